This is an optimization exercise on Yosys and OpenROAD, whose aim is small area and few clock cycles per item, not a production implementation. RTL that was checked went through simulation tests only; none was proved equivalent to the original. The runs stand in the order in which they began. Some may have run side by side, so a run need not build on the results above it, and the first need not be the original design. The series may have gaps, and a smaller design here may also do less where the tests do not look. For runs 3 to 5, only the layout was checked, not whether the RTL still works. Power is estimated from default activity; no workload was simulated.

`run.sh`:
```
#!/bin/bash
# synth_recipe.tcl (not shown) runs the flow's synth.tcl, then flattens the netlist and writes it again
# the make line also repeats each setting of config.mk as NAME=value (left out here)
make -C /OpenROAD-flow-scripts/flow DESIGN_CONFIG=/design/flow/config.mk WORK_HOME=/design/flow/orfs CLKGATE_MAP_FILE= SYNTH_SCRIPT=/design/flow/synth_recipe.tcl finish
```
`config.mk`:
```
export PLATFORM = sky130hd
export DESIGN_NAME = sorted_priority_queue_unit
export DESIGN_NICKNAME = sorted_priority_queue_unit
export VERILOG_FILES = /design/flow/design.v
export SDC_FILE = /design/flow/constraint.sdc
export NUM_CORES = 4
export LEC_CHECK = 0
export CAP_MARGIN = 20
export CORE_MARGIN = 2
export CORE_UTILIZATION = 40
export PLACE_DENSITY = 0.6
export SLEW_MARGIN = 20
```
`constraint.sdc`:
```
create_clock -name core_clock -period 5.0 [get_ports {clk_i}]
set_input_delay 1.0000 -clock core_clock [delete_from_list [all_inputs] [get_ports {clk_i}]]
set_output_delay 1.0000 -clock core_clock [all_outputs]
set_load 0.01 [all_outputs]
```
`design.v`:
```
package spq_pkg;
  localparam int Depth  = 16;
  localparam int DataW  = 32;
  localparam int PrioW  = 16;
  localparam int CountW = $clog2(Depth + 1);
  localparam logic [1:0] StInserted = 2'd0;
  localparam logic [1:0] StRemoved  = 2'd1;
  localparam logic [1:0] StEmpty    = 2'd2;
  localparam logic [1:0] StFull     = 2'd3;
  localparam logic OpInsert = 1'b0;
  localparam logic OpRemove = 1'b1;
endpackage
module spq_cell (
  input  logic             clk_i,
  input  logic             rst_ni,
  input  logic             cmd_ins_i,
  input  logic             cmd_rem_i,
  input  logic [DataW-1:0] cmd_data_i,
  input  logic [PrioW-1:0] cmd_prio_i,
  input  logic             left_valid_i,
  input  logic             left_keep_i,
  input  logic [DataW-1:0] left_data_i,
  input  logic [PrioW-1:0] left_prio_i,
  input  logic             right_valid_i,
  input  logic [DataW-1:0] right_data_i,
  input  logic [PrioW-1:0] right_prio_i,
  output logic             valid_o,
  output logic             keep_o,    
  output logic [DataW-1:0] data_o,
  output logic [PrioW-1:0] prio_o
);
  localparam int DataW = spq_pkg::DataW;
  localparam int PrioW = spq_pkg::PrioW;
  logic             valid_q, valid_d;
  logic [DataW-1:0] data_q, data_d;
  logic [PrioW-1:0] prio_q, prio_d;
  logic             keep;
  assign keep = valid_q && (prio_q >= cmd_prio_i);
  always_comb begin
    valid_d = valid_q;
    data_d  = data_q;
    prio_d  = prio_q;
    if (cmd_ins_i && !keep) begin
      if (left_keep_i) begin
        valid_d = 1'b1;
        data_d  = cmd_data_i;
        prio_d  = cmd_prio_i;
      end else begin
        valid_d = left_valid_i;
        data_d  = left_data_i;
        prio_d  = left_prio_i;
      end
    end else if (cmd_rem_i) begin
      valid_d = right_valid_i;
      data_d  = right_data_i;
      prio_d  = right_prio_i;
    end
  end
  always_ff @(posedge clk_i or negedge rst_ni) begin
    if (!rst_ni) begin
      valid_q <= 1'b0;
    end else begin
      valid_q <= valid_d;
    end
  end
  always_ff @(posedge clk_i) begin
    data_q <= data_d;
    prio_q <= prio_d;
  end
  assign valid_o = valid_q;
  assign keep_o  = keep;
  assign data_o  = data_q;
  assign prio_o  = prio_q;
endmodule
module sorted_priority_queue_unit (
  input  logic              clk_i,
  input  logic              rst_ni,
  input  logic              start,
  output logic              busy,
  input  logic              operation_i,
  input  logic [31:0]       entry_data_i,
  input  logic [15:0]       entry_priority_i,
  output logic              done_o,
  output logic [31:0]       result_data_o,
  output logic [1:0]        status_o,
  output logic [4:0]        entry_count_o
);
  localparam int Depth = spq_pkg::Depth;
  localparam int DataW = spq_pkg::DataW;
  localparam int PrioW = spq_pkg::PrioW;
  localparam int CountW = spq_pkg::CountW;
  localparam logic [1:0] StInserted = spq_pkg::StInserted;
  localparam logic [1:0] StRemoved = spq_pkg::StRemoved;
  localparam logic [1:0] StEmpty = spq_pkg::StEmpty;
  localparam logic [1:0] StFull = spq_pkg::StFull;
  localparam logic OpInsert = spq_pkg::OpInsert;
  localparam logic OpRemove = spq_pkg::OpRemove;
  logic [Depth-1:0]       cell_valid;
  logic [Depth-1:0]       cell_keep;
  logic [DataW-1:0]       cell_data [Depth];
  logic [PrioW-1:0]       cell_prio [Depth];
  logic                   cmd_ins, cmd_rem;
  logic                   accept, full, empty;
  logic [CountW-1:0]      occupancy_q, occupancy_d;
  logic                   done_q;
  logic [DataW-1:0]       result_data_q, result_data_d;
  logic [1:0]             status_q, status_d;
  assign busy   = 1'b0;
  assign accept = start && !busy;
  assign full   = (occupancy_q == Depth[CountW-1:0]);
  assign empty  = (occupancy_q == '0);
  assign cmd_ins = accept && (operation_i == OpInsert) && !full;
  assign cmd_rem = accept && (operation_i == OpRemove) && !empty;
  for (genvar g = 0; g < Depth; g++) begin : g_cell
    logic             left_valid, left_keep, right_valid;
    logic [DataW-1:0] left_data, right_data;
    logic [PrioW-1:0] left_prio, right_prio;
    if (g == 0) begin : g_head
      assign left_valid = 1'b1;
      assign left_keep  = 1'b1;
      assign left_data  = '0;
      assign left_prio  = '0;
    end else begin : g_mid
      assign left_valid = cell_valid[g-1];
      assign left_keep  = cell_keep[g-1];
      assign left_data  = cell_data[g-1];
      assign left_prio  = cell_prio[g-1];
    end
    if (g == Depth - 1) begin : g_tail
      assign right_valid = 1'b0;
      assign right_data  = '0;
      assign right_prio  = '0;
    end else begin : g_body
      assign right_valid = cell_valid[g+1];
      assign right_data  = cell_data[g+1];
      assign right_prio  = cell_prio[g+1];
    end
    spq_cell u_cell (
      .clk_i         (clk_i),
      .rst_ni        (rst_ni),
      .cmd_ins_i     (cmd_ins),
      .cmd_rem_i     (cmd_rem),
      .cmd_data_i    (entry_data_i),
      .cmd_prio_i    (entry_priority_i),
      .left_valid_i  (left_valid),
      .left_keep_i   (left_keep),
      .left_data_i   (left_data),
      .left_prio_i   (left_prio),
      .right_valid_i (right_valid),
      .right_data_i  (right_data),
      .right_prio_i  (right_prio),
      .valid_o       (cell_valid[g]),
      .keep_o        (cell_keep[g]),
      .data_o        (cell_data[g]),
      .prio_o        (cell_prio[g])
    );
  end
  always_comb begin
    occupancy_d   = occupancy_q;
    result_data_d = '0;
    status_d      = StInserted;
    if (operation_i == OpInsert) begin
      if (full) begin
        status_d = StFull;
      end else begin
        status_d    = StInserted;
        occupancy_d = occupancy_q + 1'b1;
      end
    end else begin
      if (empty) begin
        status_d = StEmpty;
      end else begin
        status_d      = StRemoved;
        result_data_d = cell_data[0];
        occupancy_d   = occupancy_q - 1'b1;
      end
    end
  end
  always_ff @(posedge clk_i or negedge rst_ni) begin
    if (!rst_ni) begin
      occupancy_q <= '0;
      done_q      <= 1'b0;
    end else begin
      done_q <= accept;
      if (accept) begin
        occupancy_q <= occupancy_d;
      end
    end
  end
  always_ff @(posedge clk_i) begin
    if (accept) begin
      result_data_q <= result_data_d;
      status_q      <= status_d;
    end
  end
  assign done_o        = done_q;
  assign result_data_o = result_data_q;
  assign status_o      = status_q;
  assign entry_count_o = occupancy_q;
endmodule
```
==> flow_metrics.tcl, run 1 <==
set metrics [dict create \
    viasPerCell 5.97 \
    grt_max_degree 95 \
    overflow 0 \
    final_max_slew_viol_count 0 \
    cap_violations 0 \
    start_util 0.403 \
    r2r_slack_ps 1630 \
    area_growth_pct 11.6 \
    post_cts_buffers 0 \
    reg2reg_to "g_cell[10].u_cell.data_q[12]$_DFFE_PP_" \
    synth_compound_area_frac 0.193 \
    wl_per_cell_um 21.6 \
    cts_buffers 91 \
    skew_ps 39.5 \
    port_buffers 91 \
    die_w_um 368 \
    synth_fa_ha_area_frac 0.0615 \
    grt_pass1_vias 37000 \
    crit_type "input port to flip-flop" \
    drc 0 \
    place_inst 6319 \
    gp_congestion 0.881 \
    fp-row-count 133 \
    cts_max_path_buffers 3 \
    netlist_area_um2 53100 \
    tightest_slew_ps 1160 \
    yosys.area_share.simple 0.0736 \
    period_needed_ps 4090 \
    grt_usage 0.201 \
    fp.dieH_um 368 \
    cts_root_buffer "clkbuf_16" \
    post-dp-hpwl_um 103000 \
    cts.sinks 824 \
    power_leakage_uw 0.0213 \
    synth_area_per_cell_um2 11.1 \
    tns_ps 0 \
    stdcell_count 6491 \
    vdd_drop_max_v 0.000351 \
    syn_nets 5100 \
    pin_count 93 \
    finalHoldViolCount 0 \
    drive_gt1_frac 0.140 \
    antenna_found_initial 5 \
    synth-xor-area-share 0.000991 \
    synthCells 4788 \
    drt-initial-drc-count 3677 \
    layout_common_cells "802 x edfxtp_1, 584 x nand2_1, 259 x ha_1" \
    clk_pin_slew_worst_paths_ps 60 \
    timing.fmax_ghz 0.245 \
    drtAntennaViolNets 0 \
    startpoint "entry_priority_i[1]" \
    min_period_over_period 0.817 \
    crit_fanout 36 \
    yosysUniqueCellTypes 78 \
    critPathArrivalTime_ps 4510 \
    synthMuxAreaShare 0.158 \
    min_path_type "flip-flop to flip-flop" \
    grt_pass1_wl_um 222000 \
    route.vias.total 38800 \
    wl_um 140000 \
    relSlewSlack 0.225 \
    status "no timing/DRC/antenna violations" \
    setup_violations 0 \
    ys.flop_type "edfxtp_1" \
    cts_tree "done" \
    cp.required_ps 5430 \
    clk_latency_ps 690 \
    rsz0062_at_grt "false" \
    core_area_um2 132000 \
    crit_path_start_kind "input port" \
    synth_edf_count 802 \
    synth_warnings 4 \
    r2r-start "g_cell[10].u_cell.prio_q[14]$_DFFE_PP_" \
    yosysSeqAreaShare 0.464 \
    p_per_area_nw_per_um2 567 \
    postCtsHoldBufs 0 \
    dr.pass1.iters 6 \
    htreeDepth 3 \
    r2r_cells 7 \
    power_uw 33600 \
    crit_end "g_cell[4].u_cell.data_q[14]$_DFFE_PP_" \
    ctsResizeCount 0 \
    synth_comb_area_leader "compound AO/OA/AOI/OAI gates" \
    crit_path_end_kind "flip-flop" \
    async_flop_share 0.0267 \
    ys_ff_latch 824 \
    nets 4970 \
    die_area_um2 136000 \
    final_common_cell "edfxtp_1" \
]
## metrics by stage
stage | hold slack, ps | instance area, µm² | setup slack, ps | utilization
floorplan | 487 | 53100 | 44.4 | -
global placement | 523 | 56400 | 266 | 0.428
detailed placement | 533 | 56400 | 219 | 0.428
CTS | 547 | 59100 | 943 | 0.449
global route | 557 | 59200 | 717 | 0.450
finish | 543 | 59200 | 913 | 0.450
## routing by layer
metal  GRT usage  share of wire
met5           0              0
met4      0.0687          0.028
met3      0.0176          0.054
met2       0.315           0.45
met1       0.291           0.47
## layout make-up
type                       count  area, µm²
sequential                   824      24600
timing repair buffer         277       2870
antenna                        5       12.5
tap                         1755       2200
multi-input combinational   3337      26200
clock buffer                 108       2380
clock inverter                58        387
inverter                     127        477
fill                       12000      72400
## cells by family after synthesis
kind of cell / Yosys count
AO/OA/AOI/OAI: 1422
XOR/XNOR: 6
adder cells (fa/ha/maj): 260
buffers and inverters: 627
flip-flops: 824
multiplexers: 755
other: 1
AND/OR/NAND/NOR: 893
## how the worst min path moves through the flow
stage / slack [ps] / end / cells after the start / start
floorplan: 490 / g_cell[5].u_cell.valid_q$_DFFE_PN0P_ / 1 / g_cell[4].u_cell.valid_q$_DFFE_PN0P_
global placement: 520 / g_cell[6].u_cell.valid_q$_DFFE_PN0P_ / 2 / g_cell[6].u_cell.valid_q$_DFFE_PN0P_
detailed placement: 530 / g_cell[14].u_cell.data_q[3]$_DFFE_PP_ / 1 / g_cell[15].u_cell.data_q[3]$_SDFFCE_PN0P_
CTS: 550 / g_cell[14].u_cell.data_q[3]$_DFFE_PP_ / 1 / g_cell[15].u_cell.data_q[3]$_SDFFCE_PN0P_
global route: 560 / g_cell[14].u_cell.data_q[25]$_DFFE_PP_ / 1 / g_cell[15].u_cell.data_q[25]$_SDFFCE_PN0P_
finish: 540 / g_cell[14].u_cell.data_q[3]$_DFFE_PP_ / 1 / g_cell[15].u_cell.data_q[3]$_SDFFCE_PN0P_
## power breakdown
part | switching (µW) | leakage, µW | internal [µW]
combinational | 7680 | 0.0118 | 6310
sequential | 1880 | 0.00808 | 11200
clock | 2920 | 0.00137 | 3520
## Yosys cell counts, drive strengths merged, types with 124 or more instances
master | count | area share
mux2i | 246 | 0.046
o21ai | 309 | 0.029
a21oi | 228 | 0.022
nand2 | 593 | 0.042
clkbuf | 370 | 0.026
buf | 130 | 0.014
mux2 | 509 | 0.11
edfxtp | 802 | 0.45
a221oi | 205 | 0.034
a221o | 124 | 0.023
o2bb2ai | 250 | 0.041
ha | 259 | 0.061
## state kept, by name, indices dropped and copies added, names as in the netlist
name / count
g_cell.u_cell.valid_q: 16
occupancy_q: 5
g_cell.u_cell.prio_q: 256
status_q: 2
g_cell.u_cell.data_q: 512
done_q: 1
result_data_q: 32
## worst max-delay path, stage by stage
cell,delay [ps]
clkdlybuf4s50_1,470
inv_1,480
buf_4,280
ha_1,240
a2111oi_0,660
o31ai_1,250
o21ai_4,190
buf_4,510
mux2i_1,280
a21oi_1,110
Testbench counts, summed over its fixed seeds: cycles 24,008, requests 24,000.
==> inputs of run 2 (changes only) <==
==> design.v (replaced) <==
package spq_pkg;
  localparam int Depth  = 16;
  localparam int DataW  = 32;
  localparam int PrioW  = 16;
  localparam int CountW = $clog2(Depth + 1);
  localparam logic [1:0] StInserted = 2'd0;
  localparam logic [1:0] StRemoved  = 2'd1;
  localparam logic [1:0] StEmpty    = 2'd2;
  localparam logic [1:0] StFull     = 2'd3;
  localparam logic OpInsert = 1'b0;
  localparam logic OpRemove = 1'b1;
endpackage
module spq_cell #(
  parameter logic [3:0] Init = 4'd0
) (
  input  logic        clk_i,
  input  logic        rst_ni,
  input  logic        ins_i,       
  input  logic        rem_i,       
  input  logic [31:0] cmd_data_i,
  input  logic [15:0] cmd_prio_i,
  input  logic [4:0]  count_i,     
  input  logic [3:0]  pos_i,       
  output logic        ge_o,        
  output logic        last_o,      
  output logic [31:0] data_o
);
  localparam int DataW = spq_pkg::DataW;
  localparam int PrioW = spq_pkg::PrioW;
  logic [3:0]       rank_q, rank_d;
  logic [DataW-1:0] data_q;
  logic [PrioW-1:0] prio_q;
  logic             valid, fill, ge;
  function automatic logic ge16(input logic [15:0] a, input logic [15:0] b);
    logic gt, eq;
    gt = 1'b0;
    eq = 1'b1;
    for (int i = 15; i >= 0; i--) begin
      gt = gt | (eq & a[i] & ~b[i]);
      eq = eq & ~(a[i] ^ b[i]);
    end
    ge16 = gt | eq;
  endfunction
  function automatic logic lt5(input logic [4:0] a, input logic [4:0] b);
    logic lt, eq;
    lt = 1'b0;
    eq = 1'b1;
    for (int i = 4; i >= 0; i--) begin
      lt = lt | (eq & ~a[i] & b[i]);
      eq = eq & ~(a[i] ^ b[i]);
    end
    lt5 = lt;
  endfunction
  function automatic logic [3:0] inc4(input logic [3:0] a);
    inc4 = {a[3] ^ (&a[2:0]), a[2] ^ (&a[1:0]), a[1] ^ a[0], ~a[0]};
  endfunction
  function automatic logic [3:0] dec4(input logic [3:0] a);
    dec4 = {a[3] ^ ~(|a[2:0]), a[2] ^ ~(|a[1:0]), a[1] ^ ~a[0], ~a[0]};
  endfunction
  assign valid = lt5({1'b0, rank_q}, count_i);
  assign fill  = (rank_q == count_i[3:0]);
  assign ge    = ge16(prio_q, cmd_prio_i);
  always_comb begin
    rank_d = rank_q;
    if (rem_i) begin
      rank_d = dec4(rank_q);
    end else if (ins_i) begin
      if (fill) rank_d = pos_i;
      else if (valid && !ge) rank_d = inc4(rank_q);
    end
  end
  always_ff @(posedge clk_i or negedge rst_ni) begin
    if (!rst_ni) begin
      rank_q <= Init;
    end else begin
      rank_q <= rank_d;
    end
  end
  always_ff @(posedge clk_i) begin
    if (ins_i && fill) begin
      data_q <= cmd_data_i;
      prio_q <= cmd_prio_i;
    end
  end
  assign ge_o   = valid && ge;
  assign last_o = (rank_q == 4'd15);
  assign data_o = data_q;
endmodule
module sorted_priority_queue_unit (
  input  logic              clk_i,
  input  logic              rst_ni,
  input  logic              start,
  output logic              busy,
  input  logic              operation_i,
  input  logic [31:0]       entry_data_i,
  input  logic [15:0]       entry_priority_i,
  output logic              done_o,
  output logic [31:0]       result_data_o,
  output logic [1:0]        status_o,
  output logic [4:0]        entry_count_o
);
  localparam int Depth = spq_pkg::Depth;
  localparam int DataW = spq_pkg::DataW;
  localparam int CountW = spq_pkg::CountW;
  localparam logic [1:0] StInserted = spq_pkg::StInserted;
  localparam logic [1:0] StRemoved = spq_pkg::StRemoved;
  localparam logic [1:0] StEmpty = spq_pkg::StEmpty;
  localparam logic [1:0] StFull = spq_pkg::StFull;
  localparam logic OpInsert = spq_pkg::OpInsert;
  logic [Depth-1:0]       slot_ge, slot_last;
  logic [DataW-1:0]       slot_data [Depth];
  logic                   accept, full, empty, ins, rem;
  logic [CountW-1:0]      count_q;
  logic [3:0]             pos;
  logic                   done_q, removed_q;
  logic [1:0]             status_q, status_d;
  logic [DataW-1:0]       result;
  assign busy   = 1'b0;
  assign accept = start;
  assign full   = count_q[4];
  assign empty  = (count_q == '0);
  assign ins    = accept && (operation_i == OpInsert) && !full;
  assign rem    = accept && (operation_i != OpInsert) && !empty;
  for (genvar g = 0; g < Depth; g++) begin : g_slot
    spq_cell #(.Init(4'(g))) u_cell (
      .clk_i      (clk_i),
      .rst_ni     (rst_ni),
      .ins_i      (ins),
      .rem_i      (rem),
      .cmd_data_i (entry_data_i),
      .cmd_prio_i (entry_priority_i),
      .count_i    (count_q),
      .pos_i      (pos),
      .ge_o       (slot_ge[g]),
      .last_o     (slot_last[g]),
      .data_o     (slot_data[g])
    );
  end
  always_comb begin
    pos = '0;
    for (int i = 0; i < Depth; i++) pos = pos + 4'(slot_ge[i]);
  end
  always_comb begin
    if (operation_i == OpInsert) status_d = full ? StFull : StInserted;
    else                         status_d = empty ? StEmpty : StRemoved;
  end
  always_ff @(posedge clk_i or negedge rst_ni) begin
    if (!rst_ni) begin
      count_q   <= '0;
      done_q    <= 1'b0;
      removed_q <= 1'b0;
    end else begin
      done_q    <= accept;
      removed_q <= rem;
      if (ins)      count_q <= count_q + 1'b1;
      else if (rem) count_q <= count_q - 1'b1;
    end
  end
  always_ff @(posedge clk_i) begin
    if (accept) status_q <= status_d;
  end
  always_comb begin
    result = '0;
    for (int i = 0; i < Depth; i++) begin
      if (slot_last[i]) result = result | slot_data[i];
    end
  end
  assign done_o        = done_q;
  assign result_data_o = removed_q ? result : '0;
  assign status_o      = status_q;
  assign entry_count_o = count_q;
endmodule
==> run 2 against run 1 <==
  * Now fails the layout checks on negative setup slack
  * Synthesized area decreased by 28%
  * Final cell count decreased by 28%
  * Hold slack got worse by 140 ps
  * Combinational power increased by about 10%
==> flow_metrics.tcl, run 2 <==
set metrics [dict create \
    whs_ps 407 \
    cts_tree "done" \
    yosysTopAreaCell "edfxtp_1" \
    cp.required_ps 5520 \
    postCtsHoldBufs 0 \
    nets 3464 \
    wl_met3_um 8180 \
    synth_edf_count 770 \
    finalHoldViolCount 0 \
    pin_count 93 \
    min_path_type "input port to async pin" \
    utilization 0.506 \
    crit_fanout 6 \
    route.vias.total 27500 \
    synthTopCellsByCount "770 x edfxtp_1, 161 x a22oi_1, 150 x nand2_1" \
    gp_congestion 0.894 \
    min_period_over_period 1.16 \
    htreeDepth 3 \
    rsz0062_at_grt "true" \
    dr.pass1.iters 6 \
    tightest_slew_ps 1220 \
    crit_path_end_kind "flip-flop" \
    grt_max_degree 91 \
    synth_fa_ha_area_frac 0.0435 \
    drt-met1-wl_um 50600 \
    synth_warnings 18 \
    synth_comb_area_leader "compound AO/OA/AOI/OAI gates" \
    power_leakage_uw 0.0170 \
    top_regs "g_slot.u_cell.data_q x512, g_slot.u_cell.prio_q x256, g_slot.u_cell.rank_q x64" \
    final_max_slew_viol_count 0 \
    highest_layer "met5" \
    port_buffers 91 \
    drive_gt1_frac 0.250 \
    area_growth_pct 25.9 \
    period_needed_ps 5790 \
    viasPerCell 5.92 \
    r2r-start "g_slot[5].u_cell.prio_q[13]$_DFFE_PP_" \
    netlist_top_cells_area "edfxtp_1 61%, a22oi_1 3.2%, ha_1 2.9%" \
    post-dp-hpwl_um 75800 \
    critPathArrivalTime_ps 6310 \
    ys_ff_latch 841 \
    r2r_cells 20 \
    multi_input_area_um2 12900 \
    synth_area_per_cell_um2 13.5 \
    fp-row-count 113 \
    drtAntennaViolNets 0 \
    overflow 0 \
    antenna_found_initial 4 \
    antennaDiodeCount 0 \
    synth_most_common_cell "edfxtp_1" \
    ys.flop_type "edfxtp_1" \
    clk_pin_slew_worst_paths_ps 60 \
    fp.dieH_um 313 \
    final_common_cell "edfxtp_1" \
    syn_nets 2964 \
    crit_path_start_kind "input port" \
    cts_root_buffer "clkbuf_16" \
    status "finished with violations" \
    cts.sinks 841 \
    die_w_um 313 \
    synth_top_area_frac 0.607 \
    seq_area_um2 24900 \
    vdd_drop_max_v 0.000860 \
    crit_type "input port to flip-flop" \
    yosysUniqueCellTypes 95 \
    setup_slack_ps -790 \
    synth-xor-area-share 0.0294 \
    synth_compound_area_frac 0.154 \
    setup_violations 55 \
    drc 0 \
    die_area_um2 97700 \
    relSlewSlack 0.185 \
    wl_um 121000 \
    power_uw 30900 \
    largest_reg_flops 512 \
    netlist_area_um2 38100 \
    wl_met2_um 57600 \
    start_util 0.402 \
    yosys.area_share.simple 0.0820 \
    grt_pass1_vias 27800 \
    cts_buffers 88 \
    layout_common_cells "770 x edfxtp_1, 400 x buf_4, 159 x a22oi_1" \
    drt-initial-drc-count 2643 \
    skew_ps 50.9 \
    yosysSeqAreaShare 0.655 \
    clk_latency_ps 680 \
    cts_max_path_buffers 3 \
    grt_usage 0.243 \
    synthCells 2813 \
    failed_layout_checks "negative setup slack" \
    wl_per_cell_um 26.0 \
    async_flop_share 0.0844 \
    synthMuxAreaShare 0.00700 \
    regMostFlops "g_slot.u_cell.data_q" \
    p_per_area_nw_per_um2 643 \
    grt_pass1_wl_um 178000 \
    fillCellCount 8022 \
    startpoint "entry_priority_i[15]" \
    core_area_um2 94700 \
    timing.fmax_ghz 0.173 \
    cap_violations 0 \
]
run 2: cell types whose count changed after synthesis, moves of 171 or more:
cell,previous run,this run
ha_1,259,88
mux2i_1,246,15
o21ai_1,206,3
clkbuf_1,370,104
nand2_1,593,150
mux2_1,235,0
o2bb2ai_1,250,0
mux2_2,226,9
run 2: critical path, cell delays in order:
cell	delay, ps
buf_8	80
clkinvlp_4	110
buf_12	170
ha_4	260
nand4_1	80
nor4_2	330
buf_4	170
buf_4	100
nand3_1	80
a31o_2	290
fa_1	530
fa_2	460
fa_2	540
inv_2	40
fa_2	540
ha_4	140
inv_2	40
fa_2	680
buf_12	160
nor3_2	30
a21oi_1	120
o21ai_1	70
mux2_4	260
run 2: cell type report:
class	instances	area share
Clock inverter	59	0.0135
Clock buffer	102	0.0474
Multi-Input combinational cell	1702	0.269
Inverter	106	0.00869
Timing Repair Buffer	574	0.108
Tap cell	1265	0.0330
Sequential cell	841	0.520
run 2: logic make-up after synthesis:
group	after synthesis
DFF	841
xor gates and xnor gates	128
muxes	25
and+or+nand+nor	608
other	1
adders and majority gates	132
buffers and inverters	270
AOI/OAI and AO/OA	808
run 2: worst paths after layout:
kind | to | slack [ps]
worst max-delay path | g_slot[8].u_cell.rank_q[1]$_DFFE_PN0P_ | -790
worst max register to register | g_slot[8].u_cell.rank_q[1]$_DFFE_PN0P_ | -600
worst min-delay path | removed_q$_DFF_PN0_ | 410
max in group asynchronous | g_slot[5].u_cell.rank_q[2]$_DFFE_PN1P_ | 3620
worst min register to register | g_slot[6].u_cell.rank_q[1]$_DFFE_PN1P_ | 510
min in group core_clock | g_slot[6].u_cell.rank_q[1]$_DFFE_PN1P_ | 510
run 2: per-layer routing:
layer,GRT usage,vias up
met5,0,-
met4,0.0884,8
met3,0.0350,261
met2,0.400,1170
met1,0.328,14000
li1,-,12100
run 2: repair_timing:
action	in CTS	in global routing
resized for setup	123	90
gates cloned	2	1
endpoints found under the setup margin	64	63
setup buffers	63	17
endpoints found under the hold margin	0	0
pin swaps	55	68
run 2: power breakdown:
part / switching (µW) / total (µW) / internal [µW]
Sequential: 397 / 8750 / 8360
Combinational: 8100 / 15400 / 7350
Clock: 2840 / 6650 / 3800
run 2: metrics by stage:
step           TNS [ps]  setup WS, ps  std cells  area (µm²)
2_1_floorplan    -45570         -1070       2813       38400
3_3_place_gp     -96640         -1870       4426       43800
3_5_place_dp    -103110         -1910       4426       43800
4_1_cts          -35180          -845       4646       47600
5_1_grt          -37750          -914       4649       47900
6_report         -31120          -790       4649       47900
Testbench counts for the RTL of run 2, summed over its fixed seeds: cycles 24,008, requests 24,000.
==> inputs of run 3 (changes only) <==
--- a/design.v
+++ b/design.v
@@ -16,20 +16,23 @@
   input  logic        clk_i,
   input  logic        rst_ni,
-  input  logic        ins_i,       
-  input  logic        rem_i,       
+  input  logic        wr_i,        
   input  logic [31:0] cmd_data_i,
   input  logic [15:0] cmd_prio_i,
   input  logic [4:0]  count_i,     
-  input  logic [3:0]  pos_i,       
-  output logic        ge_o,        
-  output logic        last_o,      
+  input  logic        pend_i,      
+  input  logic [4:0]  held_i,      
+  input  logic [15:0] pend_prio_i,
+  input  logic [3:0]  depth_i,     
+  output logic        behind_o,    
+  output logic        free_o,      
   output logic [31:0] data_o
 );
   localparam int DataW = spq_pkg::DataW;
   localparam int PrioW = spq_pkg::PrioW;
-  logic [3:0]       rank_q, rank_d;
+  logic [3:0]       depth_q;
   logic [DataW-1:0] data_q;
   logic [PrioW-1:0] prio_q;
-  logic             valid, fill, ge;
+  logic             new_q;         
+  logic             valid, free, ge;
   function automatic logic ge16(input logic [15:0] a, input logic [15:0] b);
     logic gt, eq;
@@ -55,35 +58,25 @@
     inc4 = {a[3] ^ (&a[2:0]), a[2] ^ (&a[1:0]), a[1] ^ a[0], ~a[0]};
   endfunction
-  function automatic logic [3:0] dec4(input logic [3:0] a);
-    dec4 = {a[3] ^ ~(|a[2:0]), a[2] ^ ~(|a[1:0]), a[1] ^ ~a[0], ~a[0]};
-  endfunction
-  assign valid = lt5({1'b0, rank_q}, count_i);
-  assign fill  = (rank_q == count_i[3:0]);
-  assign ge    = ge16(prio_q, cmd_prio_i);
-  always_comb begin
-    rank_d = rank_q;
-    if (rem_i) begin
-      rank_d = dec4(rank_q);
-    end else if (ins_i) begin
-      if (fill) rank_d = pos_i;
-      else if (valid && !ge) rank_d = inc4(rank_q);
-    end
-  end
+  assign valid = lt5({1'b0, depth_q}, held_i);
+  assign free  = (depth_q == count_i[3:0]);
+  assign ge    = ge16(prio_q, pend_prio_i);
   always_ff @(posedge clk_i or negedge rst_ni) begin
     if (!rst_ni) begin
-      rank_q <= Init;
-    end else begin
-      rank_q <= rank_d;
+      depth_q <= Init;
+    end else if (pend_i) begin
+      if (new_q) depth_q <= depth_i;
+      else if (valid && ge) depth_q <= inc4(depth_q);
     end
   end
   always_ff @(posedge clk_i) begin
-    if (ins_i && fill) begin
+    new_q <= wr_i && free;
+    if (wr_i && free) begin
       data_q <= cmd_data_i;
       prio_q <= cmd_prio_i;
     end
   end
-  assign ge_o   = valid && ge;
-  assign last_o = (rank_q == 4'd15);
-  assign data_o = data_q;
+  assign behind_o = valid && !ge;
+  assign free_o   = free;
+  assign data_o   = data_q;
 endmodule
 module sorted_priority_queue_unit (
@@ -102,4 +95,5 @@
   localparam int Depth = spq_pkg::Depth;
   localparam int DataW = spq_pkg::DataW;
+  localparam int PrioW = spq_pkg::PrioW;
   localparam int CountW = spq_pkg::CountW;
   localparam logic [1:0] StInserted = spq_pkg::StInserted;
@@ -108,10 +102,11 @@
   localparam logic [1:0] StFull = spq_pkg::StFull;
   localparam logic OpInsert = spq_pkg::OpInsert;
-  logic [Depth-1:0]       slot_ge, slot_last;
+  logic [Depth-1:0]       slot_behind, slot_free;
   logic [DataW-1:0]       slot_data [Depth];
   logic                   accept, full, empty, ins, rem;
-  logic [CountW-1:0]      count_q;
-  logic [3:0]             pos;
-  logic                   done_q, removed_q;
+  logic [CountW-1:0]      count_q, held;
+  logic [3:0]             depth;
+  logic                   done_q, removed_q, pend_q;
+  logic [PrioW-1:0]       pend_prio_q;
   logic [1:0]             status_q, status_d;
   logic [DataW-1:0]       result;
@@ -122,22 +117,25 @@
   assign ins    = accept && (operation_i == OpInsert) && !full;
   assign rem    = accept && (operation_i != OpInsert) && !empty;
+  assign held = count_q - CountW'(pend_q);
   for (genvar g = 0; g < Depth; g++) begin : g_slot
     spq_cell #(.Init(4'(g))) u_cell (
-      .clk_i      (clk_i),
-      .rst_ni     (rst_ni),
-      .ins_i      (ins),
-      .rem_i      (rem),
-      .cmd_data_i (entry_data_i),
-      .cmd_prio_i (entry_priority_i),
-      .count_i    (count_q),
-      .pos_i      (pos),
-      .ge_o       (slot_ge[g]),
-      .last_o     (slot_last[g]),
-      .data_o     (slot_data[g])
+      .clk_i       (clk_i),
+      .rst_ni      (rst_ni),
+      .wr_i        (ins),
+      .cmd_data_i  (entry_data_i),
+      .cmd_prio_i  (entry_priority_i),
+      .count_i     (count_q),
+      .pend_i      (pend_q),
+      .held_i      (held),
+      .pend_prio_i (pend_prio_q),
+      .depth_i     (depth),
+      .behind_o    (slot_behind[g]),
+      .free_o      (slot_free[g]),
+      .data_o      (slot_data[g])
     );
   end
   always_comb begin
-    pos = '0;
-    for (int i = 0; i < Depth; i++) pos = pos + 4'(slot_ge[i]);
+    depth = '0;
+    for (int i = 0; i < Depth; i++) depth = depth + 4'(slot_behind[i]);
   end
   always_comb begin
@@ -150,7 +148,9 @@
       done_q    <= 1'b0;
       removed_q <= 1'b0;
+      pend_q    <= 1'b0;
     end else begin
       done_q    <= accept;
       removed_q <= rem;
+      pend_q    <= ins;
       if (ins)      count_q <= count_q + 1'b1;
       else if (rem) count_q <= count_q - 1'b1;
@@ -158,4 +158,5 @@
   end
   always_ff @(posedge clk_i) begin
+    pend_prio_q <= entry_priority_i;
     if (accept) status_q <= status_d;
   end
@@ -163,5 +164,5 @@
     result = '0;
     for (int i = 0; i < Depth; i++) begin
-      if (slot_last[i]) result = result | slot_data[i];
+      if (slot_free[i]) result = result | slot_data[i];
     end
   end
==> run 3 against run 2 <==
  * Still fails the layout checks on negative setup slack
  * Via count fell by 5.8%
  * Flip-flop and latch count rose by 33
  * Final cell count fell by 5.1%
  * Synthesized cell count fell by 3.6%
  * Synthesized area fell by 0.13%
  * Power fell by 10%
  * Highest routed layer unchanged
==> flow_metrics.tcl, run 3 <==
set metrics [dict create \
    seq_area_um2 25600 \
    synthMuxAreaShare 0.000855 \
    synth_most_common_cell "edfxtp_1" \
    skew_ps 33.1 \
    crit_top_cell "inv_2" \
    slowest_stage "fa_2" \
    intPower_uw 17500 \
    area_growth_pct 22.8 \
    p_comb_frac 0.446 \
    setup_slack_ps -582 \
    power_uw 27600 \
    crit_type "flip-flop to flip-flop" \
    p_switching_uw 10100 \
    fp.dieH_um 312 \
    nets 3193 \
    syn_nets 2833 \
    cts.sinks 874 \
    post-dp-hpwl_um 68200 \
    port_buffers 91 \
    period_needed_ps 5580 \
    cp_cell_sequence "nor2b_4, maj3_2, o211ai_1, nand3_2, a21oi_4, o21ai_1, or3_4, fa_1, inv_2, fa_1, inv_2, fa_2, inv_2, fa_1, ha_4, inv_2, fa_2, buf_12, a22oi_2, o22a_1" \
    cpPeakStageDelay_ps 660 \
    utilization 0.494 \
    tightest_slew_ps 1060 \
    setup_violations 53 \
    grt_pass1_vias 25900 \
    multi_input_area_um2 12400 \
    synthCells 2712 \
    clk_latency_ps 670 \
    antenna_found_initial 5 \
    layout_common_cells "770 x edfxtp_1, 268 x buf_4, 197 x a22oi_1" \
    cts_tree "done" \
    synth_top_area_frac 0.608 \
    die_w_um 312 \
    yosys.area_share.simple 0.0793 \
    grt_usage 0.231 \
    failed_layout_checks "negative setup slack" \
    power_frac_seq 0.315 \
    yosysTopAreaCell "edfxtp_1" \
    cp_top_family "adder cells" \
    power_leakage_uw 0.0161 \
    cp.required_ps 5540 \
    cap_violations 0 \
    cts_root_buffer "clkbuf_16" \
    final_max_slew_viol_count 0 \
    core_area_um2 94600 \
    wl_per_cell_um 26.0 \
    wl_um 115000 \
    crit_fanout 7 \
    synth_comb_area_leader "compound AO/OA/AOI/OAI gates" \
    min_period_over_period 1.12 \
    netlist_area_um2 38000 \
    viasPerCell 5.88 \
    clk_pin_slew_worst_paths_ps 60 \
    largest_reg_flops 512 \
    gp_congestion 0.866 \
    drc 0 \
    whs_ps 327 \
    netlist_top_cells_area "edfxtp_1 61%, a22oi_1 4.0%, dfrtp_1 2.6%" \
    relSlewSlack 0.290 \
    clockPowerShare 0.239 \
    crit_path_end_kind "flip-flop" \
    grt_max_degree 71 \
    async_flop_share 0.0824 \
    synth-xor-area-share 0.0364 \
    route.vias.total 25900 \
    start_util 0.402 \
    yosysSeqAreaShare 0.673 \
    dr.pass1.iters 5 \
    ys_ff_latch 874 \
    drtAntennaViolNets 0 \
    place_ws_ps -803 \
    final_area_um2 46700 \
    final_common_cell "edfxtp_1" \
    finalHoldViolCount 0 \
    pin_count 93 \
    synth_area_per_cell_um2 14.0 \
    crit_path_start_kind "flip-flop" \
    p_per_area_nw_per_um2 592 \
    regMostFlops "g_slot.u_cell.data_q" \
    synth_edf_count 770 \
    top_regs "g_slot.u_cell.data_q x512, g_slot.u_cell.prio_q x256, g_slot.u_cell.depth_q x64" \
    min_path_type "input port to async pin" \
    yosysUniqueCellTypes 84 \
    grt_pass1_wl_um 170000 \
    die_area_um2 97600 \
    placed_cell_area_um2 42900 \
    synth_compound_area_frac 0.137 \
    fillCellCount 7932 \
    synthTopCellsByCount "770 x edfxtp_1, 201 x a22oi_1, 118 x nand2_1" \
    drive_gt1_frac 0.218 \
    overflow 0 \
    ys.flop_type "edfxtp_1" \
    synth_fa_ha_area_frac 0.0469 \
    cts_buffers 90 \
    htreeDepth 3 \
    status "finished with violations" \
    p_sw_frac 0.366 \
    drt-initial-drc-count 2538 \
    fp-row-count 113 \
    rsz0062_at_grt "true" \
    critPathArrivalTime_ps 6120 \
    path_buf_inv 5 \
    cts_max_path_buffers 3 \
    timing.fmax_ghz 0.179 \
    synth_warnings 18 \
    vdd_drop_max_v 0.00166 \
]
[run 3: worst reg2reg max path, cell delays in order (launching register included)]
cell      delay, ps
edfxtp_1        390
nor2b_4         150
maj3_2          290
o211ai_1        230
nand3_2         150
a21oi_4         190
o21ai_1         100
or3_4           410
fa_1            520
inv_2            40
fa_1            500
inv_2            50
fa_2            560
inv_2            40
fa_1            530
ha_4            150
inv_2            30
fa_2            660
buf_12          200
a22oi_2          90
o22a_1          210
[run 3: stage by stage]
| stage | std cells | setup TNS (ps) |
|---|---|---|
| finish | 4413 | -22250 |
| global route | 4412 | -32370 |
| CTS | 4402 | -19220 |
| detailed placement | 4215 | -35800 |
| global placement | 4215 | -32710 |
| floorplan | 2712 | -19520 |
[run 3: final cells by class]
type,count,area share
Antenna cell,1,0.0000536
Clock buffer,119,0.0514
Clock inverter,48,0.0102
Inverter,114,0.00954
Multi-Input combinational cell,1583,0.265
Sequential cell,874,0.549
Tap cell,1265,0.0339
Timing Repair Buffer,408,0.0813
Timing Repair inverter,1,0.000241
[run 3: final timing paths]
| check | to | depth (start not counted) | slack, ps | start |
|---|---|---|---|---|
| worst max register to register | g_slot[13].u_cell.depth_q[1]$_DFFE_PN0P_ | 20 | -580 | g_slot[15].u_cell.prio_q[7]$_DFFE_PP_ |
| worst min register to register | g_slot[14].u_cell.depth_q[2]$_DFFE_PN1P_ | 2 | 520 | g_slot[14].u_cell.depth_q[2]$_DFFE_PN1P_ |
| worst min-delay path | g_slot[10].u_cell.depth_q[0]$_DFFE_PN0P_ | 1 | 330 | rst_ni |
| max in group asynchronous | count_q[1]$_DFFE_PN0P_ | 2 | 3680 | rst_ni |
| min in group core_clock | g_slot[14].u_cell.depth_q[2]$_DFFE_PN1P_ | 2 | 520 | g_slot[14].u_cell.depth_q[2]$_DFFE_PN1P_ |
| worst max-delay path | g_slot[13].u_cell.depth_q[1]$_DFFE_PN0P_ | 20 | -580 | g_slot[15].u_cell.prio_q[7]$_DFFE_PP_ |
[run 3: metal layers]
metal / share of wire / routed length (µm) / global-route usage / vias to the layer above
li1: - / - / - / 11400
met1: 0.42 / 48000 / 0.312 / 13300
met2: 0.49 / 55600 / 0.387 / 1022
met3: 0.068 / 7840 / 0.0341 / 209
met4: 0.027 / 3140 / 0.0703 / 8
met5: 0.00044 / 51 / 0 / -
[run 3: power by group through the flow]
stage / Combinational (µW) / Clock, µW / Sequential (µW)
floorplan: 5530 / 0 / 8790
global placement: 9950 / 0 / 8800
detailed placement: 10100 / 0 / 8820
CTS: 11300 / 6720 / 8680
global route: 13000 / 7030 / 8740
finish: 12300 / 6620 / 8700
[run 3: repair_timing]
item,CTS,global route
pin swaps,38,28
hold buffers,0,0
setup buffers,19,9
cloned,1,2
resized for setup,105,70
endpoints found under the setup margin,64,64
[run 3: logic make-up (layout without fill, tap and decap cells)]
family	Yosys count	in the layout
muxes	3	3
other	1	2
buffers and inverters	256	690
adders and majority gates	152	152
and+or+nand+nor	566	567
xor gates and xnor gates	158	158
AOI/OAI and AO/OA	702	702
DFF	874	874
==> inputs of run 4 (changes only) <==
--- a/config.mk
+++ b/config.mk
@@ -8,5 +8,6 @@
 export CAP_MARGIN = 20
 export CORE_MARGIN = 2
-export CORE_UTILIZATION = 40
-export PLACE_DENSITY = 0.6
+export CORE_UTILIZATION = 60
+export CTS_BUF_LIST = sky130_fd_sc_hd__clkbuf_4 sky130_fd_sc_hd__clkbuf_8
+export PLACE_DENSITY = 0.7
 export SLEW_MARGIN = 20
==> run 4 against run 3 <==
  * The layout still fails its checks (negative setup slack)
  * Clock-buffer cell count is 82 higher
  * Combinational power about the same
  * Critical path depth up 4
  * Critical endpoint is now g_slot[2].u_cell.depth_q[2]$_DFFE_PN0P_
  * Synthesized cell count stayed put
  * Global-route usage rose by 11 points
  * Die area decreased by 33%
  * Via count rose by 1.9%
  * Flip-flop and latch count stayed put
  * Fmax up 0.97%
  * Design area fell by 1.7%
  * Clock power is 8.0% lower
==> flow_metrics.tcl, run 4 <==
set metrics [dict create \
    regMostFlops "g_slot.u_cell.data_q" \
    synth_area_per_cell_um2 14.0 \
    yosysUniqueCellTypes 84 \
    skew_ps 29.1 \
    fp-row-count 92 \
    final_max_slew_viol_count 0 \
    antenna_found_initial 3 \
    min_path_type "input port to async pin" \
    synthTopCellsByCount "770 x edfxtp_1, 201 x a22oi_1, 118 x nand2_1" \
    cap_violations 0 \
    power_leakage_uw 0.0161 \
    dr.pass1.iters 5 \
    grt_usage 0.341 \
    crit_top_cell "fa_1" \
    highest_layer "met5" \
    netlist_top_cells_area "edfxtp_1 61%, a22oi_1 4.0%, dfrtp_1 2.6%" \
    crit_fanout 11 \
    tns_ps -19900 \
    cts_tree "done" \
    largest_reg_flops 512 \
    fp.dieH_um 256 \
    ys.flop_type "edfxtp_1" \
    timing.fmax_ghz 0.181 \
    synth_most_common_cell "edfxtp_1" \
    crit_path_end_kind "flip-flop" \
    period_needed_ps 5530 \
    crit_type "flip-flop to flip-flop" \
    area_growth_pct 20.7 \
    cts_buffers 143 \
    netlist_area_um2 38000 \
    cts.sinks 874 \
    status "finished with violations" \
    pin_count 93 \
    grt_pass1_vias 26800 \
    layout_common_cells "770 x edfxtp_1, 266 x buf_4, 198 x a22oi_1" \
    tightest_slew_ps 1100 \
    cp.required_ps 5670 \
    grt_pass1_wl_um 166000 \
    relSlewSlack 0.265 \
    rsz0062_at_grt "true" \
    wl_per_cell_um 27.2 \
    die_w_um 256 \
    die_area_um2 65400 \
    htreeDepth 4 \
    p_per_area_nw_per_um2 597 \
    clk_pin_slew_worst_paths_ps 60 \
    postCtsHoldBufs 0 \
    cts_max_path_buffers 3 \
    async_flop_share 0.0824 \
    route.vias.total 26400 \
    synth_edf_count 770 \
    core_area_um2 62900 \
    antennaDiodeCount 0 \
    critPathArrivalTime_ps 6200 \
    drt-met1-wl_um 43400 \
    synth_top_area_frac 0.608 \
    clk_latency_ps 810 \
    post-dp-hpwl_um 64800 \
    slowest_stage "fa_1" \
    min_period_over_period 1.11 \
    setup_slack_ps -528 \
    wl_um 111000 \
    yosysTopAreaCell "edfxtp_1" \
    power_uw 27400 \
    drt-initial-drc-count 2785 \
    cts_root_buffer "clkbuf_8" \
    gp_congestion 0.939 \
    r2r_slack_ps -530 \
    synth_warnings 18 \
    viasPerCell 6.49 \
    finalHoldViolCount 0 \
    syn_nets 2833 \
    wl_met2_um 52800 \
    ys_ff_latch 874 \
    yosysSeqAreaShare 0.673 \
    wl_met3_um 10500 \
    cp_cell_sequence "inv_1, buf_4, ha_1, nand3_1, nor3b_1, a211oi_2, o21ai_1, or3_4, fa_1, inv_1, fa_1, inv_2, fa_1, inv_1, fa_1, ha_4, inv_2, fa_2, xor2_4, buf_8, buf_12, nand3_1, o21ai_1, nor2_1" \
    overflow 0 \
    cpPeakStageDelay_ps 520 \
    vdd_drop_max_v 0.00117 \
    failed_layout_checks "negative setup slack" \
    grt_max_degree 73 \
    drc 0 \
    placed_cell_area_um2 42100 \
    final_common_cell "edfxtp_1" \
    crit_path_start_kind "flip-flop" \
    drtAntennaViolNets 0 \
    final_area_um2 45900 \
    setup_violations 49 \
    start_util 0.605 \
    top_regs "g_slot.u_cell.data_q x512, g_slot.u_cell.prio_q x256, g_slot.u_cell.depth_q x64" \
    synthCells 2712 \
    port_buffers 91 \
    drive_gt1_frac 0.238 \
    nets 3241 \
]
-- run 4: cell counts after synthesis --
Identical to the previous run, type by type.
-- run 4: critical path, delay by kind of cell (launching register included) --
| kind | cells | cell delay [ps] |
|---|---|---|
| adder cells (fa/ha/maj) | 7 | 2890 |
| AND/OR/NAND/NOR | 5 | 680 |
| buffers and inverters | 8 | 820 |
| AO/OA/AOI/OAI | 3 | 500 |
| flip-flops | 1 | 300 |
| XOR/XNOR | 1 | 210 |
-- run 4: area by class of cell --
class	instances	area [µm²]
tap	846	1060
clock inverter	52	337
inverter	114	443
fill	4102	16900
timing repair buffer	404	3700
sequential	874	25600
timing repair inverter	1	11.3
multi-input combinational	1582	12300
clock buffer	201	2440
-- run 4: stage by stage --
stage / std cells / util / worst slack, ps / hold WS (ps)
2_1_floorplan: 2712 / - / -533 / 461
3_3_place_gp: 3776 / 0.670 / -620 / 481
3_5_place_dp: 3776 / 0.670 / -704 / 504
4_1_cts: 4071 / 0.726 / -464 / 353
5_1_grt: 4074 / 0.731 / -716 / 74.2
6_report: 4074 / 0.731 / -528 / 86.7
-- run 4: worst paths after layout --
kind | start | to | cells after the start
min in group core_clock | g_slot[14].u_cell.depth_q[2]$_DFFE_PN1P_ | g_slot[14].u_cell.depth_q[2]$_DFFE_PN1P_ | 2
max reg2reg | pend_prio_q[15]$_DFF_P_ | g_slot[2].u_cell.depth_q[2]$_DFFE_PN0P_ | 24
min | rst_ni | g_slot[3].u_cell.depth_q[3]$_DFFE_PN0P_ | 1
max | pend_prio_q[15]$_DFF_P_ | g_slot[2].u_cell.depth_q[2]$_DFFE_PN0P_ | 24
max in group asynchronous | rst_ni | g_slot[15].u_cell.depth_q[1]$_DFFE_PN1P_ | 2
min reg2reg | g_slot[14].u_cell.depth_q[2]$_DFFE_PN1P_ | g_slot[14].u_cell.depth_q[2]$_DFFE_PN1P_ | 2
-- run 4: cells by family after synthesis --
family / count (synthesis) / synth area share
DFF: 874 / 0.673
AOI/OAI and AO/OA: 702 / 0.137
and+or+nand+nor: 566 / 0.0793
buffers and inverters: 256 / 0.0269
xor gates and xnor gates: 158 / 0.0364
adders and majority gates: 152 / 0.0469
muxes: 3 / 0.000855
other: 1 / 0.0000986
-- run 4: power breakdown --
group,total (µW),internal (µW),switching (µW)
clock network,6090,3230,2860
registers,8700,8370,328
logic,12600,5490,7130
-- run 4: timing repair --
item | 4_1_cts | 5_1_grt
pin swaps | 29 | 16
resized for setup | 104 | 57
setup endpoints to repair | 64 | 71
setup buffers | 44 | 8
gates cloned | 0 | 1
hold endpoints to repair | 0 | 0
-- run 4: layer usage --
layer  track usage  up-vias
li1              -    11400
met2         0.553     1478
met4         0.136        4
met3        0.0617      251
met1         0.462    13300
met5             0        -
==> inputs of run 5 (changes only) <==
--- a/design.v
+++ b/design.v
@@ -23,6 +23,9 @@
   input  logic [4:0]  held_i,      
   input  logic [15:0] pend_prio_i,
+  input  logic        late_head_i,  
   input  logic [3:0]  depth_i,     
+  input  logic [3:0]  depth_inc_i,  
   output logic        behind_o,    
+  output logic        ahead_o,     
   output logic        free_o,      
   output logic [31:0] data_o
@@ -34,5 +37,6 @@
   logic [PrioW-1:0] prio_q;
   logic             new_q;         
-  logic             valid, free, ge;
+  logic             late_q;        
+  logic             valid, ge, ahead;
   function automatic logic ge16(input logic [15:0] a, input logic [15:0] b);
     logic gt, eq;
@@ -59,17 +63,27 @@
   endfunction
   assign valid = lt5({1'b0, depth_q}, held_i);
-  assign free  = (depth_q == count_i[3:0]);
   assign ge    = ge16(prio_q, pend_prio_i);
+  assign ahead = pend_i && valid && ge;
+  assign free_o = (depth_q == count_i[3:0]) && !(late_q && !late_head_i);
   always_ff @(posedge clk_i or negedge rst_ni) begin
     if (!rst_ni) begin
       depth_q <= Init;
-    end else if (pend_i) begin
-      if (new_q) depth_q <= depth_i;
-      else if (valid && ge) depth_q <= inc4(depth_q);
+    end else if (late_q) begin
+      depth_q <= ahead ? depth_inc_i : depth_i;
+    end else if (ahead) begin
+      depth_q <= inc4(depth_q);
+    end
+  end
+  always_ff @(posedge clk_i or negedge rst_ni) begin
+    if (!rst_ni) begin
+      new_q  <= 1'b0;
+      late_q <= 1'b0;
+    end else begin
+      new_q  <= wr_i && free_o;
+      late_q <= new_q;
     end
   end
   always_ff @(posedge clk_i) begin
-    new_q <= wr_i && free;
-    if (wr_i && free) begin
+    if (wr_i && free_o) begin
       data_q <= cmd_data_i;
       prio_q <= cmd_prio_i;
@@ -77,5 +91,5 @@
   end
   assign behind_o = valid && !ge;
-  assign free_o   = free;
+  assign ahead_o  = ahead;
   assign data_o   = data_q;
 endmodule
@@ -102,9 +116,11 @@
   localparam logic [1:0] StFull = spq_pkg::StFull;
   localparam logic OpInsert = spq_pkg::OpInsert;
-  logic [Depth-1:0]       slot_behind, slot_free;
+  logic [Depth-1:0]       slot_behind, slot_ahead, slot_free;
   logic [DataW-1:0]       slot_data [Depth];
   logic                   accept, full, empty, ins, rem;
   logic [CountW-1:0]      count_q, held;
-  logic [3:0]             depth;
+  logic [Depth-1:0]       behind_q;
+  logic                   late_head_q;
+  logic [3:0]             depth, depth_inc;
   logic                   done_q, removed_q, pend_q;
   logic [PrioW-1:0]       pend_prio_q;
@@ -129,6 +145,9 @@
       .held_i      (held),
       .pend_prio_i (pend_prio_q),
+      .late_head_i (late_head_q),
       .depth_i     (depth),
+      .depth_inc_i (depth_inc),
       .behind_o    (slot_behind[g]),
+      .ahead_o     (slot_ahead[g]),
       .free_o      (slot_free[g]),
       .data_o      (slot_data[g])
@@ -136,7 +155,13 @@
   end
   always_comb begin
-    depth = '0;
-    for (int i = 0; i < Depth; i++) depth = depth + 4'(slot_behind[i]);
-  end
+    logic [1:0] s2 [8];
+    logic [2:0] s4 [4];
+    logic [3:0] s8 [2];
+    for (int i = 0; i < 8; i++) s2[i] = {1'b0, behind_q[2*i]} + {1'b0, behind_q[2*i+1]};
+    for (int i = 0; i < 4; i++) s4[i] = {1'b0, s2[2*i]} + {1'b0, s2[2*i+1]};
+    for (int i = 0; i < 2; i++) s8[i] = {1'b0, s4[2*i]} + {1'b0, s4[2*i+1]};
+    depth = s8[0] + s8[1];
+  end
+  assign depth_inc = depth + 4'd1;
   always_comb begin
     if (operation_i == OpInsert) status_d = full ? StFull : StInserted;
@@ -159,4 +184,6 @@
   always_ff @(posedge clk_i) begin
     pend_prio_q <= entry_priority_i;
+    behind_q    <= slot_behind;
+    late_head_q <= !(|slot_ahead);
     if (accept) status_q <= status_d;
   end
--- a/config.mk
+++ b/config.mk
@@ -9,5 +9,4 @@
 export CORE_MARGIN = 2
 export CORE_UTILIZATION = 60
-export CTS_BUF_LIST = sky130_fd_sc_hd__clkbuf_4 sky130_fd_sc_hd__clkbuf_8
 export PLACE_DENSITY = 0.7
 export SLEW_MARGIN = 20
==> run 5 against run 4 <==
  * Now clean on timing, DRC and antenna
  * First-iteration DRC count increased by 17%
  * Final cell count decreased by 8.0%
  * Largest power group unchanged
  * Global-route usage decreased by 1.8 points
  * Power increased by 8.7%
  * Core utilization decreased by 3.7 points
  * Critical path type is now flip-flop to output port
  * Synthesized area increased by 2.6%
  * Wire length decreased by 3.0%
  * Design area decreased by 2.7%
  * Clock skew increased by 14 ps
  * Die area increased by 2.6%
==> flow_metrics.tcl, run 5 <==
set metrics [dict create \
    cap_violations 0 \
    setup_violations 0 \
    post_cts_buffers 0 \
    ctsResizeCount 0 \
    drive_gt1_frac 0.119 \
    fp-row-count 93 \
    clk_pin_slew_worst_paths_ps 60 \
    grt_pass1_vias 25000 \
    min_path_type "flip-flop to flip-flop" \
    r2r_cells 15 \
    synth_most_common_cell "edfxtp_1" \
    synthTopCellsByCount "770 x edfxtp_1, 139 x a22oi_1, 104 x nand2_1" \
    synth_top_area_frac 0.592 \
    skew_ps 43.1 \
    power_uw 29800 \
    ys.flop_type "edfxtp_1" \
    tightest_slew_ps 1240 \
    antenna_found_initial 5 \
    cts_buffers 91 \
    largest_reg_flops 512 \
    port_buffers 91 \
    power_leakage_uw 0.0153 \
    crit_path_start_kind "flip-flop" \
    overflow 0 \
    wl_um 107000 \
    synth_edf_count 770 \
    cts_root_buffer "clkbuf_16" \
    synth_warnings 24 \
    dr.pass1.iters 6 \
    netlist_area_um2 39000 \
    period_needed_ps 4820 \
    post-dp-hpwl_um 62300 \
    fp.dieH_um 259 \
    cts.sinks 907 \
    cts_max_path_buffers 3 \
    area_growth_pct 14.5 \
    grtUsageMet2 0.505 \
    finalHoldViolCount 0 \
    drtAntennaViolNets 0 \
    ys_ff_latch 907 \
    timing.fmax_ghz 0.207 \
    relSlewSlack 0.162 \
    cts_tree "done" \
    drc 0 \
    grt.met1_usage 0.461 \
    die_area_um2 67100 \
    r2r_slack_ps 240 \
    nets 2938 \
    syn_nets 2806 \
    postCtsHoldBufs 0 \
    gp_congestion 0.920 \
    pin_count 93 \
    synthCells 2684 \
    clk_latency_ps 660 \
    rsz0062_at_grt "false" \
    hold_end "g_slot[7].u_cell.late_q$_DFF_PN0_" \
    drt-initial-drc-count 3259 \
    top_regs "g_slot.u_cell.data_q x512, g_slot.u_cell.prio_q x256, g_slot.u_cell.depth_q x64" \
    r2r-start "behind_q[0]$_DFF_P_" \
    grt_busiest_layer "met2" \
    critPathArrivalTime_ps 3820 \
    holdPathStages 0 \
    final_max_slew_viol_count 0 \
    grt_max_degree 77 \
    core_area_um2 64300 \
    cp.required_ps 4000 \
    grt_pass1_wl_um 159000 \
    route.vias.total 25100 \
    wl_per_cell_um 28.6 \
    status "no timing/DRC/antenna violations" \
    vdd_drop_max_v 0.00200 \
    start_util 0.607 \
    min_period_over_period 0.964 \
    die_w_um 259 \
    reg2reg_to "g_slot[2].u_cell.depth_q[3]$_DFFE_PN0P_" \
    crit_path_end_kind "output port" \
    final_common_cell "edfxtp_1" \
    layout_common_cells "770 x edfxtp_1, 139 x a22oi_1, 104 x nand2_1" \
    yosysSeqAreaShare 0.677 \
    yosysTopAreaCell "edfxtp_1" \
    hold_path.startpoint "g_slot[7].u_cell.new_q$_DFF_PN0_" \
    antennaDiodeCount 0 \
    viasPerCell 6.70 \
    yosysUniqueCellTypes 87 \
    crit_type "flip-flop to output port" \
    p_per_area_nw_per_um2 667 \
    netlist_top_cells_area "edfxtp_1 59%, dfrtp_1 4.6%, a22oi_1 2.7%" \
    crit_fanout 33 \
    startpoint "count_q[3]$_DFFE_PN0P_" \
    async_flop_share 0.115 \
    tns_ps 0 \
    htreeDepth 3 \
    grt_usage 0.323 \
    use_met3 0.0593 \
    synth_area_per_cell_um2 14.5 \
    regMostFlops "g_slot.u_cell.data_q" \
]
## run 5: worst max path at each step
stage	depth (start not counted)	to	slack [ps]
5_1_grt	14	g_slot[11].u_cell.depth_q[3]$_DFFE_PN1P_	30
4_1_cts	10	result_data_o[27]	150
3_5_place_dp	10	g_slot[0].u_cell.depth_q[1]$_DFFE_PN0P_	270
6_report	10	result_data_o[29]	180
2_1_floorplan	16	g_slot[1].u_cell.depth_q[3]$_DFFE_PN0P_	320
3_3_place_gp	10	g_slot[13].u_cell.depth_q[1]$_DFFE_PN0P_	360
## run 5: final cells by class
type                            count  area, µm²
Multi-Input combinational cell   1534      11800
Clock inverter                     44        508
Sequential cell                   907      26400
Inverter                          104        390
Clock buffer                      127       2520
Tap cell                          855       1070
Fill cell                        4227      19700
Timing Repair Buffer              178       1970
## run 5: cell families (layout without fill, tap and decap cells)
family,count (synthesis),in the layout,synth area share
buffers and inverters,243,453,0.0251
xor gates and xnor gates,176,176,0.0395
DFF,907,907,0.677
and+or+nand+nor,501,501,0.0686
adders and majority gates,149,149,0.0453
other,1,1,0.0000961
muxes,57,57,0.0199
AOI/OAI and AO/OA,650,650,0.124
## run 5: per-layer routing
metal,share of wire,vias up
met4,0.034,6
li1,-,10800
met5,0.00028,-
met2,0.47,1458
met3,0.10,244
met1,0.40,12700
## run 5: report_power, final
part	internal (µW)	total [µW]	switching, µW
Combinational	5410	13700	8250
Sequential	8810	9300	493
Clock	3930	6830	2900
## run 5: worst max-delay path, stage by stage, from the launching register on
cell             delay, ps
dfrtp_1                530
inv_1                   70
buf_4                  280
a222oi_1               380
nor4b_2                360
buf_12                 300
a22o_1                 190
a221oi_1                50
nand3_1                100
o21a_1                 280
clkdlybuf4s50_1        600
## run 5: per-stage QoR
stage	hold WS (ps)	setup slack [ps]	util	std cells	area, µm²
final	347	179	0.694	3749	44700
after global placement	332	360	0.647	3578	41600
after CTS	345	149	0.694	3749	44700
after detailed placement	335	274	0.647	3578	41600
after floorplan	331	322	-	2684	39000
after global routing	349	32.4	0.694	3749	44700
==> inputs of run 6 (changes only) <==
--- a/design.v
+++ b/design.v
@@ -21,11 +21,12 @@
   input  logic [4:0]  count_i,     
   input  logic        pend_i,      
+  input  logic        pend2_i,     
   input  logic [4:0]  held_i,      
   input  logic [15:0] pend_prio_i,
   input  logic        late_head_i,  
   input  logic [3:0]  depth_i,     
-  input  logic [3:0]  depth_inc_i,  
   output logic        behind_o,    
   output logic        ahead_o,     
+  output logic        late_ahead_o,  
   output logic        free_o,      
   output logic [31:0] data_o
@@ -38,14 +39,10 @@
   logic             new_q;         
   logic             late_q;        
-  logic             valid, ge, ahead;
+  logic             late, valid, ge, ahead;
   function automatic logic ge16(input logic [15:0] a, input logic [15:0] b);
-    logic gt, eq;
-    gt = 1'b0;
-    eq = 1'b1;
-    for (int i = 15; i >= 0; i--) begin
-      gt = gt | (eq & a[i] & ~b[i]);
-      eq = eq & ~(a[i] ^ b[i]);
-    end
-    ge16 = gt | eq;
+    logic c;
+    c = 1'b1;
+    for (int i = 0; i < 16; i++) c = (a[i] & ~b[i]) | (a[i] & c) | (~b[i] & c);
+    ge16 = c;
   endfunction
   function automatic logic lt5(input logic [4:0] a, input logic [4:0] b);
@@ -65,24 +62,16 @@
   assign ge    = ge16(prio_q, pend_prio_i);
   assign ahead = pend_i && valid && ge;
-  assign free_o = (depth_q == count_i[3:0]) && !(late_q && !late_head_i);
+  assign late  = pend2_i && late_q;
+  assign free_o = (depth_q == count_i[3:0]) && !(late && !late_head_i);
   always_ff @(posedge clk_i or negedge rst_ni) begin
     if (!rst_ni) begin
       depth_q <= Init;
-    end else if (late_q) begin
-      depth_q <= ahead ? depth_inc_i : depth_i;
-    end else if (ahead) begin
-      depth_q <= inc4(depth_q);
-    end
-  end
-  always_ff @(posedge clk_i or negedge rst_ni) begin
-    if (!rst_ni) begin
-      new_q  <= 1'b0;
-      late_q <= 1'b0;
     end else begin
-      new_q  <= wr_i && free_o;
-      late_q <= new_q;
+      depth_q <= late ? depth_i : (ahead ? inc4(depth_q) : depth_q);
     end
   end
   always_ff @(posedge clk_i) begin
+    new_q  <= wr_i && free_o;
+    late_q <= new_q;
     if (wr_i && free_o) begin
       data_q <= cmd_data_i;
@@ -92,4 +81,5 @@
   assign behind_o = valid && !ge;
   assign ahead_o  = ahead;
+  assign late_ahead_o = late && ahead;
   assign data_o   = data_q;
 endmodule
@@ -116,5 +106,5 @@
   localparam logic [1:0] StFull = spq_pkg::StFull;
   localparam logic OpInsert = spq_pkg::OpInsert;
-  logic [Depth-1:0]       slot_behind, slot_ahead, slot_free;
+  logic [Depth-1:0]       slot_behind, slot_ahead, slot_late_ahead, slot_free;
   logic [DataW-1:0]       slot_data [Depth];
   logic                   accept, full, empty, ins, rem;
@@ -122,6 +112,6 @@
   logic [Depth-1:0]       behind_q;
   logic                   late_head_q;
-  logic [3:0]             depth, depth_inc;
-  logic                   done_q, removed_q, pend_q;
+  logic [3:0]             depth, late_depth;
+  logic                   done_q, removed_q, pend_q, pend2_q;
   logic [PrioW-1:0]       pend_prio_q;
   logic [1:0]             status_q, status_d;
@@ -143,11 +133,12 @@
       .count_i     (count_q),
       .pend_i      (pend_q),
+      .pend2_i     (pend2_q),
       .held_i      (held),
       .pend_prio_i (pend_prio_q),
       .late_head_i (late_head_q),
-      .depth_i     (depth),
-      .depth_inc_i (depth_inc),
+      .depth_i     (late_depth),
       .behind_o    (slot_behind[g]),
       .ahead_o     (slot_ahead[g]),
+      .late_ahead_o (slot_late_ahead[g]),
       .free_o      (slot_free[g]),
       .data_o      (slot_data[g])
@@ -163,5 +154,5 @@
     depth = s8[0] + s8[1];
   end
-  assign depth_inc = depth + 4'd1;
+  assign late_depth = depth + 4'(|slot_late_ahead);
   always_comb begin
     if (operation_i == OpInsert) status_d = full ? StFull : StInserted;
@@ -174,8 +165,10 @@
       removed_q <= 1'b0;
       pend_q    <= 1'b0;
+      pend2_q   <= 1'b0;
     end else begin
       done_q    <= accept;
       removed_q <= rem;
       pend_q    <= ins;
+      pend2_q   <= pend_q;
       if (ins)      count_q <= count_q + 1'b1;
       else if (rem) count_q <= count_q - 1'b1;
@@ -186,5 +179,5 @@
     behind_q    <= slot_behind;
     late_head_q <= !(|slot_ahead);
-    if (accept) status_q <= status_d;
+    status_q    <= status_d;
   end
   always_comb begin
--- a/config.mk
+++ b/config.mk
@@ -9,4 +9,7 @@
 export CORE_MARGIN = 2
 export CORE_UTILIZATION = 60
+export CTS_BUF_LIST = sky130_fd_sc_hd__clkbuf_8
+export CTS_CLUSTER_DIAMETER = 60
+export CTS_CLUSTER_SIZE = 12
 export PLACE_DENSITY = 0.7
 export SLEW_MARGIN = 20
==> run 6 against run 5 <==
  * The layout now fails its checks (negative setup slack)
  * Final cell count grew 7.8%
  * Register-to-register slack got worse by 1400 ps
  * Fmax is 22% lower
  * Hold slack worse by 170 ps
  * Die area is 2.9% lower
  * Clock power is 39% lower
  * Global-route usage grew 2.2 points
  * Critical endpoint is now g_slot[4].u_cell.depth_q[2]$_DFFE_PN1P_
==> flow_metrics.tcl, run 6 <==
set metrics [dict create \
    tightest_slew_ps 928 \
    grt_pass1_vias 25800 \
    status "finished with violations" \
    stdcell_count 4040 \
    cts_buffers 88 \
    place_ws_ps -1410 \
    netlist_top_cells_area "edfxtp_1 61%, dfxtp_1 3.5%, a22oi_1 2.9%" \
    p_sw_frac 0.400 \
    rsz0062_at_grt "true" \
    crit_path_start_kind "flip-flop" \
    tns_ps -57210 \
    skew_ps 41.8 \
    synth_area_per_cell_um2 14.3 \
    min_period_over_period 1.23 \
    setup_slack_ps -1150 \
    synth_top_area_frac 0.609 \
    vdd_drop_max_v 0.00158 \
    cts_max_path_buffers 3 \
    timing.fmax_ghz 0.163 \
    final_max_slew_viol_count 0 \
    cap_violations 0 \
    syn_nets 2751 \
    fp.dieH_um 255 \
    crit_type "flip-flop to flip-flop" \
    power_leakage_uw 0.0163 \
    wl_per_cell_um 27.7 \
    drt-initial-drc-count 2883 \
    wl_um 112000 \
    antenna_found_initial 4 \
    drtAntennaViolNets 0 \
    power_uw 27900 \
    netlist_area_um2 37900 \
    yosysUniqueCellTypes 92 \
    nets 3254 \
    cts.sinks 908 \
    htreeDepth 3 \
    setup_violations 64 \
    synth_warnings 24 \
    relSlewSlack 0.379 \
    top_regs "g_slot.u_cell.data_q x512, g_slot.u_cell.prio_q x256, g_slot.u_cell.depth_q x64" \
    port_buffers 91 \
    synthTopCellsByCount "768 x edfxtp_1, 144 x a22oi_1, 132 x nand2_1" \
    async_flop_share 0.0804 \
    power_frac_seq 0.327 \
    period_needed_ps 6150 \
    reg2reg_to "g_slot[4].u_cell.depth_q[2]$_DFFE_PN1P_" \
    whs_ps 175 \
    post-dp-hpwl_um 67400 \
    finalHoldViolCount 0 \
    synth_edf_count 768 \
    layout_common_cells "768 x edfxtp_1, 402 x buf_4, 143 x a22oi_1" \
    synthCells 2646 \
    fillCellCount 4033 \
    fp-row-count 92 \
    p_comb_frac 0.523 \
    critPathArrivalTime_ps 6770 \
    clk_latency_ps 730 \
    final_common_cell "edfxtp_1" \
    die_area_um2 65100 \
    dr.pass1.iters 8 \
    gp_congestion 1.02 \
    drc 0 \
    start_util 0.604 \
    failed_layout_checks "negative setup slack" \
    die_w_um 255 \
    viasPerCell 6.51 \
    regMostFlops "g_slot.u_cell.data_q" \
    place_inst 3883 \
    r2r_cells 26 \
    r2r-start "pend_q$_DFF_PN0_" \
    yosysTopAreaCell "edfxtp_1" \
    grt_max_degree 74 \
    clk_pin_slew_worst_paths_ps 90 \
    ys.flop_type "edfxtp_1" \
    crit_fanout 5 \
    ys_ff_latch 908 \
    grt_usage 0.345 \
    largest_reg_flops 512 \
    clockPowerShare 0.150 \
    synth_most_common_cell "edfxtp_1" \
    pin_count 93 \
    area_growth_pct 20.4 \
    cp.required_ps 5630 \
    cts_tree "done" \
    crit_path_end_kind "flip-flop" \
    core_area_um2 62700 \
    min_path_type "input port to async pin" \
    p_switching_uw 11100 \
    route.vias.total 26300 \
    r2r_slack_ps -1150 \
    intPower_uw 16700 \
    yosysSeqAreaShare 0.694 \
    cts_root_buffer "clkbuf_8" \
    grt_pass1_wl_um 163000 \
    drive_gt1_frac 0.247 \
    overflow 0 \
    p_per_area_nw_per_um2 612 \
]
==> run 6: final cells by class <==
cell class | instances | area (µm²) | area share
diodes | 3 | 7.51 | 0.000165
repair buffers | 541 | 4910 | 0.108
flip-flops and latches | 908 | 26300 | 0.577
inverters | 88 | 338 | 0.00741
clock buffers | 92 | 1270 | 0.0278
clock inverters | 40 | 200 | 0.00439
well taps | 846 | 1060 | 0.0232
multi-input cells | 1522 | 11500 | 0.253
==> run 6: kinds of logic (layout without fill, tap and decap cells) <==
kind of cell / count (synthesis) / count (layout) / synth area share
flops: 908 / 908 / 0.694
compound gates: 748 / 748 / 0.142
simple gates: 514 / 514 / 0.0698
buf+inv: 216 / 761 / 0.0233
fa+ha+maj: 120 / 120 / 0.0377
xor+xnor: 106 / 106 / 0.0245
mux: 33 / 33 / 0.00912
other cells: 1 / 4 / 0.0000990
==> run 6: how the worst max path moves through the flow <==
stage                                          from                                  endpoint  slack [ps]  depth (start not counted)
2_1_floorplan                count_q[0]$_DFFE_PN0P_   g_slot[5].u_cell.depth_q[2]$_DFFE_PN1P_        -910                         26
3_3_place_gp                pend_prio_q[11]$_DFF_P_  g_slot[12].u_cell.depth_q[2]$_DFFE_PN1P_       -1300                         23
3_5_place_dp                pend_prio_q[12]$_DFF_P_  g_slot[12].u_cell.depth_q[2]$_DFFE_PN1P_       -1410                         22
4_1_cts        g_slot[4].u_cell.prio_q[5]$_DFFE_PP_   g_slot[4].u_cell.depth_q[2]$_DFFE_PN1P_       -1040                         22
5_1_grt                      count_q[0]$_DFFE_PN0P_   g_slot[3].u_cell.depth_q[2]$_DFFE_PN0P_       -1360                         27
6_report                           pend_q$_DFF_PN0_   g_slot[4].u_cell.depth_q[2]$_DFFE_PN1P_       -1150                         26
==> run 6: power groups by stage <==
stage,clock network (µW),registers (µW),logic [µW]
5_1_grt,4480,9160,15100
3_3_place_gp,0,9230,11300
3_5_place_dp,0,9260,11500
2_1_floorplan,0,9280,6210
6_report,4190,9120,14600
4_1_cts,4230,9100,14500
==> run 6: worst max-delay path: stages (launching register included) <==
cell	delay [ps]
dfrtp_1	430
ha_4	190
ha_4	160
nor3b_4	150
buf_6	140
xnor2_4	270
clkbuf_16	200
o21ai_2	50
a21oi_1	140
nand2b_1	140
a21oi_2	50
a32oi_1	260
nand4_1	200
nor4_4	190
nand2_1	110
fa_1	500
inv_1	50
fa_1	450
fa_1	510
fa_1	430
fa_2	370
fa_2	390
xnor2_4	240
buf_12	150
buf_12	120
nor2_4	40
a21oi_2	120
==> run 6: per-stage QoR <==
step                      utilization  area [µm²]
after global placement          0.689       43200
final                           0.727       45600
after global routing            0.727       45600
after detailed placement        0.689       43200
after CTS                       0.722       45300
after floorplan                     -       38100
==> run 6: repair_timing <==
| item | in CTS | in global routing |
|---|---|---|
| gates cloned | 3 | 1 |
| pin swaps | 28 | 18 |
| setup endpoints to repair | 64 | 66 |
| setup buffers | 11 | 8 |
| resized for setup | 95 | 61 |
| hold buffers | 0 | 0 |
==> run 6: metal layers <==
layer | routed length [µm] | vias to the layer above | GRT usage
met5 | 20 | - | 0
met4 | 5870 | 4 | 0.176
met3 | 12900 | 344 | 0.0798
met2 | 50700 | 1629 | 0.525
met1 | 42500 | 13000 | 0.468
li1 | - | 11300 | -
Testbench counts for the RTL of run 6, summed over its fixed seeds: cycles 24,008, requests 24,000.
==> inputs of run 7 (changes only) <==
--- a/design.v
+++ b/design.v
@@ -112,5 +112,5 @@
   logic [Depth-1:0]       behind_q;
   logic                   late_head_q;
-  logic [3:0]             depth, late_depth;
+  logic [3:0]             depth, depth_inc, late_depth;
   logic                   done_q, removed_q, pend_q, pend2_q;
   logic [PrioW-1:0]       pend_prio_q;
@@ -154,5 +154,6 @@
     depth = s8[0] + s8[1];
   end
-  assign late_depth = depth + 4'(|slot_late_ahead);
+  assign depth_inc  = depth + 4'd1;
+  assign late_depth = (|slot_late_ahead) ? depth_inc : depth;
   always_comb begin
     if (operation_i == OpInsert) status_d = full ? StFull : StInserted;
==> run 7 against run 6 <==
  * The run now finishes clean
  * Sequential share of layout area grew 5.0 points
  * Register-to-register slack gained 1900 ps
  * Non-clock buffer count shrank 359
  * Via count shrank 7.9%
  * Global-route usage shrank 2.5 points
  * Wire length shrank 8.2%
  * Largest cell class unchanged
==> flow_metrics.tcl, run 7 <==
set metrics [dict create \
    cts_root_buffer "clkbuf_8" \
    wl_um 103000 \
    postCtsHoldBufs 0 \
    power_leakage_uw 0.0142 \
    synth_area_per_cell_um2 14.5 \
    tns_ps 0 \
    timing.fmax_ghz 0.202 \
    synth_top_area_frac 0.610 \
    grt_pass1_wl_um 151000 \
    netlist_area_um2 37800 \
    die_w_um 255 \
    area_growth_pct 10.8 \
    antenna_found_initial 4 \
    grt_usage 0.319 \
    wl_per_cell_um 28.2 \
    route.vias.total 24200 \
    yosysTopAreaCell "edfxtp_1" \
    synthCells 2613 \
    cts.sinks 908 \
    yosysUniqueCellTypes 91 \
    power_uw 24100 \
    async_flop_share 0.0804 \
    nets 2866 \
    yosysSeqAreaShare 0.694 \
    dr.pass1.iters 6 \
    viasPerCell 6.63 \
    crit_type "flip-flop to output port" \
    cap_violations 0 \
    largest_reg_flops 512 \
    finalHoldViolCount 0 \
    place_ws_ps 787 \
    synth_warnings 24 \
    htreeDepth 3 \
    period_needed_ps 4950 \
    cts_max_path_buffers 3 \
    core_area_um2 62700 \
    top_regs "g_slot.u_cell.data_q x512, g_slot.u_cell.prio_q x256, g_slot.u_cell.depth_q x64" \
    ys.flop_type "edfxtp_1" \
    setup_violations 0 \
    layout_common_cells "768 x edfxtp_1, 153 x nand2_1, 148 x a22oi_1" \
    min_period_over_period 0.989 \
    r2r_slack_ps 730 \
    synth_most_common_cell "edfxtp_1" \
    grt_pass1_vias 23500 \
    post-dp-hpwl_um 60500 \
    syn_nets 2719 \
    cp.required_ps 4000 \
    drt-initial-drc-count 3080 \
    drc 0 \
    tightest_slew_ps 1140 \
    clk_pin_slew_worst_paths_ps 90 \
    clk_latency_ps 730 \
    cts_buffers 87 \
    r2r-start "count_q[0]$_DFFE_PN0P_" \
    skew_ps 62.9 \
    synthTopCellsByCount "768 x edfxtp_1, 153 x nand2_1, 148 x a22oi_1" \
    drive_gt1_frac 0.117 \
    relSlewSlack 0.239 \
    port_buffers 91 \
    final_common_cell "edfxtp_1" \
    fp-row-count 92 \
    p_per_area_nw_per_um2 575 \
    die_area_um2 65100 \
    final_max_slew_viol_count 0 \
    vdd_drop_max_v 0.00113 \
    setup_slack_ps 54.7 \
    post_cts_buffers 0 \
    rsz0062_at_grt "false" \
    cts_tree "done" \
    regMostFlops "g_slot.u_cell.data_q" \
    drtAntennaViolNets 0 \
    netlist_top_cells_area "edfxtp_1 61%, dfxtp_1 3.5%, a22oi_1 2.9%" \
    pin_count 93 \
    crit_path_end_kind "output port" \
    crit_path_start_kind "flip-flop" \
    ys_ff_latch 908 \
    overflow 0 \
    fillCellCount 4379 \
    synth_edf_count 768 \
    status "no timing/DRC/antenna violations" \
    critPathArrivalTime_ps 3950 \
    crit_fanout 33 \
    min_path_type "flip-flop to flip-flop" \
    utilization 0.668 \
    fp.dieH_um 255 \
    start_util 0.603 \
    hold_path.startpoint "g_slot[10].u_cell.new_q$_DFF_P_" \
    startpoint "count_q[2]$_DFFE_PN0P_" \
    grt_max_degree 74 \
    gp_congestion 0.954 \
]
## run 7: cells by family after synthesis
family          share of synthesized area
xor+xnor                           0.0254
mux                                0.0118
fa+ha+maj                          0.0357
compound gates                      0.139
flops                               0.694
buf+inv                            0.0231
simple gates                       0.0700
other cells                     0.0000991
## run 7: worst max-delay path, cell delays in order, from the launching register on
cell and delay, ps:
dfrtp_1 700, buf_4 350, xor2_1 120, nor4_2 520, buf_12 330, a22o_1 190
a221oi_1 40, nand3_1 120, o21a_1 230, clkdlybuf4s50_1 580
## run 7: path summary, 6_finish.rpt
kind,end,cells after the start
worst max-delay path,result_data_o[29],9
worst min-delay path,g_slot[10].u_cell.late_q$_DFF_P_,0
worst max register to register,g_slot[12].u_cell.depth_q[1]$_DFFE_PN0P_,16
worst min register to register,g_slot[10].u_cell.late_q$_DFF_P_,0
max in group asynchronous,pend2_q$_DFF_PN0_,1
min in group asynchronous,g_slot[1].u_cell.depth_q[1]$_DFFE_PN0P_,1
## run 7: metal layers
metal | up-vias | global-route usage | part of all wire
met1 | 12200 | 0.461 | 0.41
met3 | 208 | 0.0541 | 0.10
met5 | - | 0 | 0.00041
met4 | 6 | 0.117 | 0.033
li1 | 10500 | - | -
met2 | 1369 | 0.495 | 0.46
## run 7: stage by stage
step | instance area (µm²) | hold slack (ps) | instances
2_1_floorplan | 37800 | 310 | 2613
3_5_place_dp | 40400 | 312 | 3517
4_1_cts | 41900 | 321 | 3651
6_report | 41900 | 326 | 3653
5_1_grt | 41900 | 324 | 3652
3_3_place_gp | 40400 | 310 | 3517
## run 7: repair_timing
action	CTS	global route
gates resized for setup	1	1
pin swaps	0	0
endpoints found under the setup margin	1	29
gates cloned	0	0
## run 7: power by group
group / total (µW) / switching [µW] / internal, µW
clock network: 4140 / 2470 / 1670
logic: 10600 / 6470 / 4140
registers: 9330 / 539 / 8790
total: 24100 / 9490 / 14600
## run 7: layout make-up
cell class	count	area (µm²)	area share
Multi-Input combinational cell	1501	10800	0.258
Antenna cell	2	5.00	0.000119
Clock inverter	44	211	0.00505
Sequential cell	908	26300	0.627
Tap cell	846	1060	0.0253
Clock buffer	90	1240	0.0296
Timing Repair Buffer	182	1990	0.0475
Inverter	80	300	0.00717
Testbench counts for the RTL of run 7, summed over its fixed seeds: cycles 24,008, requests 24,000.
==> inputs of run 8 (changes only) <==
==> flow/run.sh (new file) <==
#!/bin/bash
# The standard layout (standard.sh), with two changes: clock tree synthesis
# inserts no dummy loads, and the port buffers are buf_1 cells.
set -euo pipefail
export CTS_ARGS="-sink_clustering_enable -repair_clock_nets -dont_use_dummy_load -sink_clustering_size 12 -sink_clustering_max_diameter 60 -buf_list sky130_fd_sc_hd__clkbuf_8"
export BUFFER_PORTS_ARGS="-buffer_cell sky130_fd_sc_hd__buf_1"
bash standard.sh > standard.log 2>&1
==> standard.sh (new file) <==
#!/bin/bash
# synth_recipe.tcl (not shown) runs the flow's synth.tcl, then flattens the netlist and writes it again
# the make line also repeats each setting of config.mk as NAME=value (left out here)
make -C /OpenROAD-flow-scripts/flow DESIGN_CONFIG=/design/flow/config.mk WORK_HOME=/design/flow/orfs CLKGATE_MAP_FILE= SYNTH_SCRIPT=/design/flow/synth_recipe.tcl "${@:-finish}"
removed: run.sh
==> run 8 against run 7 <==
  * Highest routed layer unchanged
  * Still clean on timing, DRC and antenna
  * Sequential power fell by 0.4%
  * Power fell by 4.8%
  * Critical path type unchanged
  * Global-route usage fell by 0.31 points
  * Register-to-register slack got worse by 70 ps
  * Critical path depth did not move
  * Die area did not move
==> flow_metrics.tcl, run 8 <==
set metrics [dict create \
    drt-met1-wl_um 40800 \
    fp-row-count 92 \
    power_frac_seq 0.405 \
    p_sw_frac 0.400 \
    period_needed_ps 4740 \
    status "no timing/DRC/antenna violations" \
    wl_met2_um 47300 \
    fillCellCount 4519 \
    vdd_drop_max_v 0.00135 \
    nets 2852 \
    yosysSeqAreaShare 0.694 \
    ys.flop_type "edfxtp_1" \
    tightest_slew_ps 1160 \
    min_path_type "flip-flop to flip-flop" \
    crit_path_end_kind "output port" \
    p_comb_frac 0.427 \
    dr.pass1.iters 6 \
    rsz0062_at_grt "false" \
    holdPathStages 0 \
    cts_buffers 87 \
    grt_usage 0.316 \
    core_area_um2 62700 \
    route.vias.total 24200 \
    p_switching_uw 9160 \
    crit_path_start_kind "flip-flop" \
    crit_type "flip-flop to output port" \
    grt_pass1_vias 23300 \
    power_leakage_uw 0.0137 \
    cts.sinks 908 \
    netlist_area_um2 37800 \
    netlist_top_cells_area "edfxtp_1 61%, dfxtp_1 3.5%, a22oi_1 2.9%" \
    pin_count 93 \
    fp.dieH_um 255 \
    ys_ff_latch 908 \
    setup_violations 0 \
    overflow 0 \
    grt_max_degree 74 \
    synthTopCellsByCount "768 x edfxtp_1, 153 x nand2_1, 148 x a22oi_1" \
    wl_per_cell_um 28.4 \
    clockPowerShare 0.168 \
    clk_pin_slew_worst_paths_ps 80 \
    gp_congestion 0.925 \
    hold_end "g_slot[9].u_cell.late_q$_DFF_P_" \
    r2r_slack_ps 660 \
    die_area_um2 65100 \
    yosysTopAreaCell "edfxtp_1" \
    crit_fanout 33 \
    regMostFlops "g_slot.u_cell.data_q" \
    antenna_found_initial 9 \
    die_w_um 255 \
    start_util 0.603 \
    drt-initial-drc-count 2905 \
    ctsResizeCount 0 \
    synthCells 2613 \
    highest_layer "met5" \
    hold_path.startpoint "g_slot[9].u_cell.new_q$_DFF_P_" \
    viasPerCell 6.73 \
    reg2reg_to "g_slot[12].u_cell.depth_q[1]$_DFFE_PN0P_" \
    final_common_cell "edfxtp_1" \
    cts_tree "done" \
    layout_common_cells "768 x edfxtp_1, 153 x nand2_1, 148 x a22oi_1" \
    cts_root_buffer "clkbuf_8" \
    r2r-start "pend_prio_q[1]$_DFF_P_" \
    relSlewSlack 0.228 \
    power_uw 22900 \
    wl_um 102000 \
    htreeDepth 3 \
    wl_met3_um 10700 \
    final_max_slew_viol_count 0 \
    synth_top_area_frac 0.610 \
    skew_ps 110 \
    min_period_over_period 0.948 \
    drive_gt1_frac 0.110 \
    grt_pass1_wl_um 149000 \
    seq_area_um2 26300 \
    largest_reg_flops 512 \
    postCtsHoldBufs 0 \
    r2r_cells 12 \
    clk_latency_ps 730 \
    area_growth_pct 7.96 \
    synth_edf_count 768 \
    synth_most_common_cell "edfxtp_1" \
    synth_warnings 24 \
    post_cts_buffers 0 \
    whs_ps 330 \
    async_flop_share 0.0804 \
    critPathArrivalTime_ps 3740 \
    cp.required_ps 4000 \
    synth_area_per_cell_um2 14.5 \
    port_buffers 91 \
    cts_max_path_buffers 3 \
    drc 0 \
    p_per_area_nw_per_um2 561 \
    timing.fmax_ghz 0.211 \
    top_regs "g_slot.u_cell.data_q x512, g_slot.u_cell.prio_q x256, g_slot.u_cell.depth_q x64" \
    syn_nets 2719 \
    place_inst 3503 \
    post-dp-hpwl_um 58400 \
    yosysUniqueCellTypes 91 \
    stdcell_count 3594 \
    cap_violations 0 \
    multi_input_area_um2 10800 \
    finalHoldViolCount 0 \
    tns_ps 0 \
    intPower_uw 13800 \
    drtAntennaViolNets 0 \
]
==> run 8: kinds of logic after synthesis <==
logic type | count (synthesis) | share of synthesized area
compound gates | 726 | 0.139
fa+ha+maj | 112 | 0.0357
buf+inv | 204 | 0.0231
other cells | 1 | 0.0000991
flops | 908 | 0.694
simple gates | 513 | 0.0700
mux | 40 | 0.0118
xor+xnor | 109 | 0.0254
==> run 8: final cells by class <==
type | count | share of cell area
Sequential cell | 908 | 0.643
Multi-Input combinational cell | 1501 | 0.265
Clock buffer | 87 | 0.0293
Timing Repair Buffer | 168 | 0.0287
Tap cell | 846 | 0.0259
Inverter | 80 | 0.00735
Antenna cell | 4 | 0.000245
==> run 8: worst max path at each step <==
stage	startpoint	endpoint	slack, ps	cells past startpoint
2_1_floorplan	count_q[1]$_DFFE_PN0P_	g_slot[4].u_cell.depth_q[3]$_DFFE_PN0P_	660	17
3_3_place_gp	count_q[0]$_DFFE_PN0P_	g_slot[0].u_cell.depth_q[1]$_DFFE_PN0P_	520	15
3_5_place_dp	count_q[0]$_DFFE_PN0P_	g_slot[3].u_cell.depth_q[1]$_DFFE_PN1P_	420	15
4_1_cts	pend2_q$_DFF_PN0_	result_data_o[7]	310	9
5_1_grt	pend2_q$_DFF_PN0_	result_data_o[1]	150	9
6_report	pend2_q$_DFF_PN0_	result_data_o[15]	260	9
==> run 8: metal layers <==
metal	track usage	vias to the layer above
met1	0.454	12200
met3	0.0549	219
met4	0.111	8
li1	-	10400
met2	0.493	1412
met5	0	-
==> run 8: through the flow <==
step	utilization	setup WS, ps	instance area, µm²
after floorplan	-	663	37800
after detailed placement	0.632	417	39600
after global routing	0.651	147	40800
final	0.651	258	40800
after CTS	0.651	306	40800
after global placement	0.632	519	39600
==> run 8: power by group through the flow <==
stage	clock network [µW]	logic, µW	registers [µW]
finish	3850	9770	9290
global route	4140	10500	9340
CTS	3890	9660	9270
detailed placement	0	9620	9440
global placement	0	9470	9410
floorplan	0	6010	9290
==> run 8: worst max-delay path, stage by stage (launching register included) <==
cell      delay, ps
dfrtp_1         900
nand2_1         480
o21ai_0         360
nor4_2          110
buf_12          200
a22o_1          260
a221oi_1        200
nand3_1         120
o21a_1          290
buf_1           170
==> inputs of run 9 (changes only) <==
--- a/config.mk
+++ b/config.mk
@@ -6,5 +6,5 @@
 export NUM_CORES = 4
 export LEC_CHECK = 0
-export CAP_MARGIN = 20
+export CAP_MARGIN = 0
 export CORE_MARGIN = 2
 export CORE_UTILIZATION = 60
@@ -12,4 +12,5 @@
 export CTS_CLUSTER_DIAMETER = 60
 export CTS_CLUSTER_SIZE = 12
+export GPL_TIMING_DRIVEN = 0
 export PLACE_DENSITY = 0.7
-export SLEW_MARGIN = 20
+export SLEW_MARGIN = 0
==> run 9 against run 8 <==
  * Now fails the layout checks on negative setup slack
  * Synthesized area did not move
  * Clock-buffer cell count shrank 1
  * Die area unchanged
  * Global-route usage up 3.4 points
  * Clock skew fell by 53 ps
  * Synthesized cell count did not move
  * Power rose by 9.0%
  * Hold slack is essentially flat
  * Fmax is 5.8% lower
  * Setup slack worse by 290 ps
==> flow_metrics.tcl, run 9 <==
set metrics [dict create \
    postCtsHoldBufs 0 \
    power_frac_seq 0.371 \
    synthMuxAreaShare 0.0118 \
    p_sw_frac 0.425 \
    intPower_uw 14400 \
    htreeDepth 3 \
    wl_per_cell_um 30.8 \
    crit_path_start_kind "flip-flop" \
    start_util 0.603 \
    pin_count 93 \
    synth_most_common_cell "edfxtp_1" \
    regMostFlops "g_slot.u_cell.data_q" \
    setup_violations 1 \
    clk_pin_slew_worst_paths_ps 80 \
    power_leakage_uw 0.0140 \
    grtUsageMet2 0.528 \
    port_buffers 91 \
    grt_pass1_vias 23900 \
    ys.flop_type "edfxtp_1" \
    drtAntennaViolNets 0 \
    gp_congestion 0.937 \
    skew_ps 56.4 \
    cp.required_ps 4000 \
    critPathArrivalTime_ps 4030 \
    grt_pass1_wl_um 162000 \
    setup_slack_ps -33.3 \
    layout_common_cells "768 x edfxtp_1, 152 x nand2_1, 148 x a22oi_1" \
    p_switching_uw 10600 \
    drt-initial-drc-count 3825 \
    top_regs "g_slot.u_cell.data_q x512, g_slot.u_cell.prio_q x256, g_slot.u_cell.depth_q x64" \
    netlist_area_um2 37800 \
    period_needed_ps 5030 \
    crit_path_end_kind "output port" \
    crit_type "flip-flop to output port" \
    placed_cell_area_um2 39900 \
    async_flop_share 0.0804 \
    yosysSeqAreaShare 0.694 \
    slowest_stage "buf_1" \
    synthCells 2613 \
    area_growth_pct 9.57 \
    wl_um 113000 \
    synth_comb_area_leader "compound AO/OA/AOI/OAI gates" \
    relSlewSlack 0.153 \
    cts_buffers 86 \
    route.vias.total 25200 \
    synth_warnings 24 \
    yosys.area_share.simple 0.0700 \
    fp-row-count 92 \
    crit_fanout 10 \
    drc 0 \
    cts.sinks 908 \
    cts_tree "done" \
    nets 2939 \
    die_w_um 255 \
    cpPeakStageDelay_ps 980 \
    synth_area_per_cell_um2 14.5 \
    clockPowerShare 0.156 \
    yosysTopAreaCell "edfxtp_1" \
    synth_compound_area_frac 0.139 \
    drive_gt1_frac 0.135 \
    cp_top_family "buffers and inverters" \
    antenna_found_initial 8 \
    grt.met1_usage 0.499 \
    ys_ff_latch 908 \
    final_max_slew_viol_count 0 \
    whs_ps 330 \
    path_buf_inv 3 \
    use_met3 0.0697 \
    grt_usage 0.350 \
    power_uw 25000 \
    die_area_um2 65100 \
    core_area_um2 62700 \
    synth_edf_count 768 \
    finalHoldViolCount 0 \
    min_period_over_period 1.01 \
    cp_cell_sequence "clkbuf_2, o21ai_0, nor4_4, buf_1, a22oi_1, nand3_1, o21a_1, buf_1" \
    overflow 0 \
    viasPerCell 6.83 \
    fillCellCount 4362 \
    p_per_area_nw_per_um2 602 \
    yosysUniqueCellTypes 91 \
    final_common_cell "edfxtp_1" \
    final_area_um2 41500 \
    post-dp-hpwl_um 71300 \
    dr.pass1.iters 6 \
    syn_nets 2719 \
    p_comb_frac 0.474 \
    vdd_drop_max_v 0.000970 \
    largest_reg_flops 512 \
    failed_layout_checks "negative setup slack" \
    clk_latency_ps 720 \
    synth_fa_ha_area_frac 0.0357 \
    crit_top_cell "buf_1" \
    rsz0062_at_grt "true" \
    grt_max_degree 50 \
    synth_top_area_frac 0.610 \
    cts_max_path_buffers 3 \
    netlist_top_cells_area "edfxtp_1 61%, dfxtp_1 3.5%, a22oi_1 2.9%" \
    fp.dieH_um 255 \
    synth-xor-area-share 0.0254 \
    synthTopCellsByCount "768 x edfxtp_1, 153 x nand2_1, 148 x a22oi_1" \
    cts_root_buffer "clkbuf_8" \
    min_path_type "flip-flop to flip-flop" \
    cap_violations 0 \
    timing.fmax_ghz 0.199 \
    tightest_slew_ps 1270 \
    status "finished with violations" \
    grt_busiest_layer "met2" \
]
run 9: changes by cell type in the layout (fill, tap and decap cells not counted), moves of 10 or more:
| cell | before | now |
|---|---|---|
| buf_2 | 0 | 31 |
| clkbuf_2 | 0 | 31 |
| clkbuf_4 | 0 | 17 |
| clkbuf_1 | 0 | 16 |
| buf_12 | 20 | 7 |
| buf_4 | 58 | 48 |
run 9: worst paths after layout:
check,from,endpoint,slack (ps),depth (start not counted)
max,late_head_q$_DFF_P_,result_data_o[2],-30,8
min,g_slot[4].u_cell.new_q$_DFF_P_,g_slot[4].u_cell.late_q$_DFF_P_,330,0
max in group asynchronous,rst_ni,g_slot[14].u_cell.depth_q[1]$_DFFE_PN1P_,3770,2
max reg2reg,pend_prio_q[13]$_DFF_P_,g_slot[10].u_cell.depth_q[0]$_DFFE_PN0P_,50,14
min in group asynchronous,rst_ni,g_slot[1].u_cell.depth_q[2]$_DFFE_PN0P_,400,1
min reg2reg,g_slot[4].u_cell.new_q$_DFF_P_,g_slot[4].u_cell.late_q$_DFF_P_,330,0
run 9: area by class of cell:
cell class                 instances  area [µm²]  share of cell area
multi-input combinational       1501       11000               0.265
clock buffer                      86        1180              0.0286
inverter                          80         300             0.00724
antenna                            6        15.0            0.000362
sequential                       908       26300               0.634
buffer                           122         717              0.0173
tap                              846        1060              0.0255
timing repair buffer             134         917              0.0221
run 9: kinds of logic (layout without fill, tap and decap cells):
family                     count (synthesis)  in the layout
and+or+nand+nor                          513            513
AOI/OAI and AO/OA                        726            726
muxes                                     40             40
DFF                                      908            908
adders and majority gates                112            112
xor gates and xnor gates                 109            109
other                                      1              7
buffers and inverters                    204            422
run 9: routing by layer:
layer,routed length (µm),vias up
met5,44,-
met4,4920,8
met3,14500,267
met2,50800,1781
met1,43100,12500
li1,-,10600
run 9: metrics by stage:
step	util	setup slack (ps)	std cells	setup TNS [ps]
final	0.661	-33.3	3683	-33.3
after global routing	0.661	-13.5	3680	-13.5
after detailed placement	0.635	-1860	3581	-247730
after global placement	0.625	-4750	3550	-2433780
after floorplan	-	663	2613	0
after CTS	0.660	23.9	3676	0
run 9: power by group through the flow:
| stage | clock (µW) | sequential [µW] | combinational (µW) |
|---|---|---|---|
| after floorplan | 0 | 9290 | 6010 |
| after global placement | 0 | 9390 | 9850 |
| after detailed placement | 0 | 9400 | 10300 |
| after CTS | 3890 | 9230 | 11400 |
| after global routing | 4160 | 9310 | 12300 |
| final | 3880 | 9250 | 11800 |
run 9: timing repair:
action                                  4_1_cts  5_1_grt
endpoints found under the setup margin      379       83
resized for setup                           107       38
pin swaps                                     7        1
setup buffers                                11        1
==> inputs of run 10 (changes only) <==
==> flow/run.sh (replaced) <==
#!/bin/bash
# The standard layout (standard.sh), with two changes: clock tree synthesis
# inserts no dummy loads, and the port buffers are buf_1 cells.
set -euo pipefail
export CTS_ARGS="-sink_clustering_enable -repair_clock_nets -dont_use_dummy_load -sink_clustering_size 8 -sink_clustering_max_diameter 50 -buf_list sky130_fd_sc_hd__clkbuf_4"
export BUFFER_PORTS_ARGS="-buffer_cell sky130_fd_sc_hd__buf_1"
bash standard.sh > standard.log 2>&1
--- a/config.mk
+++ b/config.mk
@@ -6,5 +6,5 @@
 export NUM_CORES = 4
 export LEC_CHECK = 0
-export CAP_MARGIN = 0
+export CAP_MARGIN = 20
 export CORE_MARGIN = 2
 export CORE_UTILIZATION = 60
@@ -12,5 +12,4 @@
 export CTS_CLUSTER_DIAMETER = 60
 export CTS_CLUSTER_SIZE = 12
-export GPL_TIMING_DRIVEN = 0
 export PLACE_DENSITY = 0.7
-export SLEW_MARGIN = 0
+export SLEW_MARGIN = 20
==> run 10 against run 9 <==
  * Now clean on timing, DRC and antenna
  * Hold slack got worse by 140 ps
  * Setup slack improved by 140 ps
  * Clock power fell by 7.7%
  * Synthesized area did not move
  * Die area did not move
  * Final cell count fell by 1.1%
  * Sequential power barely moved
  * Design area fell by 1.9%
  * Critical path depth did not move
  * Highest routed layer unchanged
==> flow_metrics.tcl, run 10 <==
set metrics [dict create \
    synthCells 2613 \
    yosysSeqAreaShare 0.694 \
    power_leakage_uw 0.0137 \
    crit_fanout 33 \
    min_path_type "input port to async pin" \
    crit_path_end_kind "output port" \
    finalHoldViolCount 0 \
    yosysUniqueCellTypes 91 \
    synth_warnings 24 \
    wl_um 103000 \
    async_flop_share 0.0804 \
    overflow 0 \
    r2r_slack_ps 660 \
    cts_tree "done" \
    cp_cell_sequence "o21ai_0, nor4_2, buf_4, a22o_1, a221oi_1, nand3_1, o21a_1, buf_1" \
    setup_violations 0 \
    place_ws_ps 417 \
    multi_input_area_um2 10800 \
    die_area_um2 65100 \
    reg2reg_to "g_slot[3].u_cell.depth_q[1]$_DFFE_PN1P_" \
    grt_pass1_wl_um 150000 \
    power_frac_seq 0.410 \
    synth_top_area_frac 0.610 \
    fillCellCount 4553 \
    p_switching_uw 9210 \
    crit_type "flip-flop to output port" \
    final_max_slew_viol_count 0 \
    r2r-start "pend_prio_q[1]$_DFF_P_" \
    grt_pass1_vias 23700 \
    p_per_area_nw_per_um2 557 \
    drive_gt1_frac 0.125 \
    cts_max_path_buffers 3 \
    cp.required_ps 4000 \
    clk_pin_slew_worst_paths_ps 100 \
    dr.pass1.iters 6 \
    cts.sinks 908 \
    r2r_cells 12 \
    antenna_found_initial 10 \
    tightest_slew_ps 1140 \
    clockPowerShare 0.158 \
    setup_slack_ps 107 \
    viasPerCell 6.74 \
    drtAntennaViolNets 0 \
    port_buffers 91 \
    cap_violations 0 \
    largest_reg_flops 512 \
    period_needed_ps 4890 \
    cts_buffers 135 \
    grt_usage 0.320 \
    netlist_top_cells_area "edfxtp_1 61%, dfxtp_1 3.5%, a22oi_1 2.9%" \
    skew_ps 105 \
    tns_ps 0 \
    rsz0062_at_grt "false" \
    p_sw_frac 0.407 \
    syn_nets 2719 \
    cpPeakStageDelay_ps 900 \
    htreeDepth 4 \
    cts_root_buffer "clkbuf_4" \
    ys_ff_latch 908 \
    fp.dieH_um 255 \
    layout_common_cells "768 x edfxtp_1, 153 x nand2_1, 148 x a22oi_1" \
    slowest_stage "dfxtp_1" \
    pin_count 93 \
    status "no timing/DRC/antenna violations" \
    regMostFlops "g_slot.u_cell.data_q" \
    post-dp-hpwl_um 58400 \
    synth_most_common_cell "edfxtp_1" \
    drt-initial-drc-count 2840 \
    synth_edf_count 768 \
    crit_end "result_data_o[3]" \
    wl_per_cell_um 28.1 \
    vdd_drop_max_v 0.00141 \
    intPower_uw 13400 \
    top_regs "g_slot.u_cell.data_q x512, g_slot.u_cell.prio_q x256, g_slot.u_cell.depth_q x64" \
    crit_path_start_kind "flip-flop" \
    ys.flop_type "edfxtp_1" \
    critPathArrivalTime_ps 3890 \
    gp_congestion 0.925 \
    final_common_cell "edfxtp_1" \
    nets 2900 \
    startpoint "late_head_q$_DFF_P_" \
    seq_area_um2 26300 \
    area_growth_pct 7.49 \
    grt_max_degree 74 \
    core_area_um2 62700 \
    min_period_over_period 0.979 \
    start_util 0.603 \
    synth_area_per_cell_um2 14.5 \
    drc 0 \
    yosysTopAreaCell "edfxtp_1" \
    p_comb_frac 0.432 \
    relSlewSlack 0.241 \
    clk_latency_ps 1010 \
    die_w_um 255 \
    synthTopCellsByCount "768 x edfxtp_1, 153 x nand2_1, 148 x a22oi_1" \
    fp-row-count 92 \
    timing.fmax_ghz 0.204 \
    route.vias.total 24500 \
    netlist_area_um2 37800 \
]
[run 10: metal layers]
| layer | wire length, µm | vias to the layer above | global-route usage | share of wire |
|---|---|---|---|---|
| met5 | 46 | - | 0 | 0.00045 |
| met4 | 3570 | 8 | 0.131 | 0.035 |
| met3 | 10600 | 240 | 0.0578 | 0.10 |
| met2 | 47400 | 1427 | 0.493 | 0.46 |
| met1 | 40900 | 12300 | 0.455 | 0.40 |
| li1 | - | 10600 | - | - |
[run 10: worst min-delay path by stage]
stage,slack [ps],endpoint,from,depth (start not counted)
after floorplan,310,g_slot[0].u_cell.late_q$_DFF_P_,g_slot[0].u_cell.new_q$_DFF_P_,0
after global placement,310,g_slot[3].u_cell.late_q$_DFF_P_,g_slot[3].u_cell.new_q$_DFF_P_,0
after detailed placement,310,g_slot[6].u_cell.late_q$_DFF_P_,g_slot[6].u_cell.new_q$_DFF_P_,0
after CTS,140,done_q$_DFF_PN0_,start,1
after global routing,190,done_q$_DFF_PN0_,start,1
final,190,g_slot[1].u_cell.depth_q[3]$_DFFE_PN0P_,rst_ni,1
[run 10: repair_timing]
action                     in CTS  in global routing
hold buffers                    0                  0
resized for setup               1                  0
setup buffers                   0                  0
setup endpoints to repair       3                  0
[run 10: worst max-delay path, delay by kind of cell (launching register included)]
kind,cells,cell delay [ps]
flops,1,900
simple gates,2,450
compound gates,4,770
buf+inv,2,820
[run 10: power by group through the flow]
stage	sequential [µW]	combinational (µW)	clock, µW
after floorplan	9290	6010	0
after global placement	9410	9470	0
after detailed placement	9440	9620	0
after CTS	9270	9670	3620
after global routing	9340	10500	3900
final	9280	9790	3580
[run 10: final cells by class]
type / instances / area share
Multi-Input combinational cell: 1501 / 0.266
Timing Repair Buffer: 168 / 0.0289
Clock buffer: 135 / 0.0249
Inverter: 80 / 0.00738
Sequential cell: 908 / 0.646
Antenna cell: 6 / 0.000369
Tap cell: 846 / 0.0260
[run 10: stage by stage]
step                area (µm²)  hold slack [ps]   util  total power (µW)  cells
CTS                      40600              135  0.648             22600   3638
floorplan                37800              310      -             15300   2613
global route             40700              190  0.648             23700   3642
detailed placement       39600              312  0.632             19100   3503
global placement         39600              310  0.632             18900   3503
finish                   40700              189  0.648             22600   3644
[run 10: cells by family (layout without fill, tap and decap cells)]
group	count (synthesis)	in the layout	synth area share
xor gates and xnor gates	109	109	0.0254
adders and majority gates	112	112	0.0357
and+or+nand+nor	513	513	0.0700
other	1	7	0.0000991
DFF	908	908	0.694
muxes	40	40	0.0118
buffers and inverters	204	383	0.0231
AOI/OAI and AO/OA	726	726	0.139
==> inputs of run 11 (changes only) <==
==> flow/run.sh (replaced) <==
#!/bin/bash
# The standard layout (standard.sh), with two changes: clock tree synthesis
# inserts no dummy loads, and the port buffers are buf_1 cells.
set -euo pipefail
export CTS_ARGS="-sink_clustering_enable -repair_clock_nets -dont_use_dummy_load -sink_clustering_size 6 -sink_clustering_max_diameter 40 -buf_list {sky130_fd_sc_hd__clkbuf_2 sky130_fd_sc_hd__clkbuf_4}"
export BUFFER_PORTS_ARGS="-buffer_cell sky130_fd_sc_hd__buf_1"
bash standard.sh > standard.log 2>&1
--- a/config.mk
+++ b/config.mk
@@ -9,7 +9,7 @@
 export CORE_MARGIN = 2
 export CORE_UTILIZATION = 60
-export CTS_BUF_LIST = sky130_fd_sc_hd__clkbuf_8
-export CTS_CLUSTER_DIAMETER = 60
-export CTS_CLUSTER_SIZE = 12
+export CTS_BUF_LIST = sky130_fd_sc_hd__clkbuf_2 sky130_fd_sc_hd__clkbuf_4
+export CTS_CLUSTER_DIAMETER = 40
+export CTS_CLUSTER_SIZE = 6
 export PLACE_DENSITY = 0.7
 export SLEW_MARGIN = 20
==> run 11 against run 10 <==
  * Still clean
  * Final cell count rose by 1.2%
  * Hold slack got worse by 52 ps
  * Critical path depth is the same
  * Power is 2.2% higher
  * Core utilization is 0.49 points higher
  * Design area is 0.76% higher
  * Die area is the same
  * Setup slack worse by 18 ps
  * Clock-buffer cell count is 41 higher
  * Via count increased by 0.78%
  * Non-clock buffer count stayed put
  * Clock power up 14%
  * Critical path type unchanged
  * Largest cell class unchanged
==> flow_metrics.tcl, run 11 <==
set metrics [dict create \
    ys_ff_latch 908 \
    htreeDepth 4 \
    wl_um 103000 \
    p_per_area_nw_per_um2 565 \
    synth_warnings 24 \
    route.vias.total 24700 \
    synth_top_area_frac 0.610 \
    cts_root_buffer "clkbuf_4" \
    post-dp-hpwl_um 58400 \
    yosysSeqAreaShare 0.694 \
    cp.required_ps 4000 \
    cts_tree "done" \
    netlist_top_cells_area "edfxtp_1 61%, dfxtp_1 3.5%, a22oi_1 2.9%" \
    grt_usage 0.322 \
    vdd_drop_max_v 0.00138 \
    p_sw_frac 0.403 \
    gp_congestion 0.925 \
    netlist_area_um2 37800 \
    viasPerCell 6.71 \
    cts.sinks 908 \
    clockPowerShare 0.176 \
    largest_reg_flops 512 \
    drt-initial-drc-count 2911 \
    min_period_over_period 0.982 \
    fp.dieH_um 255 \
    top_regs "g_slot.u_cell.data_q x512, g_slot.u_cell.prio_q x256, g_slot.u_cell.depth_q x64" \
    cp_cell_sequence "o21ai_0, nor4_2, buf_4, a22o_1, a221oi_1, nand3_1, o21a_1, buf_1" \
    drc 0 \
    dr.pass1.iters 6 \
    relSlewSlack 0.246 \
    tightest_slew_ps 1130 \
    crit_path_end_kind "output port" \
    intPower_uw 13800 \
    p_comb_frac 0.423 \
    regMostFlops "g_slot.u_cell.data_q" \
    clk_latency_ps 1080 \
    syn_nets 2719 \
    start_util 0.603 \
    layout_common_cells "768 x edfxtp_1, 176 x clkbuf_4, 153 x nand2_1" \
    synth_most_common_cell "edfxtp_1" \
    grt_pass1_vias 24100 \
    overflow 0 \
    grt_pass1_wl_um 151000 \
    die_w_um 255 \
    crit_fanout 33 \
    post_cts_buffers 0 \
    ctsResizeCount 1 \
    path_buf_inv 2 \
    cpPeakStageDelay_ps 890 \
    yosysUniqueCellTypes 91 \
    async_flop_share 0.0804 \
    power_leakage_uw 0.0138 \
    power_frac_seq 0.401 \
    timing.fmax_ghz 0.204 \
    antenna_found_initial 8 \
    final_max_slew_viol_count 0 \
    crit_path_start_kind "flip-flop" \
    wl_per_cell_um 28.0 \
    grt_max_degree 74 \
    postCtsHoldBufs 0 \
    area_growth_pct 8.31 \
    power_uw 23100 \
    clk_pin_slew_worst_paths_ps 70 \
    nets 2941 \
    drtAntennaViolNets 0 \
    die_area_um2 65100 \
    synth_edf_count 768 \
    min_path_type "input port to flip-flop" \
    synth_area_per_cell_um2 14.5 \
    status "no timing/DRC/antenna violations" \
    pin_count 93 \
    utilization 0.653 \
    skew_ps 153 \
    period_needed_ps 4910 \
    ys.flop_type "edfxtp_1" \
    setup_violations 0 \
    port_buffers 91 \
    synthCells 2613 \
    cap_violations 0 \
    drive_gt1_frac 0.138 \
    critPathArrivalTime_ps 3910 \
    p_switching_uw 9330 \
    cts_buffers 176 \
    cts_max_path_buffers 3 \
    final_common_cell "edfxtp_1" \
    cp_top_family "flip-flops" \
    fp-row-count 92 \
    yosysTopAreaCell "edfxtp_1" \
    slowest_stage "dfxtp_1" \
    synthTopCellsByCount "768 x edfxtp_1, 153 x nand2_1, 148 x a22oi_1" \
    crit_type "flip-flop to output port" \
    finalHoldViolCount 0 \
    core_area_um2 62700 \
]
==> run 11: cell counts after synthesis <==
Identical to the previous run, type by type.
==> run 11: stage by stage <==
step	setup WS (ps)	hold slack [ps]	setup TNS [ps]	area (µm²)	cells
after floorplan	663	310	0	37800	2613
after global placement	519	310	0	39600	3503
after detailed placement	417	312	0	39600	3503
after CTS	80.3	33.4	0	41000	3679
after global routing	-15.0	121	-15.0	41000	3686
final	89.5	136	0	41000	3686
==> run 11: final cells by class <==
type	count	area, µm²
Tap cell	846	1060
Multi-Input combinational cell	1501	10800
Fill cell	4566	21800
Inverter	80	300
Antenna cell	7	17.5
Clock buffer	176	1320
Sequential cell	908	26300
Timing Repair Buffer	168	1170
==> run 11: kinds of logic (layout without fill, tap and decap cells) <==
logic type,after synthesis,count (layout),synth area share
fa+ha+maj,112,112,0.0357
mux,40,40,0.0118
other cells,1,8,0.0000991
simple gates,513,513,0.0700
buf+inv,204,424,0.0231
compound gates,726,726,0.139
xor+xnor,109,109,0.0254
flops,908,908,0.694
==> run 11: power groups by stage <==
stage,sequential [µW],combinational (µW),clock [µW]
floorplan,9290,6010,0
global placement,9410,9470,0
detailed placement,9440,9620,0
CTS,9270,9670,4130
global route,9340,10500,4430
finish,9290,9780,4070
==> run 11: worst reg2reg max path, cell delays in order, from the launching register on <==
cell      delay, ps
dfxtp_1         590
clkinv_1        390
maj3_1          470
a221oi_1        300
nor2b_1         190
o22ai_1         570
nor4_1          140
a31oi_1         270
a41oi_2         230
or3_4           450
mux2i_4         190
buf_4           220
o21ai_0         190
==> run 11: routing by layer <==
metal,routed length (µm),part of all wire,vias up,track usage
met5,34,0.00033,-,0
met4,3890,0.038,6,0.143
met3,11700,0.11,257,0.0714
met2,47100,0.46,1562,0.492
met1,40600,0.39,12300,0.450
li1,-,-,10600,-
==> run 11: worst paths after layout <==
kind	start	end	slack, ps	cells after the start
worst max-delay path	late_head_q$_DFF_P_	result_data_o[3]	90	8
worst min-delay path	start	done_q$_DFF_PN0_	140	1
worst max register to register	pend_prio_q[1]$_DFF_P_	g_slot[14].u_cell.depth_q[1]$_DFFE_PN1P_	570	12
worst min register to register	g_slot[2].u_cell.new_q$_DFF_P_	g_slot[2].u_cell.late_q$_DFF_P_	320	0
max in group asynchronous	rst_ni	removed_q$_DFF_PN0_	4080	1
min in group asynchronous	rst_ni	g_slot[1].u_cell.depth_q[3]$_DFFE_PN0P_	150	1
==> inputs of run 12 (changes only) <==
==> flow/run.sh (replaced) <==
#!/bin/bash
# The standard layout (standard.sh), with two changes: clock tree synthesis
# inserts no dummy loads, and the port buffers are buf_1 cells.
set -euo pipefail
export CTS_ARGS="-sink_clustering_enable -repair_clock_nets -dont_use_dummy_load -sink_clustering_size 10 -sink_clustering_max_diameter 50 -buf_list sky130_fd_sc_hd__clkbuf_4"
export BUFFER_PORTS_ARGS="-buffer_cell sky130_fd_sc_hd__buf_1"
bash standard.sh > standard.log 2>&1
--- a/config.mk
+++ b/config.mk
@@ -8,8 +8,8 @@
 export CAP_MARGIN = 20
 export CORE_MARGIN = 2
-export CORE_UTILIZATION = 60
-export CTS_BUF_LIST = sky130_fd_sc_hd__clkbuf_2 sky130_fd_sc_hd__clkbuf_4
-export CTS_CLUSTER_DIAMETER = 40
-export CTS_CLUSTER_SIZE = 6
-export PLACE_DENSITY = 0.7
+export CORE_UTILIZATION = 70
+export CTS_BUF_LIST = sky130_fd_sc_hd__clkbuf_4
+export CTS_CLUSTER_DIAMETER = 50
+export CTS_CLUSTER_SIZE = 10
+export PLACE_DENSITY = 0.8
 export SLEW_MARGIN = 20
==> run 12 against run 11 <==
  * Combinational power hardly changed
  * Still clean on timing, DRC and antenna
  * Synthesized area stayed put
  * Clock power decreased by 22%
  * Highest routed layer unchanged
==> flow_metrics.tcl, run 12 <==
set metrics [dict create \
    status "no timing/DRC/antenna violations" \
    post_cts_buffers 0 \
    postCtsHoldBufs 0 \
    drive_gt1_frac 0.115 \
    die_w_um 236 \
    grt.met1_usage 0.501 \
    crit_type "flip-flop to output port" \
    synthCells 2613 \
    wl_per_cell_um 28.8 \
    critPathArrivalTime_ps 3810 \
    cp.required_ps 4000 \
    cp_top_family "buffers and inverters" \
    fillCellCount 3313 \
    period_needed_ps 4810 \
    async_flop_share 0.0804 \
    p_comb_frac 0.440 \
    power_frac_seq 0.418 \
    grtUsageMet2 0.566 \
    relSlewSlack 0.260 \
    timing.fmax_ghz 0.208 \
    netlist_top_cells_area "edfxtp_1 61%, dfxtp_1 3.5%, a22oi_1 2.9%" \
    cp_cell_sequence "buf_4, xnor2_1, o21ai_0, nor4_2, buf_6, buf_4, a22oi_1, nand3_1, o21a_1, buf_1" \
    min_path_type "input port to async pin" \
    whs_ps 146 \
    cap_violations 0 \
    core_area_um2 53600 \
    grt_pass1_wl_um 149000 \
    tns_ps 0 \
    drt-initial-drc-count 3603 \
    grt_busiest_layer "met2" \
    synth_edf_count 768 \
    tightest_slew_ps 1110 \
    cts_max_path_buffers 3 \
    drtAntennaViolNets 0 \
    crit_path_start_kind "flip-flop" \
    vdd_drop_max_v 0.00169 \
    synth_top_area_frac 0.610 \
    port_buffers 91 \
    netlist_area_um2 37800 \
    synth_most_common_cell "edfxtp_1" \
    largest_reg_flops 512 \
    yosysUniqueCellTypes 91 \
    die_area_um2 55900 \
    cts_root_buffer "clkbuf_4" \
    yosysSeqAreaShare 0.694 \
    drc 0 \
    clk_latency_ps 970 \
    regMostFlops "g_slot.u_cell.data_q" \
    finalHoldViolCount 0 \
    seq_area_um2 26300 \
    overflow 0 \
    grt_max_degree 50 \
    crit_fanout 21 \
    slowest_stage "dfrtp_1" \
    post-dp-hpwl_um 59200 \
    viasPerCell 7.11 \
    cpPeakStageDelay_ps 490 \
    nets 2867 \
    area_growth_pct 6.33 \
    antenna_found_initial 4 \
    cts.sinks 908 \
    ys_ff_latch 908 \
    synth_area_per_cell_um2 14.5 \
    intPower_uw 13100 \
    clk_pin_slew_worst_paths_ps 110 \
    top_regs "g_slot.u_cell.data_q x512, g_slot.u_cell.prio_q x256, g_slot.u_cell.depth_q x64" \
    path_buf_inv 4 \
    rsz0062_at_grt "false" \
    use_met3 0.0666 \
    ys.flop_type "edfxtp_1" \
    power_leakage_uw 0.0135 \
    gp_congestion 0.916 \
    skew_ps 127 \
    route.vias.total 24600 \
    fp-row-count 85 \
    layout_common_cells "768 x edfxtp_1, 153 x nand2_1, 148 x a22oi_1" \
    p_per_area_nw_per_um2 552 \
    crit_path_end_kind "output port" \
    start_util 0.706 \
    synthTopCellsByCount "768 x edfxtp_1, 153 x nand2_1, 148 x a22oi_1" \
    p_sw_frac 0.409 \
    cts_tree "done" \
    p_switching_uw 9080 \
    wl_um 99500 \
    clockPowerShare 0.142 \
    grt_usage 0.361 \
    ctsResizeCount 1 \
    synth_warnings 24 \
    grt_pass1_vias 24100 \
    final_common_cell "edfxtp_1" \
    yosysTopAreaCell "edfxtp_1" \
    pin_count 93 \
    setup_violations 0 \
    min_period_over_period 0.963 \
    syn_nets 2719 \
    multi_input_area_um2 10800 \
    cts_buffers 103 \
    fp.dieH_um 236 \
    crit_top_cell "buf_4" \
    dr.pass1.iters 5 \
    final_max_slew_viol_count 0 \
    htreeDepth 3 \
]
## run 12: layer usage
metal | part of all wire | vias up
met5 | 0.00011 | -
li1 | - | 10500
met3 | 0.13 | 332
met1 | 0.36 | 12000
met2 | 0.47 | 1795
met4 | 0.046 | 2
## run 12: power by group through the flow
stage          Clock [µW]  Sequential (µW)  Combinational [µW]
2_1_floorplan           0             9290                6010
3_3_place_gp            0             9410                9190
3_5_place_dp            0             9440                9540
4_1_cts              3190             9270                9590
5_1_grt              3460             9350               10300
6_report             3160             9290                9770
## run 12: cell families (layout without fill, tap and decap cells)
family | Yosys count | in the layout | synth area share
multiplexers | 40 | 40 | 0.0118
adder cells (fa/ha/maj) | 112 | 112 | 0.0357
flip-flops | 908 | 908 | 0.694
XOR/XNOR | 109 | 109 | 0.0254
other | 1 | 5 | 0.0000991
AO/OA/AOI/OAI | 726 | 726 | 0.139
buffers and inverters | 204 | 350 | 0.0231
AND/OR/NAND/NOR | 513 | 513 | 0.0700
## run 12: worst register-to-register path: stages (launching register included)
cell and delay, ps:
dfxtp_1 670, inv_2 330, maj3_2 400, a2111oi_2 460
o211ai_1 170, a21oi_1 510, nor4b_1 170, a2111oi_4 330
a41oi_2 220, or3_4 450, mux2i_4 160, buf_4 290
o21ai_0 120
## run 12: worst paths after layout
check | start | to | slack, ps | cells past startpoint
max | count_q[3]$_DFFE_PN0P_ | result_data_o[30] | 190 | 10
max in group asynchronous | rst_ni | g_slot[14].u_cell.depth_q[3]$_DFFE_PN1P_ | 3930 | 2
min | rst_ni | pend_q$_DFF_PN0_ | 150 | 1
max reg2reg | pend_prio_q[3]$_DFF_P_ | g_slot[0].u_cell.depth_q[1]$_DFFE_PN0P_ | 520 | 12
min reg2reg | g_slot[6].u_cell.new_q$_DFF_P_ | g_slot[6].u_cell.late_q$_DFF_P_ | 340 | 0
min in group core_clock | start | done_q$_DFF_PN0_ | 250 | 1
## run 12: area by class of cell
cell class / count / area share
clock buffer: 103 / 0.0192
antenna: 4 / 0.000249
timing repair buffer: 167 / 0.0291
tap: 696 / 0.0216
sequential: 908 / 0.653
multi-input combinational: 1501 / 0.269
inverter: 80 / 0.00746
## run 12: stage by stage
stage	total power (µW)	util	instances	setup WS (ps)	area (µm²)
after floorplan	15300	-	2613	663	37800
after global placement	18600	0.736	3352	652	39400
after detailed placement	19000	0.736	3352	541	39400
after CTS	22100	0.750	3455	99.4	40200
after global routing	23100	0.750	3459	17.2	40200
final	22200	0.750	3459	185	40200
==> inputs of run 13 (changes only) <==
==> flow/run.sh (replaced) <==
#!/bin/bash
# The standard layout (standard.sh), with two changes: clock tree synthesis
# inserts no dummy loads, and the port buffers are buf_1 cells.
set -euo pipefail
export CTS_ARGS="-sink_clustering_enable -repair_clock_nets -dont_use_dummy_load -sink_clustering_size 9 -sink_clustering_max_diameter 45 -buf_list sky130_fd_sc_hd__clkbuf_4"
export BUFFER_PORTS_ARGS="-buffer_cell sky130_fd_sc_hd__buf_1"
bash standard.sh > standard.log 2>&1
--- a/config.mk
+++ b/config.mk
@@ -10,6 +10,6 @@
 export CORE_UTILIZATION = 70
 export CTS_BUF_LIST = sky130_fd_sc_hd__clkbuf_4
-export CTS_CLUSTER_DIAMETER = 50
-export CTS_CLUSTER_SIZE = 10
+export CTS_CLUSTER_DIAMETER = 45
+export CTS_CLUSTER_SIZE = 9
 export PLACE_DENSITY = 0.8
 export SLEW_MARGIN = 20
==> run 13 against run 12 <==
  * Still clean on timing, DRC and antenna
  * First-iteration DRC count decreased by 4.0%
  * Final cell count increased by 0.32%
  * Combinational power about the same
  * Via count increased by 0.31%
  * Wire length increased by 0.71%
  * Synthesized cell count unchanged
  * Sequential share of layout area decreased by 0.14 points
  * Die area unchanged
  * Non-clock buffer count unchanged
  * Clock skew decreased by 67 ps
  * Synthesized area unchanged
  * Global-route usage increased by 0.21 points
  * Critical endpoint unchanged
==> flow_metrics.tcl, run 13 <==
set metrics [dict create \
    status "no timing/DRC/antenna violations" \
    power_leakage_uw 0.0136 \
    timing.fmax_ghz 0.208 \
    die_area_um2 55900 \
    route.vias.total 24700 \
    overflow 0 \
    largest_reg_flops 512 \
    top_regs "g_slot.u_cell.data_q x512, g_slot.u_cell.prio_q x256, g_slot.u_cell.depth_q x64" \
    slowest_stage "dfrtp_1" \
    synthCells 2613 \
    drt-initial-drc-count 3459 \
    final_common_cell "edfxtp_1" \
    cts.sinks 908 \
    tightest_slew_ps 1150 \
    yosysSeqAreaShare 0.694 \
    place_ws_ps 541 \
    dr.pass1.iters 6 \
    synthTopCellsByCount "768 x edfxtp_1, 153 x nand2_1, 148 x a22oi_1" \
    power_uw 22400 \
    vdd_drop_max_v 0.00169 \
    fillCellCount 3303 \
    grt_usage 0.363 \
    final_max_slew_viol_count 0 \
    cp_top_family "buffers and inverters" \
    crit_path_end_kind "output port" \
    min_path_type "input port to async pin" \
    setup_slack_ps 194 \
    synth_area_per_cell_um2 14.5 \
    drt-met1-wl_um 36500 \
    regMostFlops "g_slot.u_cell.data_q" \
    async_flop_share 0.0804 \
    synth_edf_count 768 \
    cts_max_path_buffers 3 \
    fp.dieH_um 236 \
    crit_top_cell "buf_4" \
    yosysUniqueCellTypes 91 \
    grt_pass1_wl_um 150000 \
    start_util 0.706 \
    clk_pin_slew_worst_paths_ps 100 \
    wl_per_cell_um 28.9 \
    highest_layer "met5" \
    rsz0062_at_grt "false" \
    wl_um 100000 \
    synth_most_common_cell "edfxtp_1" \
    grt_max_degree 50 \
    port_buffers 91 \
    cp_cell_sequence "buf_4, xnor2_1, o21ai_0, nor4_2, buf_6, buf_4, a22oi_1, nand3_1, o21a_1, buf_1" \
    skew_ps 59.4 \
    stdcell_count 3470 \
    viasPerCell 7.11 \
    clk_latency_ps 920 \
    synth_warnings 24 \
    post-dp-hpwl_um 59200 \
    core_area_um2 53600 \
    gp_congestion 0.916 \
    cap_violations 0 \
    die_w_um 236 \
    htreeDepth 3 \
    critPathArrivalTime_ps 3810 \
    wl_met3_um 12400 \
    min_period_over_period 0.961 \
    cts_root_buffer "clkbuf_4" \
    seq_area_um2 26300 \
    crit_path_start_kind "flip-flop" \
    drtAntennaViolNets 0 \
    layout_common_cells "768 x edfxtp_1, 153 x nand2_1, 148 x a22oi_1" \
    tns_ps 0 \
    postCtsHoldBufs 0 \
    crit_fanout 21 \
    pin_count 93 \
    synth_top_area_frac 0.610 \
    yosysTopAreaCell "edfxtp_1" \
    drive_gt1_frac 0.119 \
    nets 2880 \
    cts_tree "done" \
    antenna_found_initial 4 \
    crit_type "flip-flop to output port" \
    period_needed_ps 4810 \
    syn_nets 2719 \
    p_per_area_nw_per_um2 555 \
    drc 0 \
    netlist_area_um2 37800 \
    setup_violations 0 \
    multi_input_area_um2 10800 \
    cpPeakStageDelay_ps 490 \
    area_growth_pct 6.55 \
    place_inst 3352 \
    path_buf_inv 4 \
    fp-row-count 85 \
    netlist_top_cells_area "edfxtp_1 61%, dfxtp_1 3.5%, a22oi_1 2.9%" \
    cp.required_ps 4000 \
    cts_buffers 116 \
    ys_ff_latch 908 \
    wl_met2_um 46700 \
    grt_pass1_vias 24300 \
    finalHoldViolCount 0 \
    ys.flop_type "edfxtp_1" \
    relSlewSlack 0.233 \
]
[run 13: cells by family after synthesis]
| group | synth area share |
|---|---|
| flops | 0.694 |
| buf+inv | 0.0231 |
| fa+ha+maj | 0.0357 |
| mux | 0.0118 |
| other cells | 0.0000991 |
| xor+xnor | 0.0254 |
| compound gates | 0.139 |
| simple gates | 0.0700 |
[run 13: path summary, 6_finish.rpt]
kind / cells past startpoint / end / start / slack (ps)
worst min register to register: 0 / g_slot[15].u_cell.late_q$_DFF_P_ / g_slot[15].u_cell.new_q$_DFF_P_ / 330
worst max-delay path: 10 / result_data_o[30] / count_q[3]$_DFFE_PN0P_ / 190
worst min-delay path: 1 / g_slot[1].u_cell.depth_q[3]$_DFFE_PN0P_ / rst_ni / 180
min in group core_clock: 1 / done_q$_DFF_PN0_ / start / 280
max in group asynchronous: 2 / g_slot[10].u_cell.depth_q[1]$_DFFE_PN1P_ / rst_ni / 3900
worst max register to register: 16 / g_slot[0].u_cell.depth_q[1]$_DFFE_PN0P_ / count_q[0]$_DFFE_PN0P_ / 430
[run 13: power by group]
group	switching, µW	leakage, µW	internal, µW
clock network	2260	0.000534	1060
logic	6370	0.00472	3410
registers	503	0.00831	8790
total	9130	0.0136	13300
[run 13: repair_timing]
item / CTS / global route
setup buffers: 0 / 0
resized for setup: 1 / 1
endpoints found under the hold margin: 0 / 0
cloned: 0 / 0
setup endpoints to repair: 2 / 1
[run 13: metrics by stage]
step	hold slack [ps]	utilization	cell area, µm²
floorplan	310	-	37800
global placement	312	0.736	39400
detailed placement	312	0.736	39400
CTS	147	0.752	40300
global route	186	0.752	40300
finish	178	0.752	40300
[run 13: metal layers]
metal	GRT usage	vias up
li1	-	10500
met3	0.0659	329
met2	0.569	1802
met5	0	-
met4	0.171	4
met1	0.504	12000
[run 13: area by class of cell]
cell class	instances	share of cell area
sequential	908	0.652
multi-input combinational	1501	0.268
timing repair buffer	167	0.0290
clock buffer	116	0.0216
tap	696	0.0216
inverter	80	0.00745
antenna	2	0.000124
[run 13: worst register-to-register path, cell delays in order (launching register included)]
cell and delay [ps]:
dfrtp_1 360, inv_1 50, ha_1 210, ha_1 230
nor3b_1 190, xnor2_1 860, o21ai_0 210, a31oi_1 290
nor4_2 80, buf_4 180, and2_1 180, a2111oi_4 340
a41oi_2 220, or3_4 450, mux2i_4 160, buf_4 290
o21ai_0 120
==> inputs of run 14 (changes only) <==
==> run.sh (new file) <==
#!/bin/bash
# synth_recipe.tcl (not shown) runs the flow's synth.tcl, then flattens the netlist and writes it again
# the make line also repeats each setting of config.mk as NAME=value (left out here)
make -C /OpenROAD-flow-scripts/flow DESIGN_CONFIG=/design/flow/config.mk WORK_HOME=/design/flow/orfs CLKGATE_MAP_FILE= SYNTH_SCRIPT=/design/flow/synth_recipe.tcl finish
--- a/config.mk
+++ b/config.mk
@@ -11,5 +11,5 @@
 export CTS_BUF_LIST = sky130_fd_sc_hd__clkbuf_4
 export CTS_CLUSTER_DIAMETER = 45
-export CTS_CLUSTER_SIZE = 9
+export CTS_CLUSTER_SIZE = 8
 export PLACE_DENSITY = 0.8
 export SLEW_MARGIN = 20
removed: flow/run.sh
removed: standard.sh
==> run 14 against run 13 <==
  * Still clean on timing, DRC and antenna
  * Clock power increased by 31%
  * Flip-flop and latch count unchanged
  * Clock skew decreased by 1.6 ps
  * Core utilization increased by 3.5 points
  * Design area increased by 4.6%
  * Via count increased by 2.9%
  * Hold slack got worse by 37 ps
  * Wire length increased by 4.5%
  * Highest routed layer unchanged
==> flow_metrics.tcl, run 14 <==
set metrics [dict create \
    clockPowerShare 0.178 \
    fp.dieH_um 236 \
    regMostFlops "g_slot.u_cell.data_q" \
    dr.pass1.iters 6 \
    grt_max_degree 74 \
    crit_fanout 17 \
    area_growth_pct 11.5 \
    nets 2935 \
    ys_ff_latch 908 \
    gp_congestion 0.969 \
    top_regs "g_slot.u_cell.data_q x512, g_slot.u_cell.prio_q x256, g_slot.u_cell.depth_q x64" \
    final_common_cell "edfxtp_1" \
    cp_cell_sequence "buf_4, nand2_2, o21ai_1, nor4_4, bufbuf_16, a22o_1, a221oi_1, nand3_1, o21a_1, clkdlybuf4s50_1" \
    final_area_um2 42200 \
    grt_usage 0.369 \
    cp.required_ps 4000 \
    skew_ps 57.7 \
    largest_reg_flops 512 \
    antenna_found_initial 4 \
    intPower_uw 14700 \
    place_inst 3366 \
    drt-initial-drc-count 3609 \
    cts_max_path_buffers 3 \
    finalHoldViolCount 0 \
    post-dp-hpwl_um 60200 \
    pin_count 93 \
    die_w_um 236 \
    grt_pass1_wl_um 152000 \
    final_max_slew_viol_count 0 \
    critPathArrivalTime_ps 3950 \
    clk_pin_slew_worst_paths_ps 100 \
    wl_per_cell_um 29.1 \
    placed_cell_area_um2 40200 \
    yosysTopAreaCell "edfxtp_1" \
    p_comb_frac 0.440 \
    fillCellCount 3018 \
    setup_violations 0 \
    layout_common_cells "768 x edfxtp_1, 184 x clkbuf_4, 151 x nand2_1" \
    cts_root_buffer "clkbuf_4" \
    synthTopCellsByCount "768 x edfxtp_1, 153 x nand2_1, 148 x a22oi_1" \
    r2r_cells 12 \
    p_sw_frac 0.399 \
    min_period_over_period 0.990 \
    start_util 0.706 \
    synthCells 2613 \
    synth_edf_count 768 \
    ys.flop_type "edfxtp_1" \
    cpPeakStageDelay_ps 500 \
    cts_buffers 135 \
    cts_tree "done" \
    core_area_um2 53600 \
    p_switching_uw 9720 \
    overflow 0 \
    synth_area_per_cell_um2 14.5 \
    status "no timing/DRC/antenna violations" \
    synth_warnings 24 \
    async_flop_share 0.0804 \
    route.vias.total 25400 \
    crit_type "flip-flop to output port" \
    tightest_slew_ps 1020 \
    yosysSeqAreaShare 0.694 \
    syn_nets 2719 \
    grt_pass1_vias 24800 \
    drtAntennaViolNets 0 \
    p_per_area_nw_per_um2 578 \
    wl_um 105000 \
    drc 0 \
    drive_gt1_frac 0.157 \
    viasPerCell 7.06 \
    power_frac_seq 0.382 \
    cts.sinks 908 \
    synth_most_common_cell "edfxtp_1" \
    slowest_stage "clkdlybuf4s50_1" \
    min_path_type "input port to async pin" \
    relSlewSlack 0.317 \
    period_needed_ps 4950 \
    crit_path_start_kind "flip-flop" \
    netlist_area_um2 37800 \
    clk_latency_ps 1040 \
    port_buffers 91 \
    timing.fmax_ghz 0.202 \
    fp-row-count 85 \
    cap_violations 0 \
    htreeDepth 4 \
    crit_path_end_kind "output port" \
    power_leakage_uw 0.0145 \
    stdcell_count 3595 \
    vdd_drop_max_v 0.00107 \
    netlist_top_cells_area "edfxtp_1 61%, dfxtp_1 3.5%, a22oi_1 2.9%" \
    rsz0062_at_grt "true" \
    yosysUniqueCellTypes 91 \
    synth_top_area_frac 0.610 \
    die_area_um2 55900 \
]
==> run 14: path summary, 6_finish.rpt <==
check	startpoint	end	slack, ps
worst max-delay path	pend2_q$_DFF_PN0_	result_data_o[2]	50
worst min-delay path	rst_ni	g_slot[1].u_cell.depth_q[1]$_DFFE_PN0P_	140
worst max register to register	pend_prio_q[12]$_DFF_P_	g_slot[4].u_cell.depth_q[1]$_DFFE_PN0P_	550
worst min register to register	g_slot[13].u_cell.new_q$_DFF_P_	g_slot[13].u_cell.late_q$_DFF_P_	310
max in group asynchronous	rst_ni	pend2_q$_DFF_PN0_	4120
min in group core_clock	g_slot[13].u_cell.new_q$_DFF_P_	g_slot[13].u_cell.late_q$_DFF_P_	310
==> run 14: timing repair <==
| item | in CTS | in global routing |
|---|---|---|
| cloned | 0 | 6 |
| setup buffers | 0 | 16 |
| endpoints found under the setup margin | 32 | 26 |
| endpoints found under the hold margin | 0 | 0 |
| hold buffers | 0 | 0 |
| gates resized for setup | 8 | 25 |
| pin swaps | 3 | 10 |
==> run 14: per-layer routing <==
metal	wire (µm)	vias up	GRT usage
met4	4570	2	0.176
li1	-	10700	-
met1	38000	12400	0.515
met3	13500	341	0.0786
met5	11	-	0
met2	48700	1920	0.565
==> run 14: area by class of cell <==
cell class	instances	area (µm²)	share of cell area
multi-input combinational	1501	10900	0.258
clock inverter	18	160	0.00380
tap	696	871	0.0207
timing repair buffer	203	2270	0.0539
inverter	80	300	0.00712
sequential	908	26300	0.623
clock buffer	184	1380	0.0328
antenna	5	12.5	0.000297
==> run 14: power by group through the flow <==
stage               registers [µW]  clock network (µW)  logic (µW)
floorplan                     9290                   0        6010
global placement              9440                   0        9610
detailed placement            9480                   0        9900
CTS                           9320                4350        9960
global route                  9370                4670       11200
finish                        9310                4340       10700
==> run 14: per-stage QoR <==
step	total power (µW)	setup TNS [ps]	hold slack, ps	setup WS, ps	util
2_1_floorplan	15300	0	310	663	-
3_3_place_gp	19100	0	311	778	0.751
3_5_place_dp	19400	0	312	708	0.751
4_1_cts	23600	-92.7	97.5	-36.6	0.780
5_1_grt	25300	-212	162	-60.3	0.787
6_report	24400	0	140	48.2	0.787
==> run 14: logic make-up after synthesis <==
logic type	count (synthesis)	share of synthesized area
compound gates	726	0.139
xor+xnor	109	0.0254
fa+ha+maj	112	0.0357
buf+inv	204	0.0231
flops	908	0.694
mux	40	0.0118
other cells	1	0.0000991
simple gates	513	0.0700
==> run 14: worst max-delay path: cells and delay by family (launching register included) <==
family	cells	cell delay, ps
AOI/OAI and AO/OA	4	1040
buffers and inverters	3	1020
DFF	1	460
and+or+nand+nor	3	360

-- static timing again, ports no longer ideal --
How much do the figures lean on ideal ports? The routed layouts below were timed once more, with nothing changed but the port constraints. Step 1 assumes that a clkbuf_16 drives the clock port and a buf_2 every other input. Step 2 times the ports against the registers' clock, not the clock port: input delays grow and output delays shrink by t, the midpoint of the rising clock arrivals with the driver on. Three values: no drivers, after step 1, after step 2; two values: the first two.
| run | shift t [ns] | slack for setup (ns) | clock arrival spread, ns | worst register clock-pin slew, ns | worst slew at a driven data input, ns |
|---|---|---|---|---|---|
| run 1 | 0.748 | 0.913 / 0.960 / 0.211 | 0.041 / 0.041 | 0.06 / 0.06 | 0.14 |
| run 2 | 0.722 | -0.790 / -0.777 / -1.500 | 0.053 / 0.053 | 0.07 / 0.07 | 0.18 |
| run 3 | 0.718 | -0.582 / -0.582 / -0.582 | 0.033 / 0.033 | 0.07 / 0.07 | 0.18 |
| run 4 | 0.851 | -0.528 / -0.528 / -0.528 | 0.036 / 0.035 | 0.07 / 0.07 | 0.09 |
| run 5 | 0.710 | 0.179 / 0.112 / 0.237 | 0.044 / 0.043 | 0.06 / 0.06 | 0.11 |
| run 6 | 0.769 | -1.147 / -1.147 / -1.147 | 0.050 / 0.050 | 0.10 / 0.10 | 0.14 |
| run 7 | 0.757 | 0.055 / -0.004 / 0.727 | 0.064 / 0.064 | 0.09 / 0.09 | 0.12 |
| run 8 | 0.739 | 0.258 / 0.192 / 0.662 | 0.110 / 0.109 | 0.09 / 0.09 | 0.11 |
| run 9 | 0.752 | -0.033 / -0.099 / 0.053 | 0.066 / 0.065 | 0.09 / 0.09 | 0.10 |
| run 10 | 1.013 | 0.107 / 0.045 / 0.656 | 0.122 / 0.122 | 0.10 / 0.10 | 0.11 |
| run 11 | 1.057 | 0.090 / 0.027 / 0.573 | 0.164 / 0.164 | 0.08 / 0.08 | 0.11 |
| run 12 | 0.968 | 0.185 / 0.124 / 0.516 | 0.136 / 0.135 | 0.11 / 0.11 | 0.14 |
| run 13 | 0.938 | 0.194 / 0.134 / 0.425 | 0.085 / 0.085 | 0.11 / 0.11 | 0.14 |
| run 14 | 1.071 | 0.048 / -0.012 / 0.554 | 0.067 / 0.066 | 0.10 / 0.10 | 0.13 |
The setup slack of run 2, which loses most, moves by +0.013 ns with the drivers and by -0.710 ns with both steps.
